This is an optimization exercise on Yosys and OpenROAD, whose aim is small area, a short achievable clock period and few clock cycles, not a production implementation. At most, simulation tests tie the RTL to the original design; equivalence was not proved. Order is by start time. A run may have started before the one above it ended, and the first run may already hold edits. The series may have gaps, and a smaller design here may also do less where the tests do not look. Function not checked in run 2: the RTL went through the layout flow alone. Power is estimated from default activity; no workload was simulated.

File: flow/design.v
package icache_pkg;
   localparam int ADDR_W         = 32;
   localparam int FETCH_W        = 64;    
   localparam int MEM_W          = 32;    
   localparam int WORDS_PER_LINE = 2;
   localparam int BEATS_PER_LINE = FETCH_W / MEM_W * WORDS_PER_LINE;
   localparam int LINE_W         = FETCH_W * WORDS_PER_LINE;
   localparam int ID_W           = 8;
   localparam int BYTE_OFF_W = $clog2(FETCH_W / 8);
   localparam int WORD_SEL_W = $clog2(WORDS_PER_LINE);
   localparam int LINE_OFF_W = BYTE_OFF_W + WORD_SEL_W;    
   typedef union packed {
      logic [BEATS_PER_LINE-1:0][MEM_W-1:0]   beats;
      logic [WORDS_PER_LINE-1:0][FETCH_W-1:0] words;
   } line_u;
endpackage
`timescale 1ns/10ps
module icache_top
(
   input  logic                             clk,
   input  logic                             rst_n,
   input  logic                             fetch_req_i,
   input  logic [icache_pkg::ADDR_W-1:0]    fetch_addr_i,
   input  logic [icache_pkg::ID_W-1:0]      fetch_id_i,
   output logic                             fetch_grant_o,
   output logic                             fetch_r_valid_o,
   output logic [icache_pkg::FETCH_W-1:0]   fetch_r_data_o,
   output logic [icache_pkg::ID_W-1:0]      fetch_r_id_o,
   output logic                             mem_ar_valid_o,
   input  logic                             mem_ar_ready_i,
   output logic [icache_pkg::ADDR_W-1:0]    mem_ar_addr_o,
   output logic [7:0]                       mem_ar_len_o,
   input  logic                             mem_r_valid_i,
   output logic                             mem_r_ready_o,
   input  logic [icache_pkg::MEM_W-1:0]     mem_r_data_i,
   input  logic                             mem_r_last_i,
   input  logic                             ctrl_enable_req_i,
   output logic                             ctrl_enable_ack_o,
   input  logic                             ctrl_disable_req_i,
   output logic                             ctrl_disable_ack_o,
   input  logic                             ctrl_flush_req_i,
   output logic                             ctrl_flush_ack_o,
   output logic                             ctrl_pending_o
);
   localparam int QD  = 8;               
   localparam int QW  = $clog2(QD);
   localparam int MD  = 3;               
   localparam int MW  = 2;
   localparam logic [1:0] K_HIT = 2'd0;
   localparam logic [1:0] K_MISS = 2'd1;
   localparam logic [1:0] K_BYP = 2'd2;
   logic            enabled_q;
   logic            rdy_q;               
   logic            idle_q;              
   logic            s1_valid_q;
   logic [31:3]     s1_addr_q;
   logic [7:0]      s1_id_q;
   logic [23:0]     tags_q  [16][2];
   logic [1:0]      valid_q [16];
   logic            rr_q    [16];
   logic [31:0]     data_q  [2][16][4];
   logic [7:0]      q_id    [QD];
   logic [1:0]      q_kind  [QD];
   logic [3:0]      q_set   [QD];
   logic            q_way   [QD];
   logic            q_word  [QD];
   logic [QW-1:0]   q_head_q, q_tail_q;
   logic [QW:0]     q_cnt_q;
   logic [31:3]     m_addr  [MD];
   logic            m_byp   [MD];
   logic            m_way   [MD];
   logic            m_hold  [MD];
   logic [MW-1:0]   m_head_q, m_tail_q;
   logic [MW:0]     m_cnt_q;
   logic            b_act_q;
   logic            b_byp_q;
   logic            b_hold_q;
   logic [3:0]      b_set_q;
   logic            b_way_q;
   logic [1:0]      b_beat_q;
   logic [QW:0]     lines_q;             
   logic            r_valid_q;
   logic [7:0]      r_id_q;
   logic [63:0]     r_data_q;
   logic grant;
   assign grant              = fetch_req_i & rdy_q;
   assign fetch_grant_o      = grant;
   assign ctrl_enable_ack_o  = ctrl_enable_req_i & idle_q;
   assign ctrl_disable_ack_o = ctrl_disable_req_i & idle_q;
   assign ctrl_flush_ack_o   = ctrl_flush_req_i & idle_q;
   assign ctrl_pending_o     = s1_valid_q | (q_cnt_q != '0) | r_valid_q;
   logic [3:0]  s1_set;
   logic [23:0] s1_tag;
   logic [23:0] t0, t1;
   logic [1:0]  v;
   logic        h0, h1, hit, victim, way;
   logic        do_fill;             
   logic        push_m;              
   logic        conflict;
   assign s1_set = s1_addr_q[7:4];
   assign s1_tag = s1_addr_q[31:8];
   assign t0     = tags_q[s1_set][0];
   assign t1     = tags_q[s1_set][1];
   assign v      = valid_q[s1_set];
   assign h0     = v[0] & (t0 == s1_tag);
   assign h1     = v[1] & (t1 == s1_tag);
   assign hit    = h0 | h1;
   assign victim = ~v[0] ? 1'b0 : ~v[1] ? 1'b1 : rr_q[s1_set];
   assign way    = hit ? h1 : victim;
   assign do_fill = s1_valid_q & enabled_q & ~hit;
   assign push_m  = s1_valid_q & ~(enabled_q & hit);
   always_comb
   begin
      conflict = 1'b0;
      for (int i = 0; i < QD; i++)
         if (((QW+1)'(i - int'(q_head_q)) & (QW+1)'(QD-1)) < q_cnt_q &&
             q_kind[i] != K_BYP && q_set[i] == s1_set && q_way[i] == victim)
            conflict = 1'b1;
   end
   logic        ar_hs, beat_ok, last_ok, b_free;
   logic        head_valid;
   logic [1:0]  head_kind;
   logic [3:0]  head_set;
   logic        head_way, head_word;
   logic [7:0]  head_id;
   assign head_valid = q_cnt_q != '0;
   assign head_kind  = q_kind[q_head_q];
   assign head_set   = q_set[q_head_q];
   assign head_way   = q_way[q_head_q];
   assign head_word  = q_word[q_head_q];
   assign head_id    = q_id[q_head_q];
   assign b_free = ~b_hold_q | (head_valid & (head_kind == K_MISS) & (lines_q == '0));
   assign mem_ar_valid_o = (m_cnt_q != '0) & ~b_act_q;
   assign mem_ar_addr_o  = {m_addr[m_head_q][31:4],
                            m_byp[m_head_q] & m_addr[m_head_q][3], 3'b000};
   assign mem_ar_len_o   = m_byp[m_head_q] ? 8'd1 : 8'd3;
   assign mem_r_ready_o  = b_act_q & b_free;
   assign ar_hs   = mem_ar_valid_o & mem_ar_ready_i;
   assign beat_ok = b_act_q & b_free & mem_r_valid_i;
   assign last_ok = beat_ok & mem_r_last_i;
   logic        pop_arr, pop_byp, pop;
   logic [63:0] rd_word;
   assign pop_arr = head_valid & ((head_kind == K_HIT) |
                                  ((head_kind == K_MISS) & (lines_q != '0)));
   assign pop_byp = beat_ok & b_byp_q & (b_beat_q == 2'd1);
   assign pop     = pop_arr | pop_byp;
   assign rd_word = {data_q[head_way][head_set][{head_word, 1'b1}],
                     data_q[head_way][head_set][{head_word, 1'b0}]};
   assign fetch_r_valid_o = r_valid_q;
   assign fetch_r_id_o    = r_id_q;
   assign fetch_r_data_o  = r_data_q;
   logic [QW:0] q_cnt_n;
   logic [MW:0] m_cnt_n;
   logic        s1_valid_n, b_act_n;
   assign q_cnt_n    = q_cnt_q + (QW+1)'(s1_valid_q) - (QW+1)'(pop);
   assign m_cnt_n    = m_cnt_q + (MW+1)'(push_m) - (MW+1)'(ar_hs);
   assign s1_valid_n = grant;
   assign b_act_n    = ar_hs | (b_act_q & ~last_ok);
   always_ff @(posedge clk or negedge rst_n)
   begin
      if (!rst_n)
      begin
         enabled_q  <= 1'b0;
         rdy_q      <= 1'b0;
         idle_q     <= 1'b0;
         s1_valid_q <= 1'b0;
         q_head_q   <= '0;
         q_tail_q   <= '0;
         q_cnt_q    <= '0;
         m_head_q   <= '0;
         m_tail_q   <= '0;
         m_cnt_q    <= '0;
         b_act_q    <= 1'b0;
         b_beat_q   <= '0;
         lines_q    <= '0;
         r_valid_q  <= 1'b0;
         for (int s = 0; s < 16; s++)
         begin
            valid_q[s] <= '0;
            rr_q[s]    <= 1'b0;
         end
      end
      else
      begin
         if (ctrl_enable_ack_o)
            enabled_q <= 1'b1;
         else if (ctrl_disable_ack_o)
            enabled_q <= 1'b0;
         s1_valid_q <= s1_valid_n;
         rdy_q  <= (q_cnt_n + (QW+1)'(s1_valid_n) <= (QW+1)'(QD - 1)) &&
                   (m_cnt_n + (MW+1)'(s1_valid_n) <= (MW+1)'(MD - 1));
         idle_q <= ~s1_valid_n & (q_cnt_n == '0) & (m_cnt_n == '0) & ~b_act_n;
         if (s1_valid_q)
            q_tail_q <= q_tail_q + 1'b1;
         if (pop)
            q_head_q <= q_head_q + 1'b1;
         q_cnt_q <= q_cnt_n;
         if (push_m)
            m_tail_q <= (m_tail_q == MW'(MD - 1)) ? '0 : m_tail_q + 1'b1;
         if (ar_hs)
            m_head_q <= (m_head_q == MW'(MD - 1)) ? '0 : m_head_q + 1'b1;
         m_cnt_q <= m_cnt_n;
         b_act_q <= b_act_n;
         if (ar_hs)
            b_beat_q <= '0;
         else if (beat_ok)
            b_beat_q <= b_beat_q + 1'b1;
         lines_q <= lines_q + (QW+1)'(last_ok & ~b_byp_q)
                            - (QW+1)'(pop_arr & (head_kind == K_MISS));
         r_valid_q <= pop;
         if (ctrl_flush_ack_o)
         begin
            for (int s = 0; s < 16; s++)
               valid_q[s] <= '0;
         end
         else if (do_fill)
         begin
            valid_q[s1_set][victim] <= 1'b1;
            rr_q[s1_set]            <= ~rr_q[s1_set];
         end
      end
   end
   always_ff @(posedge clk)
   begin
      if (grant)
      begin
         s1_addr_q <= fetch_addr_i[31:3];
         s1_id_q   <= fetch_id_i;
      end
      if (do_fill)
         tags_q[s1_set][victim] <= s1_tag;
      if (s1_valid_q)
      begin
         q_id[q_tail_q]   <= s1_id_q;
         q_kind[q_tail_q] <= ~enabled_q ? K_BYP : hit ? K_HIT : K_MISS;
         q_set[q_tail_q]  <= s1_set;
         q_way[q_tail_q]  <= way;
         q_word[q_tail_q] <= s1_addr_q[3];
      end
      if (push_m)
      begin
         m_addr[m_tail_q] <= s1_addr_q;
         m_byp[m_tail_q]  <= ~enabled_q;
         m_way[m_tail_q]  <= victim;
         m_hold[m_tail_q] <= conflict;
      end
      if (ar_hs)
      begin
         b_byp_q  <= m_byp[m_head_q];
         b_hold_q <= m_hold[m_head_q] & ~m_byp[m_head_q];
         b_set_q  <= m_addr[m_head_q][7:4];
         b_way_q  <= m_way[m_head_q];
      end
      else if (b_free)
         b_hold_q <= 1'b0;
      if (beat_ok & ~b_byp_q)
         data_q[b_way_q][b_set_q][b_beat_q] <= mem_r_data_i;
      if (pop_arr)
      begin
         r_id_q   <= head_id;
         r_data_q <= rd_word;
      end
      else if (beat_ok & b_byp_q)
      begin
         if (b_beat_q == 2'd0)
            r_data_q[31:0]  <= mem_r_data_i;
         else
         begin
            r_data_q[63:32] <= mem_r_data_i;
            r_id_q          <= head_id;
         end
      end
   end
endmodule
File: flow/run.sh
#!/bin/bash
# synth_recipe.tcl (not shown) runs the flow's synth.tcl, then flattens the netlist and writes it again
# the make line also repeats each setting of config.mk as NAME=value (left out here)
make -C /OpenROAD-flow-scripts/flow DESIGN_CONFIG=/design/flow/config.mk WORK_HOME=/design/flow/orfs CLKGATE_MAP_FILE= SYNTH_SCRIPT=/design/flow/synth_recipe.tcl finish
File: flow/config.mk
export PLATFORM = sky130hd
export DESIGN_NAME = icache_top
export DESIGN_NICKNAME = icache_top
export VERILOG_FILES = /design/flow/design.v
export SDC_FILE = /design/flow/constraint.sdc
export NUM_CORES = 4
export LEC_CHECK = 0
export CAP_MARGIN = 20
export CORE_MARGIN = 2
export CORE_UTILIZATION = 40
export SLEW_MARGIN = 20
File: flow/constraint.sdc
create_clock -name core_clock -period 8.0 [get_ports {clk}]
set_input_delay 1.6000 -clock core_clock [delete_from_list [all_inputs] [get_ports {clk}]]
set_output_delay 1.6000 -clock core_clock [all_outputs]
set_load 0.01 [all_outputs]
==> results.yml, run 1 <==
outcome:
  status: "timing/DRC/antenna clean"
worst_setup_path:
  cp-startpoint: "s1_addr_q[4]"
  path_cells: "buf_4 -> mux4_2 -> a211o_1 -> a2111oi_0 -> buf_4 -> o2111ai_1 -> nor4_1 -> nand3_1 -> o211ai_2 -> ha_1 -> inv_1 -> ha_1 -> inv_1 -> fa_1 -> xnor2_1 -> xnor2_1 -> xor2_1 -> a211oi_1"
  critPathKind: "reg2reg"
  required_ns: 8.94
  crit_arrival_ns: 7.19
  timing.rr.start: "s1_addr_q[4]"
  worstSetupEndpointType: "flip-flop"
  slowest_stage: "edfxtp_1"
  start_kind: "flip-flop"
  crit_family: "compound AO/OA/AOI/OAI gates"
  crit_fanout: 13
  max_stage_delay_ns: 0.96
  crit_buf_inv: 4
die:
  die-height_um: 727
  ios: 201
  coreArea_mm2: 0.521
  dieArea_mm2: 0.529
  core.rowCount: 265
  die_w_um: 727
  initial_core_util_pct: 40.1
power:
  p_switching_mw: 37.2
  clkPwrFrac_pct: 27.0
  peakVddDrop_mv: 0.397
  p_sw_share_pct: 40.3
  leakage_nw: 79.6
  p_comb_share_pct: 38.5
  p_int_mw: 55.2
  seqPwrFrac_pct: 34.5
  power_density_mw_per_mm2: 386
routing:
  ant_nets: 0
  via_count: 130066
  wl_per_cell_um: 27.8
  detail_route.vias_per_cell: 5.79
  drcViolationCount: 0
  routed_wl_um: 625000
  drt_iter0_markers: 17606
  drt_pre_antenna_iters: 6
global_routing:
  grt_pass1_wl_um: 891000
  grt_usage_pct: 22.9
  grt_pass1_vias: 122634
  grt_overflow: 0
  grt_antenna_before_repair: 43
  grt_max_degree: 160
place:
  place_congestion: 0.829
  placed_cells: 21466
  port-buffer-count: 187
  placed_cell_area_mm2: 0.222
  hpwl_um: 349000
synth:
  ys.flop_type: "edfxtp_1"
  synth_warnings: 3
  synth.top_cells.by_area: "edfxtp_1, nand2_1, nand3_1, mux4_2, a311oi_1"
  synthCells: 14833
  yosysUniqueCellTypes: 78
  ys_seq_area_share_pct: 75.7
  synth_area_leader_cell: "edfxtp_1"
  synth.avg_cell_area_um2: 14.1
  synth_edf_count: 5204
  ys_seq_elements: 5285
  async_flop_share_pct: 1.46
  netlist_area_mm2: 0.209
  synth_top_area_share_pct: 74.7
finish:
  layout-drive-gt1-share_pct: 11.5
  final_util_pct: 45.9
  final_area_mm2: 0.239
  area_growth_pct: 14.4
  nNetsFinal: 15208
  stdcell_count: 22482
hold_path:
  hold_path_class: "reg2reg"
  hp-start: "valid_q[1][1]"
clock_network:
  cts_repair_resize_count: 0
  cts_sinks: 5285
  htree_levels: 6
  cts_tree: "built"
  cts.clk_slew.worst_paths_ns: 0.06
  cts.root.buffer_cell: "clkbuf_16"
  clock_path_buffers: 4
  hold_buffers: 0
  post-cts-setup-buffer-count: 0
  clk_latency_ns: 1.12
  cts_inserted_buffers: 558
sta:
  slew_headroom_pct: 11.0
  worstMarginPinSlew_ns: 1.33
  rsz0062_at_grt: "no"
  fin_crit_ns: 6.25
  finClkSkew_ns: 0.167
  slew_violations: 0
  tns_ns: 0
  setup_violations: 0
  hold_viol: 0
  max_freq_ghz: 0.160
  timing.final.crit_share_pct: 78.2
run:
  cap_violations: 0
worst register-to-register path, delay by kind of cell, from the launching register on:
family          cells  cell delay [ns]
fa+ha+maj           3             0.84
simple gates        2             1.07
compound gates      5             1.40
xor+xnor            3             0.55
mux                 1             0.59
buf+inv             4             0.71
flops               1             0.96
kinds of logic (layout without fill, tap and decap cells):
family | count (synthesis) | in the layout | share of synthesized area [%]
xor+xnor | 96 | 96 | 0.406
compound gates | 1112 | 1112 | 4.07
mux | 452 | 452 | 3.70
simple gates | 6802 | 6802 | 14.0
fa+ha+maj | 35 | 35 | 0.220
buf+inv | 1049 | 1736 | 1.96
other cells | 2 | 22 | 0.00359
flops | 5285 | 5285 | 75.7
Yosys cell counts, drive strengths merged, types with 54 or more instances:
| library cell | count |
|---|---|
| clkbuf | 730 |
| a21oi | 79 |
| edfxtp | 5204 |
| mux2i | 148 |
| mux2 | 54 |
| nand2 | 4108 |
| dfrtp | 77 |
| inv | 61 |
| nand3 | 2040 |
| nor2 | 241 |
| and3 | 256 |
| buf | 258 |
| a31oi | 119 |
| mux4 | 250 |
| a311oi | 536 |
| o21ai | 119 |
| xnor2 | 75 |
power by group through the flow:
stage	logic (mW)	registers [mW]	clock network, mW
3_5_place_dp	35.0	32.5	0
3_3_place_gp	34.9	32.5	0
4_1_cts	35.1	31.9	25.2
2_1_floorplan	20.5	32.3	0
5_1_grt	38.0	31.9	26.3
6_report	35.6	31.9	25.0
registers in the layout (all words and copies together), names as in the netlist, 8 cells and up, named ones only:
name       flops
r_id_q         8
m_addr        87
q_word         8
q_id          64
q_way          8
r_data_q      64
valid_q       32
data_q      4096
s1_id_q        8
q_kind        16
tags_q       768
rr_q          16
q_set         32
s1_addr_q     29
cell type report:
type	count	area [um^2]
sequential	5285	158000
fill	45061	282000
antenna	12	30.0
clock buffer	709	14700
multi-input combinational	8507	48200
clock inverter	287	2690
timing repair buffer	679	6360
inverter	61	229
tap	6942	8690
metal layers:
layer | part of all wire (%) | wire (um) | global-route usage [%] | vias to the layer above
met5 | 0.017 | 104 | 0 | -
met4 | 3.5 | 21800 | 7.54 | 16
met3 | 9.6 | 60300 | 3.76 | 1091
met2 | 46 | 289000 | 36.1 | 6616
met1 | 41 | 254000 | 32.6 | 66262
li1 | - | - | - | 56081
through the flow:
| step | power (mW) | hold WS [ns] | setup slack (ns) |
|---|---|---|---|
| after floorplan | 52.7 | 0.440 | 2.11 |
| after global placement | 67.3 | 0.458 | 1.72 |
| after detailed placement | 67.4 | 0.463 | 1.70 |
| after CTS | 92.2 | 0.415 | 1.66 |
| after global routing | 96.2 | 0.465 | 1.23 |
| final | 92.4 | 0.476 | 1.75 |
layout by cell type, fill, tap and decap left out, drive strengths merged, types with 12 or more instances in the layout:
master	synthesis	final
dfrtp	77	77
clkinv	0	222
buf	258	525
o31ai	36	36
a31oi	119	119
nor4	17	17
nor2b	19	19
diode	0	12
and2	13	13
nand4	31	31
mux4	250	250
bufinv	0	23
edfxtp	5204	5204
a21oi	79	79
a32oi	15	15
xor2	21	21
clkdlybuf4s50	0	154
nor2	241	241
a311oi	536	536
nand3	2040	2040
nand2	4108	4108
mux2i	148	148
mux2	54	54
o21ai	119	119
a22oi	22	22
o2111ai	41	41
ha	32	32
a221oi	17	17
and3	256	256
o22ai	41	41
inv	61	92
nor3	37	37
xnor2	75	75
clkbuf	730	709
worst paths after layout:
| path | to | slack (ns) | cells past startpoint |
|---|---|---|---|
| worst max register to register | rdy_q | 1.75 | 18 |
| min in group asynchronous | m_tail_q[1] | 0.49 | 1 |
| max in group asynchronous | m_head_q[1] | 6.38 | 2 |
| worst max-delay path | rdy_q | 1.75 | 18 |
| worst min-delay path | valid_q[1][1] | 0.48 | 2 |
| worst min register to register | valid_q[1][1] | 0.48 | 2 |
Testbench counts, summed over its fixed seeds: cycles 42,333.
==> inputs of run 2 (changes only) <==
==> flow/design.v (replaced) <==
package icache_pkg;
   localparam int ADDR_W         = 32;
   localparam int FETCH_W        = 64;    
   localparam int MEM_W          = 32;    
   localparam int WORDS_PER_LINE = 2;
   localparam int BEATS_PER_LINE = FETCH_W / MEM_W * WORDS_PER_LINE;
   localparam int LINE_W         = FETCH_W * WORDS_PER_LINE;
   localparam int ID_W           = 8;
   localparam int BYTE_OFF_W = $clog2(FETCH_W / 8);
   localparam int WORD_SEL_W = $clog2(WORDS_PER_LINE);
   localparam int LINE_OFF_W = BYTE_OFF_W + WORD_SEL_W;    
   typedef union packed {
      logic [BEATS_PER_LINE-1:0][MEM_W-1:0]   beats;
      logic [WORDS_PER_LINE-1:0][FETCH_W-1:0] words;
   } line_u;
endpackage
`timescale 1ns/10ps
module icache_top
(
   input  logic                             clk,
   input  logic                             rst_n,
   input  logic                             fetch_req_i,
   input  logic [icache_pkg::ADDR_W-1:0]    fetch_addr_i,
   input  logic [icache_pkg::ID_W-1:0]      fetch_id_i,
   output logic                             fetch_grant_o,
   output logic                             fetch_r_valid_o,
   output logic [icache_pkg::FETCH_W-1:0]   fetch_r_data_o,
   output logic [icache_pkg::ID_W-1:0]      fetch_r_id_o,
   output logic                             mem_ar_valid_o,
   input  logic                             mem_ar_ready_i,
   output logic [icache_pkg::ADDR_W-1:0]    mem_ar_addr_o,
   output logic [7:0]                       mem_ar_len_o,
   input  logic                             mem_r_valid_i,
   output logic                             mem_r_ready_o,
   input  logic [icache_pkg::MEM_W-1:0]     mem_r_data_i,
   input  logic                             mem_r_last_i,
   input  logic                             ctrl_enable_req_i,
   output logic                             ctrl_enable_ack_o,
   input  logic                             ctrl_disable_req_i,
   output logic                             ctrl_disable_ack_o,
   input  logic                             ctrl_flush_req_i,
   output logic                             ctrl_flush_ack_o,
   output logic                             ctrl_pending_o
);
   localparam int QD  = 8;               
   localparam int QW  = $clog2(QD);
   localparam int MD  = 3;               
   localparam int MW  = $clog2(MD + 1);
   logic            enabled_q;
   logic            rdy_q;               
   logic            idle_q;              
   logic            s1_valid_q;
   logic [31:3]     s1_addr_q;
   logic [7:0]      s1_id_q;
   logic [15:0]     s1_soh_q;            
   logic [23:0]     s1_t0_q, s1_t1_q;    
   logic [1:0]      s1_v_q;
   logic            s1_rr_q;
   logic [23:0]     tags_q  [16][2];
   logic [1:0]      valid_q [16];
   logic            rr_q    [16];
   logic [63:0]     data_q  [64];
   logic [7:0]      q_id    [QD];
   logic            q_miss  [QD];
   logic [3:0]      q_set   [QD];
   logic            q_way   [QD];
   logic            q_word  [QD];
   logic [QW-1:0]   q_head_q, q_tail_q;
   logic [QW:0]     q_cnt_q;
   logic            hd_miss_q;
   logic [3:0]      hd_set_q;
   logic            hd_way_q, hd_word_q;
   logic [63:0]     hd_oh_q;
   logic [31:3]     m_addr  [MD];
   logic            m_byp   [MD];
   logic            m_way   [MD];
   logic            m_hold  [MD];
   logic [MW-1:0]   m_cnt_q;
   logic            ar_valid_q;
   logic            r_ready_q;
   logic            pend_q;
   logic            b_act_q;
   logic            b_byp_q;
   logic            b_hold_q;
   logic [3:0]      b_set_q;
   logic            b_way_q;
   logic [1:0]      b_beat_q;
   logic            b_ans_q;             
   logic [QW:0]     lines_q;             
   logic            r_valid_q;
   logic [7:0]      r_id_q;
   logic [63:0]     r_data_q;
   logic grant;
   assign grant              = fetch_req_i & rdy_q;
   assign fetch_grant_o      = grant;
   assign ctrl_enable_ack_o  = ctrl_enable_req_i & idle_q;
   assign ctrl_disable_ack_o = ctrl_disable_req_i & idle_q;
   assign ctrl_flush_ack_o   = ctrl_flush_req_i & idle_q;
   assign ctrl_pending_o     = pend_q;
   logic [3:0]  s1_set;
   logic [23:0] s1_tag;
   logic        h0, h1, hit, victim, way;
   logic        do_fill;             
   logic        push_m;              
   logic        conflict;
   assign s1_set = s1_addr_q[7:4];
   assign s1_tag = s1_addr_q[31:8];
   assign h0      = s1_v_q[0] & (s1_t0_q == s1_tag);
   assign h1      = s1_v_q[1] & (s1_t1_q == s1_tag);
   assign hit     = h0 | h1;
   assign victim  = ~s1_v_q[0] ? 1'b0 : ~s1_v_q[1] ? 1'b1 : s1_rr_q;
   assign way     = hit ? h1 : victim;
   assign do_fill = s1_valid_q & enabled_q & ~hit;
   assign push_m  = s1_valid_q & ~(enabled_q & hit);
   always_comb
   begin
      conflict = 1'b0;
      for (int i = 0; i < QD; i++)
         if (QW'(i - int'(q_head_q)) < q_cnt_q &&
             q_set[i] == s1_set && q_way[i] == victim)
            conflict = 1'b1;
   end
   logic [15:0] g_soh;
   logic [23:0] g_t0, g_t1;
   logic [1:0]  g_v;
   logic        g_rr, g_fw;
   always_comb
   begin
      g_soh = 16'(1) << fetch_addr_i[7:4];
      g_t0  = '0;
      g_t1  = '0;
      g_v   = '0;
      g_rr  = 1'b0;
      for (int s = 0; s < 16; s++)
      begin
         g_t0 = g_t0 | (tags_q[s][0] & {24{g_soh[s]}});
         g_t1 = g_t1 | (tags_q[s][1] & {24{g_soh[s]}});
         g_v  = g_v  | (valid_q[s]   & {2{g_soh[s]}});
         g_rr = g_rr | (rr_q[s] & g_soh[s]);
      end
   end
   assign g_fw = do_fill & (fetch_addr_i[7:4] == s1_set);
   logic        ar_hs, beat_ok, last_ok;
   logic        head_valid;
   assign head_valid = q_cnt_q != '0;
   assign mem_ar_valid_o = ar_valid_q;
   assign mem_ar_addr_o  = {m_addr[0][31:4], m_byp[0] & m_addr[0][3], 3'b000};
   assign mem_ar_len_o   = {6'd0, ~m_byp[0], 1'b1};
   assign mem_r_ready_o  = r_ready_q;
   assign ar_hs   = ar_valid_q & mem_ar_ready_i;
   assign beat_ok = r_ready_q & mem_r_valid_i;
   assign last_ok = beat_ok & mem_r_last_i;
   logic        pop_arr, pop_cap, pop_byp, pop;
   logic        match, word_pend, miss_pend, ans_now;
   logic [63:0] rd_word;
   assign match     = r_ready_q & ~b_byp_q & ~(hd_miss_q & b_ans_q) &
                      (b_set_q == hd_set_q) & (b_way_q == hd_way_q);
   assign word_pend = match & (hd_word_q | ~b_beat_q[1]);
   assign miss_pend = hd_miss_q & (lines_q == '0);
   assign pop_cap   = head_valid & enabled_q & word_pend & beat_ok &
                      (b_beat_q == {hd_word_q, 1'b1});
   assign pop_arr   = head_valid & enabled_q & ~word_pend & (~miss_pend | match);
   assign pop_byp   = beat_ok & b_byp_q & (b_beat_q == 2'd1);
   assign pop       = pop_arr | pop_cap | pop_byp;
   assign ans_now   = (pop_arr | pop_cap) & miss_pend;
   always_comb
   begin
      rd_word = '0;
      for (int e = 0; e < 64; e++)
         rd_word = rd_word | (data_q[e] & {64{hd_oh_q[e]}});
   end
   assign fetch_r_valid_o = r_valid_q;
   assign fetch_r_id_o    = r_id_q;
   assign fetch_r_data_o  = r_data_q;
   logic [QW:0]   q_cnt_n;
   logic [MW-1:0] m_cnt_n;
   logic          s1_valid_n, b_act_n, b_hold_n;
   logic [MW-1:0] m_wr;
   logic [QW-1:0] q_head_n, q_head1;
   logic          nh_s1;              
   logic [5:0]    s_word, h1_word, nh_word;
   logic [63:0]   s_oh, h1_oh;
   assign q_cnt_n    = q_cnt_q + (QW+1)'(s1_valid_q) - (QW+1)'(pop);
   assign m_cnt_n    = m_cnt_q + MW'(push_m) - MW'(ar_hs);
   assign s1_valid_n = fetch_req_i & rdy_q;
   assign b_act_n    = ar_hs | (b_act_q & ~last_ok);
   assign m_wr       = m_cnt_q - MW'(ar_hs);
   assign b_hold_n   = ar_hs ? (m_hold[0] & ~m_byp[0])
                             : b_hold_q & ~(head_valid & hd_miss_q & (lines_q == '0));
   assign q_head_n   = q_head_q + QW'(pop);
   assign q_head1    = q_head_q + 1'b1;
   assign nh_s1      = q_cnt_q == (QW+1)'(pop);
   assign s_word     = {way, s1_set, s1_addr_q[3]};
   assign h1_word    = {q_way[q_head1], q_set[q_head1], q_word[q_head1]};
   assign s_oh       = 64'(1) << s_word;
   assign h1_oh      = 64'(1) << h1_word;
   assign nh_word    = nh_s1 ? s_word : pop ? h1_word
                                            : {hd_way_q, hd_set_q, hd_word_q};
   always_ff @(posedge clk or negedge rst_n)
   begin
      if (!rst_n)
      begin
         enabled_q  <= 1'b0;
         rdy_q      <= 1'b0;
         idle_q     <= 1'b0;
         s1_valid_q <= 1'b0;
         q_head_q   <= '0;
         q_tail_q   <= '0;
         q_cnt_q    <= '0;
         ar_valid_q <= 1'b0;
         r_ready_q  <= 1'b0;
         pend_q     <= 1'b0;
         b_hold_q   <= 1'b0;
         m_cnt_q    <= '0;
         b_act_q    <= 1'b0;
         b_beat_q   <= '0;
         b_ans_q    <= 1'b0;
         lines_q    <= '0;
         r_valid_q  <= 1'b0;
         for (int s = 0; s < 16; s++)
         begin
            valid_q[s] <= '0;
            rr_q[s]    <= 1'b0;
         end
      end
      else
      begin
         if (ctrl_enable_ack_o)
            enabled_q <= 1'b1;
         else if (ctrl_disable_ack_o)
            enabled_q <= 1'b0;
         s1_valid_q <= s1_valid_n;
         rdy_q  <= (q_cnt_q + (QW+1)'(s1_valid_q) + (QW+1)'(s1_valid_n)
                    <= (QW+1)'(QD - 1)) &&
                   (m_cnt_q + MW'(s1_valid_q) + MW'(s1_valid_n) <= MW'(MD - 1));
         idle_q <= ~s1_valid_n & ~s1_valid_q & (q_cnt_q == '0) & (m_cnt_q == '0) &
                   ~b_act_q;
         if (s1_valid_q)
            q_tail_q <= q_tail_q + 1'b1;
         q_head_q <= q_head_n;
         q_cnt_q  <= q_cnt_n;
         m_cnt_q    <= m_cnt_n;
         ar_valid_q <= (m_cnt_n != '0) & ~b_act_n;
         r_ready_q  <= b_act_n & ~b_hold_n;
         pend_q     <= s1_valid_n | (q_cnt_n != '0) | pop;
         b_hold_q   <= b_hold_n;
         b_act_q <= b_act_n;
         if (ar_hs)
            b_beat_q <= '0;
         else if (beat_ok)
            b_beat_q <= b_beat_q + 1'b1;
         lines_q <= lines_q + (QW+1)'(last_ok & ~b_byp_q & ~b_ans_q & ~ans_now)
                            - (QW+1)'((pop_arr | pop_cap) & hd_miss_q & ~miss_pend);
         if (ar_hs)
            b_ans_q <= 1'b0;
         else if (ans_now)
            b_ans_q <= 1'b1;
         r_valid_q <= pop;
         for (int s = 0; s < 16; s++)
         begin
            if (ctrl_flush_ack_o)
               valid_q[s] <= '0;
            else if (do_fill & s1_soh_q[s])
            begin
               valid_q[s][victim] <= 1'b1;
               rr_q[s]            <= ~rr_q[s];
            end
         end
      end
   end
   always_ff @(posedge clk)
   begin
      s1_addr_q <= fetch_addr_i[31:3];
      s1_id_q   <= fetch_id_i;
      s1_soh_q  <= g_soh;
      s1_t0_q   <= (g_fw & ~victim) ? s1_tag : g_t0;
      s1_t1_q   <= (g_fw &  victim) ? s1_tag : g_t1;
      s1_v_q    <= g_v | (g_fw ? (victim ? 2'b10 : 2'b01) : 2'b00);
      s1_rr_q   <= g_rr ^ g_fw;
      for (int s = 0; s < 16; s++)
         if (do_fill & s1_soh_q[s])
            tags_q[s][victim] <= s1_tag;
      if (s1_valid_q)
      begin
         q_id[q_tail_q]   <= s1_id_q;
         q_miss[q_tail_q] <= ~hit;
         q_set[q_tail_q]  <= s1_set;
         q_way[q_tail_q]  <= way;
         q_word[q_tail_q] <= s1_addr_q[3];
      end
      hd_miss_q <= nh_s1 ? ~hit : pop ? q_miss[q_head1] : hd_miss_q;
      hd_set_q  <= nh_word[4:1];
      hd_way_q  <= nh_word[5];
      hd_word_q <= nh_word[0];
      hd_oh_q   <= nh_s1 ? s_oh : pop ? h1_oh : hd_oh_q;
      for (int i = 0; i < MD; i++)
      begin
         if (push_m && MW'(i) == m_wr)
         begin
            m_addr[i] <= s1_addr_q;
            m_byp[i]  <= ~enabled_q;
            m_way[i]  <= victim;
            m_hold[i] <= conflict;
         end
         else if (ar_hs && i < MD - 1)
         begin
            m_addr[i] <= m_addr[i+1];
            m_byp[i]  <= m_byp[i+1];
            m_way[i]  <= m_way[i+1];
            m_hold[i] <= m_hold[i+1];
         end
      end
      if (ar_hs)
      begin
         b_byp_q  <= m_byp[0];
         b_set_q  <= m_addr[0][7:4];
         b_way_q  <= m_way[0];
      end
      for (int e = 0; e < 64; e++)
      begin
         if (beat_ok & ~b_byp_q & ({b_way_q, b_set_q, b_beat_q[1]} == 6'(e)))
         begin
            if (b_beat_q[0])
               data_q[e][63:32] <= mem_r_data_i;
            else
               data_q[e][31:0]  <= mem_r_data_i;
         end
      end
      if (pop_arr)
      begin
         r_id_q   <= q_id[q_head_q];
         r_data_q <= rd_word;
      end
      else if (pop_cap)
      begin
         r_id_q   <= q_id[q_head_q];
         r_data_q <= {mem_r_data_i, rd_word[31:0]};
      end
      else if (beat_ok & b_byp_q)
      begin
         if (b_beat_q == 2'd0)
            r_data_q[31:0]  <= mem_r_data_i;
         else
         begin
            r_data_q[63:32] <= mem_r_data_i;
            r_id_q          <= q_id[q_head_q];
         end
      end
   end
endmodule
--- a/flow/config.mk
+++ b/flow/config.mk
@@ -8,4 +8,5 @@
 export CAP_MARGIN = 20
 export CORE_MARGIN = 2
 export CORE_UTILIZATION = 40
+export SETUP_SLACK_MARGIN = 4.4
 export SLEW_MARGIN = 20
==> results.yml, run 2 <==
finish:
  reg.largest.list: "data_q: 4096 flops, tags_q: 768 flops, m_addr: 87 flops"
  final_cell_mix: "edfxtp_1, a22o_1, a221oi_1"
  area_growth_pct: 17.1
  nFillCells: 39726
  final_common_cell: "edfxtp_1"
  largest_reg_flops: 4096
  final_area_mm2: 0.228
  regMostFlops: "data_q"
  nNetsFinal: 10917
  layout-drive-gt1-share_pct: 17.2
worst_setup_path:
  worstSetupEndpointType: "flip-flop"
  required_ns: 8.70
  crit_arrival_ns: 4.46
  start_kind: "flip-flop"
  crit_path_frequent_cell: "buf_4"
  critPathKind: "reg2reg"
  slowest_stage: "o21ai_0"
  crit_fanout: 29
  path_cells: "buf_4 -> buf_4 -> a221oi_1 -> nand4_1 -> nor4_1 -> o21ai_0"
  max_stage_delay_ns: 0.93
sta:
  finClkSkew_ns: 0.0794
  rsz0062_at_grt: "yes"
  timing.final.crit_share_pct: 47.0
  fin_crit_ns: 3.76
  setup_violations: 0
  hold_viol: 0
  slew_violations: 0
  tns_ns: 0
  slew_headroom_pct: 17.2
  max_freq_ghz: 0.266
  worstMarginPinSlew_ns: 1.24
run:
  cap_violations: 0
place:
  port-buffer-count: 187
  hpwl_um: 415000
  place_congestion: 0.862
  placed_cell_area_mm2: 0.208
routing:
  via_count: 124091
  routed_wl_um: 795000
  drcViolationCount: 0
  wl_per_cell_um: 44.9
  drt_iter0_markers: 26825
  detail_route.vias_per_cell: 7.00
  drt_pre_antenna_iters: 8
  ant_nets: 0
synth:
  synthTopCellsByCount: "edfxtp_1, a221oi_1, a22o_1, clkbuf_1, nand4_1"
  ys_seq_area_share_pct: 82.5
  synth.top_cells.by_area: "edfxtp_1, a221oi_1, a22o_1, dfxtp_1, nand4_1"
  ys_seq_elements: 5410
  ys.flop_type: "edfxtp_1"
  yosysUniqueCellTypes: 59
  synth.avg_cell_area_um2: 19.5
  netlist_area_mm2: 0.195
  synth_top_area_share_pct: 80.5
  synth_area_leader_cell: "edfxtp_1"
  yosysMostFrequentCell: "edfxtp_1"
  async_flop_share_pct: 1.42
  synth_edf_count: 5229
  synthCells: 9985
  synth_warnings: 8
clock_network:
  htree_levels: 6
  cts.root.buffer_cell: "clkbuf_16"
  hold_buffers: 0
  cts_sinks: 5410
  clk_latency_ns: 1.11
  clock_path_buffers: 4
  cts_inserted_buffers: 547
  cts.clk_slew.worst_paths_ns: 0.06
  cts_tree: "built"
global_routing:
  grt_antenna_before_repair: 60
  grt_max_degree: 101
  grt_pass1_wl_um: 1040000
  grt_pass1_vias: 114608
  grt_overflow: 0
  grt_usage_pct: 31.3
die:
  die_w_um: 702
  core.rowCount: 256
  coreArea_mm2: 0.486
  die-height_um: 702
  dieArea_mm2: 0.493
  ios: 201
  initial_core_util_pct: 40.1
outcome:
  status: "timing/DRC/antenna clean"
power:
  leakage_nw: 72.2
  peakVddDrop_mv: 0.412
  power_density_mw_per_mm2: 333
hold_path:
  hold_path_class: "reg2reg"
==> run 2: where the power goes <==
part	internal (mW)	switching (mW)
Sequential	32.1	0.846
Clock	13.9	11.1
Combinational	4.84	13.2
==> run 2: what timing repair did <==
action / CTS / global route
setup buffers: 200 / 18
resized for setup: 325 / 53
setup endpoints to repair: 5120 / 510
pin swaps: 82 / 10
gates cloned: 6 / 1
==> run 2: worst max-delay path, delay by kind of cell (launching register included) <==
| family | cells | cell delay [ns] |
|---|---|---|
| buf+inv | 2 | 1.58 |
| flops | 1 | 0.32 |
| compound gates | 2 | 1.13 |
| simple gates | 2 | 0.33 |
==> run 2: worst paths after layout <==
check | from | slack (ns) | to | cells after the start
hold / removal | m_way[0] | 0.43 | b_way_q | 0
setup / recovery | hd_oh_q[25] | 4.24 | r_data_q[45] | 6
max in group asynchronous | rst_n | 6.31 | q_head_q[1] | 2
setup reg to reg | hd_oh_q[25] | 4.24 | r_data_q[45] | 6
min in group asynchronous | rst_n | 0.47 | valid_q[9][0] | 1
hold reg to reg | m_way[0] | 0.43 | b_way_q | 0
==> run 2: cells by family after synthesis <==
group	after synthesis	synth area share (%)
AO/OA/AOI/OAI	2658	11.7
XOR/XNOR	132	0.593
adder cells (fa/ha/maj)	34	0.226
buffers and inverters	715	1.49
flip-flops	5410	82.5
multiplexers	154	1.10
other	2	0.00385
AND/OR/NAND/NOR	880	2.39
==> run 2: layout make-up <==
type / instances / area (um^2) / area share (%)
Sequential cell: 5410 / 161000 / 70.5
Multi-Input combinational cell: 3873 / 32900 / 14.4
Clock buffer: 716 / 14700 / 6.43
Timing Repair Buffer: 927 / 9090 / 3.98
Tap cell: 6450 / 8070 / 3.53
Clock inverter: 259 / 2360 / 1.04
Inverter: 43 / 171 / 0.0750
Antenna cell: 51 / 128 / 0.0559
==> run 2: per-stage QoR <==
| step | total power [mW] | hold WS (ns) | setup slack (ns) | instances | utilization [%] |
|---|---|---|---|---|---|
| final | 76.0 | 0.429 | 4.24 | 17729 | 47.0 |
| after global placement | 50.2 | 0.403 | 1.92 | 16462 | 42.8 |
| after CTS | 74.9 | 0.403 | 4.27 | 17658 | 46.9 |
| after global routing | 76.8 | 0.436 | 4.35 | 17683 | 47.0 |
| after detailed placement | 50.3 | 0.407 | 1.93 | 16477 | 42.9 |
| after floorplan | 41.0 | 0.400 | 3.86 | 9993 | - |
==> run 2: routing by layer <==
metal  up-vias  wire, um  GRT usage [%]
met4        39     55400           17.3
met2     13103    345000           46.7
met5         -       513          0.382
met3      2888    131000           10.7
met1     63508    263000           40.1
li1      44553         -              -
==> inputs of run 3 (changes only) <==
--- a/flow/design.v
+++ b/flow/design.v
@@ -144,7 +144,7 @@
    logic        head_valid;
    assign head_valid = q_cnt_q != '0;
    assign mem_ar_valid_o = ar_valid_q;
-   assign mem_ar_addr_o  = {m_addr[0][31:4], m_byp[0] & m_addr[0][3], 3'b000};
+   assign mem_ar_addr_o  = {m_addr[0], 3'b000};
    assign mem_ar_len_o   = {6'd0, ~m_byp[0], 1'b1};
    assign mem_r_ready_o  = r_ready_q;
    assign ar_hs   = ar_valid_q & mem_ar_ready_i;
@@ -297,7 +297,7 @@
       begin
          if (push_m && MW'(i) == m_wr)
          begin
-            m_addr[i] <= s1_addr_q;
+            m_addr[i] <= {s1_addr_q[31:4], s1_addr_q[3] & ~enabled_q};
             m_byp[i]  <= ~enabled_q;
             m_way[i]  <= victim;
             m_hold[i] <= conflict;
==> results.yml, run 3 <==
sta:
  tns_ns: 0
  max_freq_ghz: 0.263
  finClkSkew_ns: 0.132
  worstMarginPinSlew_ns: 1.26
  slew_headroom_pct: 15.7
  slew_violations: 0
  setup_violations: 0
  layout_setup_ws_ns: 4.20
  rsz0062_at_grt: "yes"
  fin_crit_ns: 3.80
  hold_viol: 0
  timing.final.crit_share_pct: 47.5
hold_path:
  whs_endpoint: "b_way_q"
  hold_path_class: "reg2reg"
  hp-start: "m_way[0]"
  min_path_cells: 0
synth:
  ys_seq_area_share_pct: 82.7
  synth_warnings: 8
  synthCells: 9967
  netlist_area_mm2: 0.195
  async_flop_share_pct: 1.42
  synth.avg_cell_area_um2: 19.5
  synth_area_leader_cell: "edfxtp_1"
  yosysMostFrequentCell: "edfxtp_1"
  yosysUniqueCellTypes: 61
  synth.top_cells.by_area: "edfxtp_1, a221oi_1, a22o_1, dfxtp_1, nand4_1"
  synthTopCellsByCount: "edfxtp_1, a221oi_1, a22o_1, clkbuf_1, nand4_1"
  synth_edf_count: 5229
  ys_seq_elements: 5410
  synth_top_area_share_pct: 80.6
  ys.flop_type: "edfxtp_1"
die:
  dieArea_mm2: 0.492
  ios: 201
  coreArea_mm2: 0.486
  core.rowCount: 256
  initial_core_util_pct: 40.1
  die_w_um: 702
  die-height_um: 702
worst_setup_path:
  r2r_end: "r_data_q[34]"
  crit_fanout: 24
  crit_buf_inv: 3
  path_cells: "buf_4 -> buf_4 -> buf_6 -> a221oi_1 -> nand4_1 -> nor4_1 -> a21oi_1"
  start_kind: "flip-flop"
  timing.rr.start: "hd_oh_q[10]"
  worstSetupEndpointType: "flip-flop"
  r2r_slack_ns: 4.20
  crit_arrival_ns: 4.55
  crit_path_frequent_cell: "buf_4"
  slowest_stage: "a21oi_1"
  required_ns: 8.76
  critPathKind: "reg2reg"
  r2r_cells: 7
  max_stage_delay_ns: 0.79
  crit_family: "buffers and inverters"
power:
  leakage_nw: 71.6
  peakVddDrop_mv: 0.440
  power_density_mw_per_mm2: 333
finish:
  layout-drive-gt1-share_pct: 16.2
  area_growth_pct: 16.6
  stdcell_count: 17657
  final_cell_mix: "edfxtp_1, a22o_1, a221oi_1"
  regMostFlops: "data_q"
  reg.largest.list: "data_q: 4096 flops, tags_q: 768 flops, m_addr: 87 flops"
  final_area_mm2: 0.227
  final_common_cell: "edfxtp_1"
  largest_reg_flops: 4096
  nNetsFinal: 10857
routing:
  wl_per_cell_um: 44.2
  drt_pre_antenna_iters: 8
  drt_iter0_markers: 27823
  via_count: 123096
  drcViolationCount: 0
  routed_wl_um: 780000
  ant_nets: 0
  detail_route.vias_per_cell: 6.97
clock_network:
  htree_levels: 6
  cts_inserted_buffers: 550
  hold_buffers: 0
  clock_path_buffers: 4
  cts.root.buffer_cell: "clkbuf_16"
  clk_latency_ns: 1.14
  cts_sinks: 5410
  cts.clk_slew.worst_paths_ns: 0.06
  cts_tree: "built"
global_routing:
  grt_max_degree: 106
  grt_usage_pct: 30.8
  grt_antenna_before_repair: 65
  grt_pass1_wl_um: 1020000
  grt_overflow: 0
  grt_pass1_vias: 113964
run:
  cap_violations: 0
place:
  hpwl_um: 392000
  placed_cell_area_mm2: 0.208
  port-buffer-count: 187
  place_congestion: 0.857
  place_ws_ns: 1.95
  placed_cells: 16465
outcome:
  status: "timing/DRC/antenna clean"
==> run 3: worst reg2reg max path: cells and delay by family, from the launching register on <==
kind            cells  cell delay [ns]
buf+inv             3             1.72
compound gates      2             1.04
simple gates        2             0.43
flops               1             0.34
==> run 3: through the flow <==
stage / utilization, % / hold slack [ns] / power (mW)
2_1_floorplan: - / 0.400 / 40.9
3_3_place_gp: 42.7 / 0.414 / 50.1
3_5_place_dp: 42.8 / 0.411 / 50.2
4_1_cts: 46.7 / 0.443 / 74.5
6_report: 46.8 / 0.446 / 75.5
5_1_grt: 46.7 / 0.463 / 76.4
==> run 3: cell families (layout without fill, tap and decap cells) <==
kind of cell               count (synthesis)  in the layout  share of synthesized area (%)
AOI/OAI and AO/OA                       2635           2635                           11.5
xor gates and xnor gates                 131            131                          0.589
adders and majority gates                 34             34                          0.226
buffers and inverters                    673           1848                           1.37
DFF                                     5410           5410                           82.7
muxes                                    149            149                           1.07
other                                      2             60                        0.00386
and+or+nand+nor                          933            940                           2.50
==> run 3: timing repair <==
item | 4_1_cts | 5_1_grt
pin swaps | 82 | 3
setup buffers | 158 | 7
gates cloned | 6 | 1
endpoints found under the setup margin | 4961 | 1143
gates resized for setup | 241 | 44
==> run 3: power breakdown <==
| part | internal, mW | total (mW) | switching [mW] |
|---|---|---|---|
| clock network | 13.7 | 24.8 | 11.1 |
| logic | 4.74 | 18.0 | 13.2 |
| registers | 32.1 | 32.7 | 0.619 |
| total | 50.6 | 75.5 | 24.9 |
==> run 3: how the worst max path moves through the flow <==
stage                  start        endpoint  slack [ns]  depth (start not counted)
4_1_cts        s1_addr_q[23]      ar_valid_q        4.21                         14
2_1_floorplan  mem_r_valid_i   data_q[16][0]        3.90                          6
6_report         hd_oh_q[10]    r_data_q[34]        4.20                          7
3_3_place_gp   mem_r_valid_i  data_q[37][51]        1.87                          6
5_1_grt        s1_addr_q[31]      ar_valid_q        4.26                         14
3_5_place_dp   mem_r_valid_i  data_q[32][33]        1.95                          6
==> run 3: layout make-up <==
type	instances	area [um^2]
Inverter	42	168
Clock buffer	695	14600
Timing Repair Buffer	839	8100
Antenna cell	50	125
Multi-Input combinational cell	3899	32600
Tap cell	6450	8070
Sequential cell	5410	161000
Clock inverter	272	2350
Fill cell	40128	258000
==> run 3: routing by layer <==
metal / up-vias / wire [um] / GRT usage, %
li1: 44351 / - / -
met1: 62927 / 260000 / 39.9
met2: 12884 / 337000 / 45.5
met3: 2892 / 126000 / 9.72
met4: 42 / 56800 / 18.4
met5: - / 269 / 0
Testbench counts for the RTL of run 3, summed over its fixed seeds: cycles 42,056.
==> inputs of run 4 (changes only) <==
--- a/flow/config.mk
+++ b/flow/config.mk
@@ -7,6 +7,7 @@
 export LEC_CHECK = 0
 export CAP_MARGIN = 20
 export CORE_MARGIN = 2
-export CORE_UTILIZATION = 40
+export CORE_UTILIZATION = 50
+export CTS_BUF_LIST = sky130_fd_sc_hd__clkbuf_8
 export SETUP_SLACK_MARGIN = 4.4
 export SLEW_MARGIN = 20
==> results.yml, run 4 <==
outcome:
  status: "timing/DRC/antenna clean"
die:
  dieArea_mm2: 0.394
  initial_core_util_pct: 50.2
  coreArea_mm2: 0.388
  die-height_um: 628
  ios: 201
  die_w_um: 628
  core.rowCount: 229
sta:
  worstMarginPinSlew_ns: 1.26
  setup_violations: 0
  max_freq_ghz: 0.262
  fin_crit_ns: 3.82
  slew_violations: 0
  rsz0062_at_grt: "yes"
  slew_headroom_pct: 16.0
  finClkSkew_ns: 0.0809
  tns_ns: 0
  hold_viol: 0
  timing.final.crit_share_pct: 47.8
worst_setup_path:
  cp-startpoint: "idle_q"
  required_ns: 6.40
  crit_fanout: 5
  r2r_cells: 6
  r2r_end: "r_data_q[52]"
  timing.rr.start: "hd_oh_q[34]"
  start_kind: "flip-flop"
  worstSetupEndpointType: "output port"
  crit_arrival_ns: 2.22
  critPathKind: "reg2out"
  r2r_slack_ns: 4.22
clock_network:
  cts_sinks: 5410
  hold_buffers: 0
  cts_tree: "built"
  clock_path_buffers: 4
  cts.root.buffer_cell: "clkbuf_8"
  htree_levels: 6
  cts_inserted_buffers: 825
  clk_latency_ns: 1.36
  cts.clk_slew.worst_paths_ns: 0.07
power:
  p_comb_share_pct: 24.8
  p_int_mw: 47.4
  power_density_mw_per_mm2: 322
  leakage_nw: 72.2
  clkPwrFrac_pct: 29.9
  seqPwrFrac_pct: 45.3
  p_sw_share_pct: 34.4
  p_switching_mw: 24.8
  peakVddDrop_mv: 0.421
routing:
  routed_wl_um: 780000
  drt_pre_antenna_iters: 9
  wl_met1_um: 262000
  wl_met3_um: 128000
  drcViolationCount: 0
  detail_route.vias_per_cell: 7.34
  wl_per_cell_um: 46.1
  highest_layer: "met5"
  ant_nets: 0
  route.met2.wl_um: 338000
  via_count: 124245
  drt_iter0_markers: 26692
synth:
  synth_edf_count: 5229
  yosysMostFrequentCell: "edfxtp_1"
  netlist_area_mm2: 0.195
  synth.top_cells.by_area: "edfxtp_1, a221oi_1, a22o_1, dfxtp_1, nand4_1"
  ys_seq_elements: 5410
  ys_seq_area_share_pct: 82.7
  synth.avg_cell_area_um2: 19.5
  synth_top_area_share_pct: 80.6
  synthCells: 9967
  yosysUniqueCellTypes: 61
  synthTopCellsByCount: "edfxtp_1, a221oi_1, a22o_1, clkbuf_1, nand4_1"
  ys.flop_type: "edfxtp_1"
  synth_area_leader_cell: "edfxtp_1"
  synth_warnings: 8
  async_flop_share_pct: 1.42
finish:
  final_common_cell: "edfxtp_1"
  layout-drive-gt1-share_pct: 18.4
  final_cell_mix: "edfxtp_1, a22o_1, a221oi_1"
  nFillCells: 28853
  final_util_pct: 57.7
  area_growth_pct: 15.0
  final_area_mm2: 0.224
  regMostFlops: "data_q"
  largest_reg_flops: 4096
  nNetsFinal: 11148
  reg.largest.list: "data_q: 4096 flops, tags_q: 768 flops, m_addr: 87 flops"
  stdcell_count: 16935
run:
  cap_violations: 0
place:
  port-buffer-count: 187
  placed_cell_area_mm2: 0.206
  placed_cells: 15219
  place_congestion: 0.858
  hpwl_um: 388000
global_routing:
  grt_pass1_wl_um: 1020000
  grt_pass1_vias: 115769
  grt_antenna_before_repair: 53
  grt_usage_pct: 38.4
  grt_max_degree: 115
  grt_overflow: 0
hold_path:
  hold_path_class: "in2async"
run 4: cell counts after synthesis:
Identical to the previous run, type by type.
run 4: area by class of cell:
class                           count  area (um^2)  area share (%)
Clock buffer                      870        12000            5.35
Tap cell                         5197         6500            2.90
Sequential cell                  5410       161000            71.9
Multi-Input combinational cell   3899        32500            14.5
Clock inverter                    629         3200            1.43
Timing Repair Buffer              855         8350            3.73
Inverter                           42          163          0.0727
Antenna cell                       33         82.6          0.0369
run 4: per-layer routing:
layer	vias to the layer above	GRT usage, %
met5	-	0
met4	44	20.3
met3	2714	12.2
met2	13041	56.9
met1	63399	51.1
li1	45047	-
run 4: repair_timing:
action,4_1_cts,5_1_grt
setup endpoints to repair,3806,1161
resized for setup,432,92
setup buffers,135,37
endpoints found under the hold margin,0,0
gates cloned,3,8
pin swaps,61,22
run 4: power groups by stage:
stage / logic, mW / clock network (mW) / registers, mW
2_1_floorplan: 7.85 / 0 / 33.1
3_3_place_gp: 16.8 / 0 / 33.3
3_5_place_dp: 16.8 / 0 / 33.3
4_1_cts: 16.8 / 21.5 / 32.7
5_1_grt: 17.6 / 22.8 / 32.7
6_report: 17.9 / 21.6 / 32.7
run 4: cells by family (layout without fill, tap and decap cells):
| logic type | Yosys count | after routing | share of synthesized area (%) |
|---|---|---|---|
| and+or+nand+nor | 933 | 940 | 2.50 |
| DFF | 5410 | 5410 | 82.7 |
| adders and majority gates | 34 | 34 | 0.226 |
| xor gates and xnor gates | 131 | 131 | 0.589 |
| muxes | 149 | 149 | 1.07 |
| other | 2 | 43 | 0.00386 |
| buffers and inverters | 673 | 2396 | 1.37 |
| AOI/OAI and AO/OA | 2635 | 2635 | 11.5 |
run 4: worst max path at each step:
stage / endpoint / slack [ns] / cells after the start
finish: ctrl_flush_ack_o / 4.18 / 4
global route: ctrl_flush_ack_o / 4.14 / 4
CTS: ctrl_flush_ack_o / 3.75 / 3
detailed placement: data_q[38][50] / 1.96 / 6
global placement: data_q[40][50] / 1.91 / 6
floorplan: data_q[16][0] / 3.90 / 6
run 4: metrics by stage:
stage	total power, mW	setup WS, ns	hold slack [ns]
4_1_cts	71.0	3.75	0.0801
3_5_place_dp	50.1	1.96	0.449
6_report	72.2	4.18	0.149
3_3_place_gp	50.0	1.91	0.450
5_1_grt	73.1	4.14	0.139
2_1_floorplan	40.9	3.90	0.400
run 4: worst max-delay path: stages, from the launching register on:
cell and delay [ns]:
dfrtp_2 0.39, buf_8 0.15, nand2_8 0.10, inv_6 0.12
clkbuf_2 0.14
==> inputs of run 5 (changes only) <==
--- a/flow/design.v
+++ b/flow/design.v
@@ -326,25 +326,11 @@
                data_q[e][31:0]  <= mem_r_data_i;
          end
       end
-      if (pop_arr)
-      begin
-         r_id_q   <= q_id[q_head_q];
-         r_data_q <= rd_word;
-      end
-      else if (pop_cap)
-      begin
-         r_id_q   <= q_id[q_head_q];
-         r_data_q <= {mem_r_data_i, rd_word[31:0]};
-      end
-      else if (beat_ok & b_byp_q)
-      begin
-         if (b_beat_q == 2'd0)
-            r_data_q[31:0]  <= mem_r_data_i;
-         else
-         begin
-            r_data_q[63:32] <= mem_r_data_i;
-            r_id_q          <= q_id[q_head_q];
-         end
-      end
+      r_id_q <= q_id[q_head_q];
+      if (enabled_q)
+         r_data_q[31:0] <= rd_word[31:0];
+      else if (beat_ok & ~b_beat_q[0])
+         r_data_q[31:0] <= mem_r_data_i;
+      r_data_q[63:32] <= (pop_cap | ~enabled_q) ? mem_r_data_i : rd_word[63:32];
    end
 endmodule
--- a/flow/config.mk
+++ b/flow/config.mk
@@ -7,7 +7,6 @@
 export LEC_CHECK = 0
 export CAP_MARGIN = 20
 export CORE_MARGIN = 2
-export CORE_UTILIZATION = 50
-export CTS_BUF_LIST = sky130_fd_sc_hd__clkbuf_8
-export SETUP_SLACK_MARGIN = 4.4
+export CORE_UTILIZATION = 40
+export SETUP_SLACK_MARGIN = 4.6
 export SLEW_MARGIN = 20
==> results.yml, run 5 <==
outcome:
  status: "timing/DRC/antenna clean"
worst_setup_path:
  max_stage_delay_ns: 0.75
  timing.rr.start: "hd_oh_q[15]"
  crit_fanout: 26
  slowest_stage: "buf_4"
  start_kind: "flip-flop"
  crit_buf_inv: 2
  r2r_cells: 6
  crit_path_end: "r_data_q[53]"
  path_cells: "buf_4 -> buf_4 -> a221oi_1 -> nand4_1 -> nor4_1 -> a21oi_2"
  critPathKind: "reg2reg"
  crit_arrival_ns: 4.62
  required_ns: 8.92
  crit_path_frequent_cell: "buf_4"
  worstSetupPathDepth: 6
  cp-startpoint: "hd_oh_q[15]"
  r2r_end: "r_data_q[53]"
  crit_family: "buffers and inverters"
  worstSetupEndpointType: "flip-flop"
  r2r_slack_ns: 4.30
synth:
  synth_area_leader_cell: "edfxtp_1"
  synth.top_cells.by_area: "edfxtp_1, a221oi_1, a22o_1, a22oi_1, dfxtp_1"
  netlist_area_mm2: 0.194
  async_flop_share_pct: 1.42
  synth_top_area_share_pct: 80.2
  ys_seq_area_share_pct: 82.7
  ys_seq_elements: 5410
  yosysMostFrequentCell: "edfxtp_1"
  synth_warnings: 8
  ys.flop_type: "edfxtp_1"
  synth_edf_count: 5189
  synthCells: 10104
  yosysUniqueCellTypes: 65
  synthTopCellsByCount: "edfxtp_1, a221oi_1, a22o_1, a22oi_1, clkbuf_1"
  synth.avg_cell_area_um2: 19.2
place:
  place_ws_ns: 1.66
  place_congestion: 0.868
  port-buffer-count: 187
  hpwl_um: 401000
  placed_cells: 16606
  placed_cell_area_mm2: 0.207
routing:
  route.met2.wl_um: 342000
  wl_met3_um: 126000
  wl_met1_um: 259000
  routed_wl_um: 789000
  drt_iter0_markers: 27097
  highest_layer: "met5"
  detail_route.vias_per_cell: 6.94
  ant_nets: 0
  wl_per_cell_um: 44.1
  drt_pre_antenna_iters: 8
  via_count: 124035
  drcViolationCount: 0
global_routing:
  grt_pass1_wl_um: 1030000
  grt_max_degree: 107
  grt_pass1_vias: 115753
  grt_overflow: 0
  grt_usage_pct: 31.1
  grt_antenna_before_repair: 61
finish:
  final_util_pct: 47.3
  regMostFlops: "data_q"
  final_common_cell: "edfxtp_1"
  nFillCells: 39486
  stdcell_count: 17879
  reg.largest.list: "data_q: 4096 flops, tags_q: 768 flops, m_addr: 87 flops"
  largest_reg_flops: 4096
  layout-drive-gt1-share_pct: 17.1
  nNetsFinal: 11079
  final_area_mm2: 0.228
  final_cell_mix: "edfxtp_1, a221oi_1, a22o_1"
  area_growth_pct: 17.5
sta:
  finClkSkew_ns: 0.0974
  slew_violations: 0
  timing.final.crit_share_pct: 46.3
  tns_ns: 0
  fin_hold_ws_ns: 0.443
  slew_headroom_pct: 17.4
  setup_violations: 0
  worstMarginPinSlew_ns: 1.23
  fin_crit_ns: 3.70
  layout_setup_ws_ns: 4.30
  hold_viol: 0
  rsz0062_at_grt: "yes"
  max_freq_ghz: 0.270
power:
  p_switching_mw: 21.4
  peakVddDrop_mv: 0.285
  leakage_nw: 71.7
  clkPwrFrac_pct: 35.1
  power_density_mw_per_mm2: 311
  p_comb_share_pct: 19.1
  total_power_mw: 70.9
  p_int_mw: 49.5
  p_sw_share_pct: 30.2
  seqPwrFrac_pct: 45.8
die:
  ios: 201
  core.rowCount: 255
  coreArea_mm2: 0.483
  dieArea_mm2: 0.491
  initial_core_util_pct: 40.2
  die-height_um: 701
  die_w_um: 701
clock_network:
  cts.clk_slew.worst_paths_ns: 0.06
  clk_latency_ns: 1.11
  hold_buffers: 0
  clock_path_buffers: 4
  cts_inserted_buffers: 549
  cts_sinks: 5410
  htree_levels: 6
  cts_tree: "built"
  cts.root.buffer_cell: "clkbuf_16"
run:
  cap_violations: 0
hold_path:
  hold_path_class: "reg2reg"
  hp-start: "m_way[0]"
==> run 5: cells by family after synthesis <==
group | count (synthesis) | share of synthesized area [%]
other | 2 | 0.00387
AO/OA/AOI/OAI | 2620 | 11.1
multiplexers | 152 | 1.05
XOR/XNOR | 132 | 0.599
adder cells (fa/ha/maj) | 33 | 0.220
AND/OR/NAND/NOR | 1094 | 2.94
flip-flops | 5410 | 82.7
buffers and inverters | 661 | 1.34
==> run 5: area by class of cell <==
class | count | area (um^2) | share of cell area (%)
timing repair buffer | 916 | 9220 | 4.04
tap | 6425 | 8040 | 3.52
inverter | 40 | 164 | 0.0718
sequential | 5410 | 161000 | 70.4
clock inverter | 259 | 2190 | 0.960
multi-input combinational | 4048 | 32800 | 14.4
antenna | 39 | 97.6 | 0.0428
clock buffer | 742 | 15000 | 6.55
==> run 5: metal layers <==
| metal | vias up | track usage (%) |
|---|---|---|
| li1 | 44783 | - |
| met1 | 63046 | 39.8 |
| met2 | 13198 | 46.2 |
| met3 | 2974 | 9.70 |
| met4 | 34 | 19.4 |
| met5 | - | 0.0882 |
==> run 5: power by group through the flow <==
stage	Combinational [mW]	Clock (mW)	Sequential [mW]
after detailed placement	12.5	0	33.1
after CTS	12.7	24.9	32.5
after floorplan	6.14	0	32.8
final	13.5	24.9	32.5
after global placement	12.4	0	33.1
after global routing	13.5	26.0	32.5
==> run 5: how the worst min path moves through the flow <==
stage / to / slack [ns] / cells after the start
2_1_floorplan: b_way_q / 0.40 / 0
3_3_place_gp: m_addr[2][10] / 0.44 / 0
3_5_place_dp: m_addr[2][10] / 0.45 / 0
4_1_cts: valid_q[12][1] / 0.39 / 1
5_1_grt: valid_q[12][1] / 0.44 / 1
6_report: b_way_q / 0.44 / 0
==> run 5: repair_timing <==
item / CTS / global route
resized for setup: 493 / 48
setup endpoints to repair: 5320 / 302
gates cloned: 4 / 3
setup buffers: 212 / 14
pin swaps: 99 / 7
Testbench counts for the RTL of run 5, summed over its fixed seeds: cycles 42,056.
==> inputs of run 6 (changes only) <==
--- a/flow/design.v
+++ b/flow/design.v
@@ -44,7 +44,7 @@
 );
    localparam int QD  = 8;               
    localparam int QW  = $clog2(QD);
-   localparam int MD  = 3;               
+   localparam int MD  = 2;               
    localparam int MW  = $clog2(MD + 1);
    logic            enabled_q;
    logic            rdy_q;               
@@ -189,6 +189,15 @@
                              : b_hold_q & ~(head_valid & hd_miss_q & (lines_q == '0));
    assign q_head_n   = q_head_q + QW'(pop);
    assign q_head1    = q_head_q + 1'b1;
+   logic          q_room0, q_room1, m_room0, m_room1;
+   logic [QW+1:0] q_need;
+   logic [MW:0]   m_need;
+   assign q_need  = (QW+2)'(q_cnt_q) + (QW+2)'(s1_valid_q) + (QW+2)'(s1_valid_n);
+   assign m_need  = (MW+1)'(m_cnt_q) + (MW+1)'(s1_valid_n) - (MW+1)'(ar_hs);
+   assign q_room0 = q_need <= (QW+2)'(QD - 1);
+   assign q_room1 = q_need <= (QW+2)'(QD);
+   assign m_room0 = m_need <= (MW+1)'(MD - 1);
+   assign m_room1 = m_need <= (MW+1)'(MD - 2);
    assign nh_s1      = q_cnt_q == (QW+1)'(pop);
    assign s_word     = {way, s1_set, s1_addr_q[3]};
    assign h1_word    = {q_way[q_head1], q_set[q_head1], q_word[q_head1]};
@@ -230,9 +239,7 @@
          else if (ctrl_disable_ack_o)
             enabled_q <= 1'b0;
          s1_valid_q <= s1_valid_n;
-         rdy_q  <= (q_cnt_q + (QW+1)'(s1_valid_q) + (QW+1)'(s1_valid_n)
-                    <= (QW+1)'(QD - 1)) &&
-                   (m_cnt_q + MW'(s1_valid_q) + MW'(s1_valid_n) <= MW'(MD - 1));
+         rdy_q  <= (pop ? q_room1 : q_room0) & (push_m ? m_room1 : m_room0);
          idle_q <= ~s1_valid_n & ~s1_valid_q & (q_cnt_q == '0) & (m_cnt_q == '0) &
                    ~b_act_q;
          if (s1_valid_q)
==> results.yml, run 6 <==
die:
  die-height_um: 701
  dieArea_mm2: 0.491
  initial_core_util_pct: 40.2
  die_w_um: 701
  core.rowCount: 255
  coreArea_mm2: 0.483
  ios: 201
routing:
  highest_layer: "met5"
  route.met2.wl_um: 342000
  drt_iter0_markers: 28480
  detail_route.vias_per_cell: 6.98
  via_count: 127340
  drcViolationCount: 0
  wl_per_cell_um: 44.0
  ant_nets: 0
  wl_met1_um: 267000
  wl_met3_um: 134000
  drt_pre_antenna_iters: 18
  routed_wl_um: 803000
global_routing:
  grt_max_degree: 94
  grt_antenna_before_repair: 54
  grt_usage_pct: 31.6
  grt_overflow: 0
  grt_pass1_wl_um: 1050000
  grt_pass1_vias: 118271
clock_network:
  cts.clk_slew.worst_paths_ns: 0.06
  clock_path_buffers: 4
  cts.root.buffer_cell: "clkbuf_16"
  clk_latency_ns: 1.12
  cts_inserted_buffers: 554
  cts_tree: "built"
  hold_buffers: 0
  htree_levels: 6
  cts_sinks: 5378
sta:
  slew_violations: 0
  worstMarginPinSlew_ns: 1.27
  finClkSkew_ns: 0.146
  fin_crit_ns: 3.63
  hold_viol: 0
  slew_headroom_pct: 15.3
  max_freq_ghz: 0.275
  timing.final.crit_share_pct: 45.4
  rsz0062_at_grt: "yes"
  tns_ns: 0
  setup_violations: 0
  layout_setup_ws_ns: 4.37
finish:
  regArea_mm2: 0.160
  final_common_cell: "edfxtp_1"
  nFillCells: 39873
  regMostFlops: "data_q"
  layout-drive-gt1-share_pct: 17.6
  nNetsFinal: 11464
  area_growth_pct: 17.9
  largest_reg_flops: 4096
  reg.largest.list: "data_q: 4096 flops, tags_q: 768 flops"
  final_cell_mix: "edfxtp_1, a22oi_1, clkbuf_16"
  multi_input_area_mm2: 0.0344
synth:
  synth_area_leader_cell: "edfxtp_1"
  ys.flop_type: "edfxtp_1"
  synth_edf_count: 5157
  yosysUniqueCellTypes: 69
  synth_top_area_share_pct: 79.7
  synthTopCellsByCount: "edfxtp_1, a22oi_1, a221oi_1, a22o_1, nor2_1"
  ys_seq_area_share_pct: 82.2
  netlist_area_mm2: 0.194
  async_flop_share_pct: 1.43
  synthCells: 10487
  yosysMostFrequentCell: "edfxtp_1"
  synth_warnings: 8
  synth.top_cells.by_area: "edfxtp_1, a22oi_1, a221oi_1, a22o_1, dfxtp_1"
  synth.avg_cell_area_um2: 18.5
  ys_seq_elements: 5378
power:
  power_density_mw_per_mm2: 318
  leakage_nw: 72.3
  peakVddDrop_mv: 0.347
hold_path:
  hold_path_class: "in2async"
worst_setup_path:
  start_kind: "primary input"
  path_cells: "buf_12 -> nand2_8 -> inv_8 -> buf_6"
  slowest_stage: "inv_8"
  cp-startpoint: "ctrl_flush_req_i"
  critPathKind: "in2out"
  crit_fanout: 2
  timing.rr.start: "b_set_q[1]"
  max_stage_delay_ns: 0.13
  crit_arrival_ns: 2.03
  required_ns: 6.40
  worstSetupEndpointType: "output port"
place:
  port-buffer-count: 187
  place_congestion: 0.873
  place_ws_ns: 2.05
  hpwl_um: 416000
run:
  cap_violations: 0
outcome:
  status: "timing/DRC/antenna clean"
[run 6: cell types whose count changed in the layout (fill, tap and decap cells not counted), sizes merged, moves of 39 or more]
cell | previous run | this run
a221oi | 860 | 492
a22o | 828 | 479
nand2 | 127 | 205
nand3 | 145 | 216
nor2 | 269 | 460
nand4 | 348 | 308
a21oi | 90 | 129
o21ai | 6 | 45
a31oi | 5 | 51
a22oi | 707 | 1269
mux2i | 10 | 51
[run 6: per-layer routing]
| metal | vias up | global-route usage (%) |
|---|---|---|
| li1 | 45685 | - |
| met1 | 64481 | 41.0 |
| met2 | 14068 | 46.3 |
| met3 | 3086 | 10.4 |
| met4 | 20 | 19.1 |
| met5 | - | 0.431 |
[run 6: where the power goes]
group          internal [mW]  switching (mW)
registers               31.6           0.507
logic                   4.26            11.1
clock network           14.2            11.2
[run 6: final timing paths]
check / to / slack, ns / cells after the start
max: ctrl_flush_ack_o / 4.37 / 4
min: valid_q[8][1] / 0.32 / 1
max reg2reg: hd_oh_q[22] / 4.47 / 14
min reg2reg: rr_q[7] / 0.41 / 2
max in group asynchronous: b_beat_q[1] / 6.65 / 3
min in group core_clock: rr_q[7] / 0.41 / 2
[run 6: cell type report]
| type | count | share of cell area, % |
|---|---|---|
| clock buffers | 706 | 6.45 |
| clock inverters | 284 | 1.22 |
| diodes | 44 | 0.0481 |
| inverters | 49 | 0.0890 |
| flip-flops and latches | 5378 | 69.7 |
| well taps | 6425 | 3.51 |
| repair buffers | 911 | 3.95 |
| multi-input cells | 4448 | 15.0 |
[run 6: critical path: cells and delay by family]
kind	cells	cell delay, ns
simple gates	1	0.09
buf+inv	3	0.33
[run 6: cells by family (layout without fill, tap and decap cells)]
kind of cell | count (synthesis) | after routing | synth area share [%]
DFF | 5378 | 5378 | 82.2
other | 2 | 54 | 0.00387
xor gates and xnor gates | 125 | 125 | 0.564
muxes | 171 | 171 | 1.23
and+or+nand+nor | 1418 | 1424 | 3.54
buffers and inverters | 676 | 1950 | 1.36
AOI/OAI and AO/OA | 2676 | 2677 | 10.8
adders and majority gates | 41 | 41 | 0.280
[run 6: timing repair]
item                                   4_1_cts  5_1_grt
pin swaps                                   76       35
setup buffers                              163       38
endpoints found under the hold margin        0        0
setup endpoints to repair                 4502     1211
gates cloned                                 5        2
resized for setup                          403      150
[run 6: through the flow]
stage / total power, mW / util [%] / hold WS (ns) / instances / instance area [um^2]
floorplan: 39.0 / - / 0.400 / 10495 / 196000
global placement: 46.0 / 43.0 / 0.457 / 16977 / 208000
detailed placement: 46.1 / 43.1 / 0.452 / 16999 / 208000
CTS: 71.5 / 47.2 / 0.258 / 18157 / 228000
global route: 73.8 / 47.4 / 0.311 / 18207 / 229000
finish: 72.9 / 47.4 / 0.322 / 18245 / 229000
Testbench counts for the RTL of run 6, summed over its fixed seeds: cycles 41,931.
==> inputs of run 7 (changes only) <==
--- a/flow/config.mk
+++ b/flow/config.mk
@@ -7,6 +7,6 @@
 export LEC_CHECK = 0
 export CAP_MARGIN = 20
 export CORE_MARGIN = 2
-export CORE_UTILIZATION = 40
+export CORE_UTILIZATION = 55
 export SETUP_SLACK_MARGIN = 4.6
 export SLEW_MARGIN = 20
==> results.yml, run 7 <==
outcome:
  status: "timing/DRC/antenna clean"
worst_setup_path:
  required_ns: 8.71
  crit_fanout: 42
  critPathKind: "reg2reg"
  crit_arrival_ns: 4.39
  worstSetupEndpointType: "flip-flop"
  start_kind: "flip-flop"
sta:
  tns_ns: 0
  setup_violations: 0
  fin_crit_ns: 3.68
  hold_viol: 0
  worstMarginPinSlew_ns: 1.34
  slew_violations: 0
  timing.final.crit_share_pct: 46.0
  slew_headroom_pct: 10.0
  rsz0062_at_grt: "yes"
  max_freq_ghz: 0.272
  finClkSkew_ns: 0.0570
finish:
  final_util_pct: 64.2
  final_cell_mix: "edfxtp_1, a22oi_1, clkbuf_16"
  regMostFlops: "data_q"
  stdcell_count: 16548
  layout-drive-gt1-share_pct: 16.7
  reg.largest.list: "data_q: 4096 flops, tags_q: 768 flops"
  nNetsFinal: 11460
  final_common_cell: "edfxtp_1"
  largest_reg_flops: 4096
  area_growth_pct: 16.5
routing:
  detail_route.vias_per_cell: 7.67
  ant_nets: 0
  routed_wl_um: 804000
  drt_iter0_markers: 29769
  drcViolationCount: 0
  wl_per_cell_um: 48.6
  via_count: 126871
  drt_pre_antenna_iters: 9
power:
  peakVddDrop_mv: 0.340
  total_power_mw: 71.9
  power_density_mw_per_mm2: 318
  leakage_nw: 72.1
die:
  core.rowCount: 218
  dieArea_mm2: 0.358
  die_w_um: 598
  die-height_um: 598
  ios: 201
  initial_core_util_pct: 55.2
  coreArea_mm2: 0.352
clock_network:
  htree_levels: 6
  cts_sinks: 5378
  hold_buffers: 0
  cts_tree: "built"
  cts_inserted_buffers: 550
  cts.root.buffer_cell: "clkbuf_16"
  clock_path_buffers: 4
  clk_latency_ns: 1.09
  cts.clk_slew.worst_paths_ns: 0.06
synth:
  synth_warnings: 8
  async_flop_share_pct: 1.43
  ys_seq_elements: 5378
  synth.top_cells.by_area: "edfxtp_1, a22oi_1, a221oi_1, a22o_1, dfxtp_1"
  netlist_area_mm2: 0.194
  synth.avg_cell_area_um2: 18.5
  synthTopCellsByCount: "edfxtp_1, a22oi_1, a221oi_1, a22o_1, nor2_1"
  synth_area_leader_cell: "edfxtp_1"
  synth_top_area_share_pct: 79.7
  yosysUniqueCellTypes: 69
  ys_seq_area_share_pct: 82.2
  synth_edf_count: 5157
  ys.flop_type: "edfxtp_1"
  synthCells: 10487
  yosysMostFrequentCell: "edfxtp_1"
global_routing:
  grt_antenna_before_repair: 57
  grt_max_degree: 99
  grt_usage_pct: 44.3
  grt_overflow: 0
  grt_pass1_wl_um: 1050000
  grt_pass1_vias: 116544
place:
  port-buffer-count: 187
  hpwl_um: 411000
  placed_cells: 15295
  place_congestion: 0.888
hold_path:
  hold_path_class: "in2async"
run:
  cap_violations: 0
run 7: final cells by class:
class | count | area [um^2]
multi-input combinational | 4445 | 34100
antenna | 47 | 118
sequential | 5378 | 160000
timing repair buffer | 914 | 8970
clock inverter | 233 | 1920
clock buffer | 752 | 15300
tap | 4730 | 5920
fill | 24207 | 126000
inverter | 49 | 195
run 7: path summary, 6_finish.rpt:
check,start,end,slack [ns],depth (start not counted)
setup / recovery,hd_oh_q[33],r_data_q[13],4.32,6
hold / removal,rst_n,s1_valid_q,0.36,1
setup reg to reg,hd_oh_q[33],r_data_q[13],4.32,6
hold reg to reg,m_way[0],b_way_q,0.43,0
max in group asynchronous,rst_n,enabled_q,6.47,2
min in group core_clock,m_way[0],b_way_q,0.43,0
run 7: kinds of logic (layout without fill, tap and decap cells):
family / after synthesis / after routing / synth area share, %
buffers and inverters: 676 / 1948 / 1.36
other: 2 / 57 / 0.00387
xor gates and xnor gates: 125 / 125 / 0.564
DFF: 5378 / 5378 / 82.2
adders and majority gates: 41 / 41 / 0.280
AOI/OAI and AO/OA: 2676 / 2677 / 10.8
muxes: 171 / 171 / 1.23
and+or+nand+nor: 1418 / 1421 / 3.54
run 7: routing by layer:
layer | share of wire, % | vias up | track usage, % | wire length, um
met5 | 0.037 | - | 0.201 | 299
met2 | 42 | 14016 | 63.8 | 342000
met4 | 7.5 | 32 | 25.9 | 60200
met1 | 33 | 64105 | 59.1 | 262000
met3 | 17 | 3037 | 15.0 | 140000
li1 | - | 45681 | - | -
run 7: metrics by stage:
stage                     setup WS (ns)  hold WS (ns)  area [um^2]
after floorplan                    3.99         0.400       196000
after global placement             2.34         0.417       206000
after detailed placement           2.30         0.417       206000
after CTS                          4.46         0.329       225000
after global routing               4.41         0.363       226000
final                              4.32         0.362       226000
run 7: where the power goes:
group | switching (mW) | internal [mW] | total (mW)
clock | 10.8 | 14.2 | 25.0
combinational | 10.7 | 4.03 | 14.8
sequential | 0.490 | 31.6 | 32.1
total | 22.1 | 49.8 | 71.9
run 7: critical path, cell delays in order (launching register included):
cell      delay, ns
edfxtp_1       0.41
buf_12         0.26
buf_4          0.50
a221oi_1       0.59
nand4_1        0.24
nor4_1         0.79
a21oi_2        0.36
run 7: timing repair:
| action | in CTS | in global routing |
|---|---|---|
| resized for setup | 303 | 109 |
| pin swaps | 83 | 19 |
| endpoints found under the setup margin | 4514 | 723 |
| cloned | 4 | 2 |
| endpoints found under the hold margin | 0 | 0 |
| setup buffers | 181 | 32 |
==> inputs of run 8 (changes only) <==
==> flow/flow/run.sh (new file) <==
#!/bin/bash
set -e
cp standard.sh standard_sh_copy.log
export CTS_ARGS="-sink_clustering_enable -repair_clock_nets -dont_use_dummy_load"
bash standard.sh > standard.log 2>&1
==> flow/standard.sh (new file) <==
#!/bin/bash
# synth_recipe.tcl (not shown) runs the flow's synth.tcl, then flattens the netlist and writes it again
# the make line also repeats each setting of config.mk as NAME=value (left out here)
make -C /OpenROAD-flow-scripts/flow DESIGN_CONFIG=/design/flow/config.mk WORK_HOME=/design/flow/orfs CLKGATE_MAP_FILE= SYNTH_SCRIPT=/design/flow/synth_recipe.tcl "${@:-finish}"
--- a/flow/config.mk
+++ b/flow/config.mk
@@ -7,6 +7,6 @@
 export LEC_CHECK = 0
 export CAP_MARGIN = 20
 export CORE_MARGIN = 2
-export CORE_UTILIZATION = 55
+export CORE_UTILIZATION = 40
 export SETUP_SLACK_MARGIN = 4.6
 export SLEW_MARGIN = 20
removed: flow/run.sh
==> results.yml, run 8 <==
global_routing:
  grt_pass1_vias: 117537
  busiest_layer: "met2"
  grt_overflow: 0
  grt_usage_pct: 31.6
  grt_antenna_before_repair: 58
  grt_max_degree: 94
  grt_pass1_wl_um: 1050000
  grt_util_met1_pct: 40.9
  grt_use_met2_pct: 46.2
  grt.met3_usage_pct: 10.4
clock_network:
  cts.clk_slew.worst_paths_ns: 0.05
  cts_tree: "built"
  hold_buffers: 0
  cts_sinks: 5378
  htree_levels: 6
  cts.root.buffer_cell: "clkbuf_16"
  clk_latency_ns: 1.09
  clock_path_buffers: 4
  cts_inserted_buffers: 554
die:
  ios: 201
  coreArea_mm2: 0.483
  core.rowCount: 255
  dieArea_mm2: 0.491
  die_w_um: 701
  die-height_um: 701
  initial_core_util_pct: 40.2
sta:
  timing.final.crit_share_pct: 45.5
  tns_ns: 0
  slew_headroom_pct: 17.2
  rsz0062_at_grt: "yes"
  setup_violations: 0
  slew_violations: 0
  hold_viol: 0
  max_freq_ghz: 0.275
  finClkSkew_ns: 0.162
  worstMarginPinSlew_ns: 1.24
  fin_crit_ns: 3.64
synth:
  synth.top_cells.by_area: "edfxtp_1, a22oi_1, a221oi_1, a22o_1, dfxtp_1"
  async_flop_share_pct: 1.43
  ys_seq_elements: 5378
  synth_adder_area_share_pct: 0.280
  synth_warnings: 8
  synth_comb_area_leader: "compound AO/OA/AOI/OAI gates"
  synth.avg_cell_area_um2: 18.5
  synth_area_leader_cell: "edfxtp_1"
  netlist_area_mm2: 0.194
  synthTopCellsByCount: "edfxtp_1, a22oi_1, a221oi_1, a22o_1, nor2_1"
  muxShareOfSynthArea_pct: 1.23
  synth_edf_count: 5157
  ys_seq_area_share_pct: 82.2
  yosysMostFrequentCell: "edfxtp_1"
  synthSimpleGateAreaFrac_pct: 3.54
  synthXorXnorAreaFrac_pct: 0.564
  synth_top_area_share_pct: 79.7
  yosysUniqueCellTypes: 69
  synthCells: 10487
  synth_compound_area_share_pct: 10.8
  ys.flop_type: "edfxtp_1"
worst_setup_path:
  slowest_stage: "a2111oi_4"
  path_cells: "buf_6 -> xor2_4 -> a2111oi_4 -> and4b_1 -> nor4_4 -> a31oi_4 -> inv_2 -> ha_4 -> nand3_4 -> buf_6 -> buf_6 -> a31oi_4 -> nor2b_4 -> nand2_2 -> nor2_1"
  crit_family: "simple AND/OR/NAND/NOR gates"
  max_stage_delay_ns: 0.42
  crit_arrival_ns: 4.51
  worstSetupEndpointType: "flip-flop"
  crit_path_frequent_cell: "buf_6"
  crit_buf_inv: 4
  start_kind: "flip-flop"
  critPathKind: "reg2reg"
  crit_fanout: 5
  required_ns: 8.87
finish:
  layout-drive-gt1-share_pct: 16.4
  area_growth_pct: 16.1
  final_common_cell: "edfxtp_1"
  nNetsFinal: 11482
  reg.largest.list: "data_q: 4096 flops, tags_q: 768 flops"
  final_cell_mix: "edfxtp_1, a22oi_1, buf_4"
  regMostFlops: "data_q"
  final_area_mm2: 0.226
  largest_reg_flops: 4096
routing:
  via_count: 125881
  drt_iter0_markers: 28073
  drcViolationCount: 0
  routed_wl_um: 801000
  drt_pre_antenna_iters: 6
  detail_route.vias_per_cell: 7.06
  wl_per_cell_um: 44.9
  ant_nets: 0
place:
  place_congestion: 0.873
  hpwl_um: 416000
  port-buffer-count: 187
  placed_cell_area_mm2: 0.208
power:
  total_power_mw: 69.5
  seqPwrFrac_pct: 46.2
  power_density_mw_per_mm2: 308
  p_sw_share_pct: 31.0
  leakage_nw: 70.6
  p_int_mw: 47.9
  clkPwrFrac_pct: 31.7
  p_switching_mw: 21.5
  peakVddDrop_mv: 0.362
  p_comb_share_pct: 22.1
run:
  cap_violations: 0
hold_path:
  hold_path_class: "in2async"
outcome:
  status: "timing/DRC/antenna clean"
run 8: cell count changes in the layout (fill, tap and decap cells not counted), moves of 10 or more:
cell and delta:
nor2_1 -29, clkinv_2 -59, clkinv_1 -117, nor2_4 +16, buf_6 +10, nor2_2 +15, clkbuf_16 -27, bufinv_16 -25
dlygate4sd2_1 -28, inv_6 -14, clkdlybuf4s15_2 +11, clkdlybuf4s15_1 +19, clkbuf_1 -162
run 8: metal layers:
layer / wire length [um] / part of all wire (%)
met4: 60400 / 7.5
met2: 341000 / 43
met5: 640 / 0.080
met1: 265000 / 33
met3: 134000 / 17
run 8: path summary, 6_finish.rpt:
kind / startpoint / end / slack [ns] / cells after the start
hold reg to reg: s1_soh_q[7] / rr_q[7] / 0.38 / 2
hold / removal: rst_n / valid_q[15][1] / 0.32 / 1
min in group core_clock: s1_soh_q[7] / rr_q[7] / 0.38 / 2
setup reg to reg: b_set_q[0] / hd_oh_q[16] / 4.36 / 15
setup / recovery: b_set_q[0] / hd_oh_q[16] / 4.36 / 15
max in group asynchronous: rst_n / valid_q[5][0] / 6.60 / 3
run 8: what timing repair did:
action,CTS,global route
pin swaps,91,38
gates cloned,9,1
gates resized for setup,375,148
setup buffers,173,42
endpoints found under the setup margin,4538,1303
run 8: area by class of cell:
class                           instances  area (um^2)
Timing Repair Buffer                  928         9260
Antenna cell                           44          110
Multi-Input combinational cell       4449        34400
Inverter                               49          204
Clock buffer                          554        13900
Fill cell                           40074       257000
Sequential cell                      5378       160000
Tap cell                             6425         8040
run 8: power groups by stage:
stage / Sequential, mW / Clock (mW) / Combinational, mW
4_1_cts: 32.1 / 22.0 / 14.2
5_1_grt: 32.1 / 23.0 / 15.3
6_report: 32.1 / 22.0 / 15.3
3_5_place_dp: 32.7 / 0 / 13.4
3_3_place_gp: 32.7 / 0 / 13.3
2_1_floorplan: 32.5 / 0 / 6.52
run 8: cell families (layout without fill, tap and decap cells):
group	after synthesis	in the layout
compound gates	2676	2677
other cells	2	54
mux	171	171
xor+xnor	125	125
buf+inv	676	1531
flops	5378	5378
simple gates	1418	1425
fa+ha+maj	41	41
run 8: stage by stage:
stage	setup WS, ns	utilization (%)	hold slack, ns	instances
finish	4.36	46.7	0.319	17827
detailed placement	2.05	43.1	0.452	16999
CTS	3.94	46.5	0.264	17735
global placement	1.93	43.0	0.457	16977
floorplan	3.99	-	0.400	10495
global route	4.30	46.7	0.320	17789
==> inputs of run 9 (changes only) <==
==> flow/run.sh (new file) <==
#!/bin/bash
# synth_recipe.tcl (not shown) runs the flow's synth.tcl, then flattens the netlist and writes it again
# the make line also repeats each setting of config.mk as NAME=value (left out here)
make -C /OpenROAD-flow-scripts/flow DESIGN_CONFIG=/design/flow/config.mk WORK_HOME=/design/flow/orfs CLKGATE_MAP_FILE= SYNTH_SCRIPT=/design/flow/synth_recipe.tcl finish
--- a/flow/config.mk
+++ b/flow/config.mk
@@ -5,8 +5,8 @@
 export SDC_FILE = /design/flow/constraint.sdc
 export NUM_CORES = 4
 export LEC_CHECK = 0
-export CAP_MARGIN = 20
+export CAP_MARGIN = 10
 export CORE_MARGIN = 2
 export CORE_UTILIZATION = 40
 export SETUP_SLACK_MARGIN = 4.6
-export SLEW_MARGIN = 20
+export SLEW_MARGIN = 10
removed: flow/flow/run.sh
removed: flow/standard.sh
==> results.yml, run 9 <==
sta:
  fin_crit_ns: 3.63
  fin_hold_ws_ns: 0.328
  worstMarginPinSlew_ns: 1.35
  max_freq_ghz: 0.276
  tns_ns: 0
  rsz0062_at_grt: "yes"
  slew_violations: 0
  setup_violations: 0
  timing.final.crit_share_pct: 45.3
  finClkSkew_ns: 0.145
  slew_headroom_pct: 10.2
  hold_viol: 0
  layout_setup_ws_ns: 4.37
synth:
  synth.top_cells.by_area: "edfxtp_1, a22oi_1, a221oi_1, a22o_1, dfxtp_1"
  synth_edf_count: 5157
  yosysMostFrequentCell: "edfxtp_1"
  synth_top_area_share_pct: 79.7
  async_flop_share_pct: 1.43
  ys.flop_type: "edfxtp_1"
  synth_warnings: 8
  ys_seq_area_share_pct: 82.2
  netlist_area_mm2: 0.194
  ys_seq_elements: 5378
  synthCells: 10487
  yosysUniqueCellTypes: 69
  synth.avg_cell_area_um2: 18.5
  synth_area_leader_cell: "edfxtp_1"
  synthTopCellsByCount: "edfxtp_1, a22oi_1, a221oi_1, a22o_1, nor2_1"
global_routing:
  grt_antenna_before_repair: 57
  grt_pass1_vias: 117832
  grt_max_degree: 94
  grt_overflow: 0
  grt_usage_pct: 31.7
  grt_pass1_wl_um: 1050000
finish:
  final_util_pct: 47.4
  regMostFlops: "data_q"
  area_growth_pct: 17.9
  reg.largest.list: "data_q: 4096 flops, tags_q: 768 flops"
  layout-drive-gt1-share_pct: 17.3
  final_cell_mix: "edfxtp_1, a22oi_1, buf_4"
  final_common_cell: "edfxtp_1"
  largest_reg_flops: 4096
  final_area_mm2: 0.229
  nNetsFinal: 11461
  stdcell_count: 18250
worst_setup_path:
  crit_family: "buffers and inverters"
  cp-startpoint: "ctrl_flush_req_i"
  crit_buf_inv: 3
  required_ns: 6.40
  worstSetupEndpointType: "output port"
  critPathKind: "in2out"
  slowest_stage: "nand2_8"
  path_cells: "buf_12 -> nand2_8 -> inv_8 -> buf_6"
  timing.rr.start: "b_set_q[0]"
  max_stage_delay_ns: 0.12
  crit_fanout: 2
  crit_arrival_ns: 2.03
  start_kind: "primary input"
clock_network:
  clock_path_buffers: 4
  cts.clk_slew.worst_paths_ns: 0.06
  htree_levels: 6
  cts_sinks: 5378
  cts.root.buffer_cell: "clkbuf_16"
  cts_inserted_buffers: 552
  hold_buffers: 0
  cts_tree: "built"
  clk_latency_ns: 1.14
hold_path:
  hold_path_class: "in2async"
routing:
  via_count: 126471
  wl_per_cell_um: 44.1
  drcViolationCount: 0
  routed_wl_um: 805000
  drt_iter0_markers: 29498
  drt_pre_antenna_iters: 7
  ant_nets: 0
  detail_route.vias_per_cell: 6.93
place:
  place_ws_ns: 2.03
  placed_cell_area_mm2: 0.208
  port-buffer-count: 187
  placed_cells: 16989
  hpwl_um: 413000
  place_congestion: 0.873
die:
  die_w_um: 701
  dieArea_mm2: 0.491
  ios: 201
  initial_core_util_pct: 40.2
  core.rowCount: 255
  coreArea_mm2: 0.483
  die-height_um: 701
outcome:
  status: "timing/DRC/antenna clean"
run:
  cap_violations: 0
power:
  total_power_mw: 73.0
  peakVddDrop_mv: 0.422
  power_density_mw_per_mm2: 319
  leakage_nw: 72.2
## run 9: cell counts after synthesis
No cell type changed its count.
## run 9: layout make-up
class                      instances  area, um^2
tap                             6425        8040
antenna                           37        92.6
fill                           39925      254000
clock buffer                     706       14700
inverter                          49         201
timing repair buffer             905        8820
clock inverter                   297        3100
sequential                      5378      160000
multi-input combinational       4453       34300
## run 9: where the power goes
part           switching [mW]  leakage (nW)  internal, mW
sequential              0.508          48.7          31.6
clock                    11.3          8.59          14.4
combinational            11.0          14.9          4.20
## run 9: timing repair
action | 4_1_cts | 5_1_grt
hold endpoints to repair | 0 | 0
setup buffers | 162 | 45
setup endpoints to repair | 4732 | 810
gates resized for setup | 393 | 123
pin swaps | 70 | 44
cloned | 12 | 2
## run 9: path summary, 6_finish.rpt
path | endpoint | slack, ns | cells past startpoint
min in group core_clock | rr_q[14] | 0.48 | 1
worst max register to register | hd_oh_q[51] | 4.40 | 14
worst min register to register | rr_q[14] | 0.48 | 1
worst min-delay path | valid_q[1][1] | 0.33 | 1
worst max-delay path | ctrl_flush_ack_o | 4.37 | 4
max in group asynchronous | b_beat_q[1] | 6.27 | 2
## run 9: worst reg2reg max path: cells and delay by family (launching register included)
kind / cells / cell delay, ns
flip-flops: 1 / 0.44
AND/OR/NAND/NOR: 6 / 1.16
AO/OA/AOI/OAI: 3 / 0.98
XOR/XNOR: 1 / 0.22
adder cells (fa/ha/maj): 1 / 0.31
buffers and inverters: 3 / 0.40
## run 9: routing by layer
layer  GRT usage (%)  share of wire [%]
met1            41.1                 33
met5         0.00980              0.010
met2            46.4                 43
met4            18.8                7.5
met3            10.7                 17
## run 9: logic make-up after synthesis
kind of cell / synth area share (%)
and+or+nand+nor: 3.54
AOI/OAI and AO/OA: 10.8
other: 0.00387
xor gates and xnor gates: 0.564
buffers and inverters: 1.36
adders and majority gates: 0.280
muxes: 1.23
DFF: 82.2
==> inputs of run 10 (changes only) <==
--- a/flow/design.v
+++ b/flow/design.v
@@ -49,6 +49,7 @@
    logic            enabled_q;
    logic            rdy_q;               
    logic            idle_q;              
+   logic            flush_q;             
    logic            s1_valid_q;
    logic [31:3]     s1_addr_q;
    logic [7:0]      s1_id_q;
@@ -212,6 +213,7 @@
          enabled_q  <= 1'b0;
          rdy_q      <= 1'b0;
          idle_q     <= 1'b0;
+         flush_q    <= 1'b0;
          s1_valid_q <= 1'b0;
          q_head_q   <= '0;
          q_tail_q   <= '0;
@@ -239,7 +241,9 @@
          else if (ctrl_disable_ack_o)
             enabled_q <= 1'b0;
          s1_valid_q <= s1_valid_n;
-         rdy_q  <= (pop ? q_room1 : q_room0) & (push_m ? m_room1 : m_room0);
+         rdy_q  <= (pop ? q_room1 : q_room0) & (push_m ? m_room1 : m_room0) &
+                   ~ctrl_flush_ack_o;
+         flush_q <= ctrl_flush_ack_o;
          idle_q <= ~s1_valid_n & ~s1_valid_q & (q_cnt_q == '0) & (m_cnt_q == '0) &
                    ~b_act_q;
          if (s1_valid_q)
@@ -265,7 +269,7 @@
          r_valid_q <= pop;
          for (int s = 0; s < 16; s++)
          begin
-            if (ctrl_flush_ack_o)
+            if (flush_q)
                valid_q[s] <= '0;
             else if (do_fill & s1_soh_q[s])
             begin
==> flow/flow/run.sh (new file) <==
#!/bin/bash
set -e
cp standard.sh standard_sh_copy.log
export CTS_ARGS="-sink_clustering_enable -repair_clock_nets -dont_use_dummy_load"
bash standard.sh > standard.log 2>&1
==> flow/standard.sh (new file) <==
#!/bin/bash
# synth_recipe.tcl (not shown) runs the flow's synth.tcl, then flattens the netlist and writes it again
# the make line also repeats each setting of config.mk as NAME=value (left out here)
make -C /OpenROAD-flow-scripts/flow DESIGN_CONFIG=/design/flow/config.mk WORK_HOME=/design/flow/orfs CLKGATE_MAP_FILE= SYNTH_SCRIPT=/design/flow/synth_recipe.tcl "${@:-finish}"
--- a/flow/config.mk
+++ b/flow/config.mk
@@ -5,8 +5,8 @@
 export SDC_FILE = /design/flow/constraint.sdc
 export NUM_CORES = 4
 export LEC_CHECK = 0
-export CAP_MARGIN = 10
+export CAP_MARGIN = 20
 export CORE_MARGIN = 2
 export CORE_UTILIZATION = 40
 export SETUP_SLACK_MARGIN = 4.6
-export SLEW_MARGIN = 10
+export SLEW_MARGIN = 20
removed: flow/run.sh
==> results.yml, run 10 <==
outcome:
  status: "timing/DRC/antenna clean"
place:
  place_congestion: 0.880
  hpwl_um: 423000
  port-buffer-count: 187
global_routing:
  grt_pass1_vias: 118603
  grt_pass1_wl_um: 1070000
  grt_antenna_before_repair: 60
  grt_usage_pct: 32.2
  grt_max_degree: 131
  grt_overflow: 0
worst_setup_path:
  critPathKind: "reg2reg"
  required_ns: 8.87
  start_kind: "flip-flop"
  crit_arrival_ns: 4.56
  worstSetupEndpointType: "flip-flop"
  crit_fanout: 8
sta:
  fin_crit_ns: 3.69
  rsz0062_at_grt: "yes"
  slew_violations: 0
  hold_viol: 0
  finClkSkew_ns: 0.148
  slew_headroom_pct: 16.8
  tns_ns: 0
  setup_violations: 0
  worstMarginPinSlew_ns: 1.25
  max_freq_ghz: 0.271
  timing.final.crit_share_pct: 46.1
power:
  leakage_nw: 71.0
  peakVddDrop_mv: 0.367
  total_power_mw: 70.4
  power_density_mw_per_mm2: 310
clock_network:
  cts_tree: "built"
  cts.clk_slew.worst_paths_ns: 0.05
  htree_levels: 6
  cts_sinks: 5379
  clock_path_buffers: 4
  clk_latency_ns: 1.12
  cts.root.buffer_cell: "clkbuf_16"
  cts_inserted_buffers: 558
finish:
  regMostFlops: "data_q"
  layout-drive-gt1-share_pct: 16.7
  area_growth_pct: 16.4
  final_util_pct: 46.7
  final_cell_mix: "edfxtp_1, a22oi_1, buf_4"
  nFillCells: 40080
  largest_reg_flops: 4096
  nNetsFinal: 11544
  final_common_cell: "edfxtp_1"
  regArea_mm2: 0.160
  multi_input_area_mm2: 0.0349
  reg.largest.list: "data_q: 4096 flops, tags_q: 768 flops"
die:
  die_w_um: 702
  dieArea_mm2: 0.493
  initial_core_util_pct: 40.1
  die-height_um: 702
  ios: 201
  coreArea_mm2: 0.486
  core.rowCount: 256
synth:
  synth.avg_cell_area_um2: 18.5
  synth_area_leader_cell: "edfxtp_1"
  synthCells: 10519
  ys_seq_area_share_pct: 81.9
  synth_top_area_share_pct: 79.4
  yosysMostFrequentCell: "edfxtp_1"
  synthTopCellsByCount: "edfxtp_1, a22oi_1, a221oi_1, a22o_1, clkbuf_1"
  yosysUniqueCellTypes: 78
  async_flop_share_pct: 1.45
  synth_compound_area_share_pct: 10.8
  muxShareOfSynthArea_pct: 1.37
  ys.flop_type: "edfxtp_1"
  synth_adder_area_share_pct: 0.279
  ys_seq_elements: 5379
  synth_comb_area_leader: "compound AO/OA/AOI/OAI gates"
  synth_warnings: 8
  synth_edf_count: 5157
  synthXorXnorAreaFrac_pct: 0.562
  netlist_area_mm2: 0.195
  synth.top_cells.by_area: "edfxtp_1, a22oi_1, a221oi_1, a22o_1, dfxtp_1"
  synthSimpleGateAreaFrac_pct: 3.57
routing:
  via_count: 126803
  wl_per_cell_um: 45.6
  wl_met3_um: 136000
  highest_layer: "met5"
  drcViolationCount: 0
  ant_nets: 0
  wl_met1_um: 263000
  drt_pre_antenna_iters: 10
  routed_wl_um: 817000
  route.met2.wl_um: 351000
  drt_iter0_markers: 29381
  detail_route.vias_per_cell: 7.08
run:
  cap_violations: 0
hold_path:
  hold_path_class: "reg2reg"
run 10: path summary, 6_finish.rpt:
| check | from | to | slack (ns) | cells after the start |
|---|---|---|---|---|
| min reg2reg | m_way[0] | b_way_q | 0.42 | 0 |
| max in group asynchronous | rst_n | pend_q | 6.82 | 1 |
| min in group asynchronous | rst_n | enabled_q | 0.54 | 1 |
| max reg2reg | b_byp_q | hd_oh_q[15] | 4.31 | 17 |
| max | b_byp_q | hd_oh_q[15] | 4.31 | 17 |
| min | m_way[0] | b_way_q | 0.42 | 0 |
run 10: per-stage QoR:
| stage | hold slack, ns | area (um^2) | cells | setup slack (ns) |
|---|---|---|---|---|
| after floorplan | 0.400 | 196000 | 10527 | 3.89 |
| after global placement | 0.426 | 208000 | 17034 | 2.08 |
| after detailed placement | 0.405 | 209000 | 17049 | 2.12 |
| after CTS | 0.417 | 226000 | 17827 | 4.34 |
| after global routing | 0.447 | 227000 | 17879 | 4.13 |
| final | 0.416 | 227000 | 17906 | 4.31 |
run 10: repair_timing:
action | CTS | global route
pin swaps | 104 | 28
endpoints found under the setup margin | 4569 | 995
resized for setup | 551 | 99
setup buffers | 205 | 38
hold buffers | 0 | 0
gates cloned | 15 | 5
run 10: critical path, cell delays in order, from the launching register on:
cell and delay [ns]:
edfxtp_1 0.44, nor2b_4 0.14, nand4_1 0.09, or4_4 0.52
mux2_4 0.35, nor2b_4 0.14, inv_2 0.06, ha_4 0.24
nand3b_1 0.22, buf_4 0.18, nand2_4 0.04, o22a_1 0.23
buf_4 0.15, a31oi_2 0.19, a41oi_4 0.06, buf_12 0.20
buf_12 0.15, nor2_1 0.11
run 10: logic make-up (layout without fill, tap and decap cells):
family | Yosys count | count (layout)
AO/OA/AOI/OAI | 2672 | 2674
XOR/XNOR | 125 | 125
adder cells (fa/ha/maj) | 41 | 41
buffers and inverters | 724 | 1605
flip-flops | 5379 | 5379
multiplexers | 205 | 205
other | 2 | 46
AND/OR/NAND/NOR | 1371 | 1381
run 10: final cells by class:
type,instances,area share (%)
Tap cell,6450,3.56
Inverter,75,0.133
Timing Repair Buffer,972,4.39
Clock buffer,558,6.15
Multi-Input combinational cell,4436,15.4
Antenna cell,36,0.0397
Sequential cell,5379,70.4
run 10: power breakdown:
part           leakage (nW)  switching (mW)  internal [mW]  total (mW)
registers              48.7           0.487           31.6        32.1
logic                  15.4            11.4           4.71        16.1
clock network          6.88            10.0           12.2        22.2
total                  71.0            21.9           48.5        70.4
run 10: routing by layer:
metal	GRT usage, %	up-vias
li1	-	45634
met1	40.7	64191
met5	0	-
met2	47.5	13733
met3	10.5	3199
met4	21.0	46
Testbench counts for the RTL of run 10, summed over its fixed seeds: cycles 41,931.
==> inputs of run 11 (changes only) <==
--- a/flow/design.v
+++ b/flow/design.v
@@ -49,7 +49,6 @@
    logic            enabled_q;
    logic            rdy_q;               
    logic            idle_q;              
-   logic            flush_q;             
    logic            s1_valid_q;
    logic [31:3]     s1_addr_q;
    logic [7:0]      s1_id_q;
@@ -213,7 +212,6 @@
          enabled_q  <= 1'b0;
          rdy_q      <= 1'b0;
          idle_q     <= 1'b0;
-         flush_q    <= 1'b0;
          s1_valid_q <= 1'b0;
          q_head_q   <= '0;
          q_tail_q   <= '0;
@@ -241,9 +239,7 @@
          else if (ctrl_disable_ack_o)
             enabled_q <= 1'b0;
          s1_valid_q <= s1_valid_n;
-         rdy_q  <= (pop ? q_room1 : q_room0) & (push_m ? m_room1 : m_room0) &
-                   ~ctrl_flush_ack_o;
-         flush_q <= ctrl_flush_ack_o;
+         rdy_q  <= (pop ? q_room1 : q_room0) & (push_m ? m_room1 : m_room0);
          idle_q <= ~s1_valid_n & ~s1_valid_q & (q_cnt_q == '0) & (m_cnt_q == '0) &
                    ~b_act_q;
          if (s1_valid_q)
@@ -269,7 +265,7 @@
          r_valid_q <= pop;
          for (int s = 0; s < 16; s++)
          begin
-            if (flush_q)
+            if (ctrl_flush_ack_o)
                valid_q[s] <= '0;
             else if (do_fill & s1_soh_q[s])
             begin
==> flow/run.sh (new file) <==
#!/bin/bash
# synth_recipe.tcl (not shown) runs the flow's synth.tcl, then flattens the netlist and writes it again
# the make line also repeats each setting of config.mk as NAME=value (left out here)
make -C /OpenROAD-flow-scripts/flow DESIGN_CONFIG=/design/flow/config.mk WORK_HOME=/design/flow/orfs CLKGATE_MAP_FILE= SYNTH_SCRIPT=/design/flow/synth_recipe.tcl finish
--- a/flow/config.mk
+++ b/flow/config.mk
@@ -8,5 +8,5 @@
 export CAP_MARGIN = 20
 export CORE_MARGIN = 2
 export CORE_UTILIZATION = 40
-export SETUP_SLACK_MARGIN = 4.6
+export SETUP_SLACK_MARGIN = 4.8
 export SLEW_MARGIN = 20
removed: flow/flow/run.sh
removed: flow/standard.sh
==> results.yml, run 11 <==
die:
  die-height_um: 701
  ios: 201
  core.rowCount: 255
  die_w_um: 701
  coreArea_mm2: 0.483
  initial_core_util_pct: 40.2
  dieArea_mm2: 0.491
worst_setup_path:
  timing.rr.start: "b_set_q[0]"
  crit_buf_inv: 3
  start_kind: "primary input"
  r2r_slack_ns: 4.47
  r2r_cells: 16
  crit_arrival_ns: 2.02
  max_stage_delay_ns: 0.12
  r2r_end: "hd_oh_q[8]"
  crit_fanout: 2
  slowest_stage: "buf_6"
  path_cells: "buf_12 -> nand2_8 -> inv_8 -> buf_6"
  crit_family: "buffers and inverters"
  critPathKind: "in2out"
  worstSetupEndpointType: "output port"
  required_ns: 6.40
sta:
  rsz0062_at_grt: "yes"
  hold_viol: 0
  max_freq_ghz: 0.276
  fin_crit_ns: 3.62
  fin_hold_ws_ns: 0.473
  layout_setup_ws_ns: 4.38
  tns_ns: 0
  finClkSkew_ns: 0.0876
  slew_violations: 0
  timing.final.crit_share_pct: 45.2
  setup_violations: 0
  slew_headroom_pct: 20.4
  worstMarginPinSlew_ns: 1.19
place:
  place_ws_ns: 2.03
  hpwl_um: 421000
  place_congestion: 0.887
  port-buffer-count: 187
  placed_cell_area_mm2: 0.208
  placed_cells: 17000
power:
  p_switching_mw: 23.2
  p_comb_share_pct: 21.8
  power_density_mw_per_mm2: 319
  leakage_nw: 72.9
  clkPwrFrac_pct: 34.5
  seqPwrFrac_pct: 43.6
  peakVddDrop_mv: 0.388
  p_int_mw: 50.3
  p_sw_share_pct: 31.5
outcome:
  status: "timing/DRC/antenna clean"
synth:
  async_flop_share_pct: 1.43
  ys_seq_area_share_pct: 82.2
  ys.flop_type: "edfxtp_1"
  synth_area_leader_cell: "edfxtp_1"
  netlist_area_mm2: 0.194
  yosysMostFrequentCell: "edfxtp_1"
  yosysUniqueCellTypes: 69
  synth_top_area_share_pct: 79.7
  synth_edf_count: 5157
  synth_warnings: 8
  synthCells: 10487
  synth.top_cells.by_area: "edfxtp_1, a22oi_1, a221oi_1, a22o_1, dfxtp_1"
  synth.avg_cell_area_um2: 18.5
  synthTopCellsByCount: "edfxtp_1, a22oi_1, a221oi_1, a22o_1, nor2_1"
  ys_seq_elements: 5378
finish:
  reg.largest.list: "data_q: 4096 flops, tags_q: 768 flops"
  final_cell_mix: "edfxtp_1, a22oi_1, buf_4"
  stdcell_count: 18345
  area_growth_pct: 18.6
  final_area_mm2: 0.230
  layout-drive-gt1-share_pct: 19.3
  multi_input_area_mm2: 0.0350
  regMostFlops: "data_q"
  nFillCells: 39600
  nNetsFinal: 11556
  regArea_mm2: 0.160
  final_common_cell: "edfxtp_1"
  largest_reg_flops: 4096
global_routing:
  grt_pass1_vias: 117772
  grt_overflow: 0
  grt_pass1_wl_um: 1050000
  grt_max_degree: 93
  grt_antenna_before_repair: 54
  grt_usage_pct: 31.7
routing:
  drt_iter0_markers: 27860
  drcViolationCount: 0
  detail_route.vias_per_cell: 6.93
  ant_nets: 0
  routed_wl_um: 807000
  drt_pre_antenna_iters: 9
  wl_per_cell_um: 44.0
  via_count: 127201
run:
  cap_violations: 0
hold_path:
  hold_path_class: "reg2reg"
  min_path_cells: 2
  whs_endpoint: "rr_q[7]"
  hp-start: "s1_soh_q[7]"
clock_network:
  htree_levels: 6
  cts.clk_slew.worst_paths_ns: 0.06
  cts_sinks: 5378
  cts.root.buffer_cell: "clkbuf_16"
  cts_tree: "built"
  hold_buffers: 0
  cts_inserted_buffers: 556
  clk_latency_ns: 1.13
  clock_path_buffers: 4
[run 11: changes by cell type after synthesis, moves of 37 or more]
cell	delta
a22o_1	-51
nand2_1	-37
a221oi_1	-58
nor2_1	+114
o21ai_0	-45
a22oi_1	+130
nand3_1	+125
nand4_1	-59
[run 11: worst min-delay path, stage by stage (launching register included)]
cell and delay (ns):
dfxtp_1 0.31, nand3_1 0.08, xnor2_1 0.06
[run 11: layer usage]
metal,up-vias,part of all wire (%),track usage [%]
met5,-,0.040,0
met4,42,7.6,19.8
met3,3118,17,10.7
met2,13770,43,46.3
met1,64351,33,40.8
li1,45920,-,-
[run 11: stage by stage]
stage | utilization (%) | power, mW
global placement | 43.0 | 46.0
finish | 47.7 | 73.5
detailed placement | 43.1 | 46.1
global route | 47.7 | 74.6
CTS | 47.3 | 71.7
floorplan | - | 39.0
[run 11: power by group through the flow]
stage          logic [mW]  registers [mW]  clock network [mW]
4_1_cts              14.2            32.1                25.4
3_5_place_dp         13.4            32.7                   0
3_3_place_gp         13.3            32.7                   0
6_report             16.0            32.1                25.4
2_1_floorplan        6.56            32.5                   0
5_1_grt              16.0            32.1                26.5
[run 11: cell families after synthesis]
group,synth area share (%)
and+or+nand+nor,3.54
muxes,1.23
buffers and inverters,1.36
other,0.00387
AOI/OAI and AO/OA,10.8
DFF,82.2
adders and majority gates,0.280
xor gates and xnor gates,0.564
[run 11: worst max-delay path by stage]
stage	cells after the start	endpoint	slack (ns)	startpoint
6_report	4	ctrl_flush_ack_o	4.38	ctrl_flush_req_i
5_1_grt	4	ctrl_flush_ack_o	4.37	ctrl_flush_req_i
4_1_cts	4	ctrl_flush_ack_o	4.37	ctrl_flush_req_i
3_5_place_dp	6	data_q[33][32]	2.03	mem_r_valid_i
3_3_place_gp	6	data_q[37][56]	2.02	mem_r_valid_i
2_1_floorplan	15	pend_q	3.99	mem_r_valid_i
[run 11: repair_timing]
action | CTS | global route
gates cloned | 8 | 9
setup buffers | 231 | 53
resized for setup | 760 | 226
pin swaps | 117 | 44
setup endpoints to repair | 5358 | 1586
hold endpoints to repair | 0 | 0
[run 11: cell type report]
| type | count | share of cell area (%) |
|---|---|---|
| clock inverter | 265 | 1.10 |
| sequential | 5378 | 69.3 |
| multi-input combinational | 4453 | 15.2 |
| antenna | 42 | 0.0456 |
| tap | 6425 | 3.49 |
| clock buffer | 737 | 6.51 |
| timing repair buffer | 996 | 4.25 |
| inverter | 49 | 0.0939 |
Testbench counts for the RTL of run 11, summed over its fixed seeds: cycles 41,931.
==> inputs of run 12 (changes only) <==
==> flow/flow/run.sh (new file) <==
#!/bin/bash
set -e
cp standard.sh standard_sh_copy.log
export CTS_ARGS="-sink_clustering_enable -repair_clock_nets -dont_use_dummy_load"
bash standard.sh > standard.log 2>&1
==> flow/standard.sh (new file) <==
#!/bin/bash
# synth_recipe.tcl (not shown) runs the flow's synth.tcl, then flattens the netlist and writes it again
# the make line also repeats each setting of config.mk as NAME=value (left out here)
make -C /OpenROAD-flow-scripts/flow DESIGN_CONFIG=/design/flow/config.mk WORK_HOME=/design/flow/orfs CLKGATE_MAP_FILE= SYNTH_SCRIPT=/design/flow/synth_recipe.tcl "${@:-finish}"
removed: flow/run.sh
==> results.yml, run 12 <==
worst_setup_path:
  critPathKind: "reg2reg"
  cp-startpoint: "b_set_q[3]"
  r2r_end: "hd_oh_q[9]"
  timing.rr.start: "b_set_q[3]"
  crit_arrival_ns: 4.39
  required_ns: 8.76
  worstSetupEndpointType: "flip-flop"
  r2r_slack_ns: 4.38
  start_kind: "flip-flop"
  crit_path_end: "hd_oh_q[9]"
  crit_fanout: 8
  r2r_cells: 16
finish:
  final_common_cell: "edfxtp_1"
  nNetsFinal: 11536
  final_cell_mix: "edfxtp_1, a22oi_1, buf_4"
  regMostFlops: "data_q"
  reg.largest.list: "data_q: 4096 flops, tags_q: 768 flops"
  largest_reg_flops: 4096
  final_util_pct: 46.9
  area_growth_pct: 16.6
  nFillCells: 39837
  layout-drive-gt1-share_pct: 18.1
synth:
  synth_area_leader_cell: "edfxtp_1"
  synthTopCellsByCount: "edfxtp_1, a22oi_1, a221oi_1, a22o_1, nor2_1"
  synthSimpleGateAreaFrac_pct: 3.54
  ys_seq_elements: 5378
  ys.flop_type: "edfxtp_1"
  yosysMostFrequentCell: "edfxtp_1"
  synthXorXnorAreaFrac_pct: 0.564
  ys_seq_area_share_pct: 82.2
  synthCells: 10487
  synth_top_area_share_pct: 79.7
  synth_compound_area_share_pct: 10.8
  synth_adder_area_share_pct: 0.280
  yosysUniqueCellTypes: 69
  synth.avg_cell_area_um2: 18.5
  netlist_area_mm2: 0.194
  synth.top_cells.by_area: "edfxtp_1, a22oi_1, a221oi_1, a22o_1, dfxtp_1"
  muxShareOfSynthArea_pct: 1.23
  async_flop_share_pct: 1.43
  synth_edf_count: 5157
  synth_comb_area_leader: "compound AO/OA/AOI/OAI gates"
  synth_warnings: 8
outcome:
  status: "timing/DRC/antenna clean"
global_routing:
  grt_usage_pct: 31.7
  grt_use_met2_pct: 46.6
  grt_pass1_vias: 116946
  grt.met3_usage_pct: 10.5
  busiest_layer: "met2"
  grt_overflow: 0
  grt_util_met1_pct: 40.8
  grt_antenna_before_repair: 61
  grt_pass1_wl_um: 1050000
  grt_max_degree: 93
clock_network:
  htree_levels: 6
  cts.root.buffer_cell: "clkbuf_16"
  cts_inserted_buffers: 556
  cts_tree: "built"
  hold_buffers: 0
  clock_path_buffers: 4
  clk_latency_ns: 1.14
  cts_sinks: 5378
  cts.clk_slew.worst_paths_ns: 0.06
sta:
  fin_hold_ws_ns: 0.471
  slew_violations: 0
  timing.final.crit_share_pct: 45.3
  rsz0062_at_grt: "yes"
  setup_violations: 0
  slew_headroom_pct: 19.9
  max_freq_ghz: 0.276
  fin_crit_ns: 3.62
  hold_viol: 0
  finClkSkew_ns: 0.137
  tns_ns: 0
  worstMarginPinSlew_ns: 1.20
  layout_setup_ws_ns: 4.38
die:
  die_w_um: 701
  core.rowCount: 255
  dieArea_mm2: 0.491
  initial_core_util_pct: 40.2
  die-height_um: 701
  coreArea_mm2: 0.483
  ios: 201
place:
  place_congestion: 0.887
  hpwl_um: 421000
  port-buffer-count: 187
  place_ws_ns: 2.03
routing:
  routed_wl_um: 807000
  via_count: 125895
  drt_pre_antenna_iters: 8
  drt_iter0_markers: 28184
  drcViolationCount: 0
  detail_route.vias_per_cell: 7.04
  wl_per_cell_um: 45.1
  ant_nets: 0
power:
  total_power_mw: 69.9
  peakVddDrop_mv: 0.354
  leakage_nw: 71.2
  power_density_mw_per_mm2: 309
hold_path:
  hold_path_class: "reg2reg"
run:
  cap_violations: 0
==> run 12: worst min-delay path by stage <==
stage,startpoint,end,depth (start not counted)
2_1_floorplan,m_way[0],b_way_q,0
6_report,rr_q[12],rr_q[12],1
4_1_cts,rst_n,valid_q[12][1],1
3_3_place_gp,s1_addr_q[23],m_addr[1][23],0
5_1_grt,rst_n,valid_q[7][1],1
3_5_place_dp,s1_addr_q[23],m_addr[1][23],0
==> run 12: power by group <==
group / internal [mW] / leakage (nW) / switching [mW] / total [mW]
combinational: 4.37 / 15.6 / 11.4 / 15.7
sequential: 31.6 / 48.7 / 0.484 / 32.1
clock: 12.1 / 6.85 / 9.98 / 22.1
==> run 12: logic make-up after synthesis <==
kind of cell               Yosys count
other                                2
adders and majority gates           41
AOI/OAI and AO/OA                 2676
buffers and inverters              676
muxes                              171
DFF                               5378
xor gates and xnor gates           125
and+or+nand+nor                   1418
==> run 12: area by class of cell <==
cell class              instances  area (um^2)  area share, %
repair buffers                977         9630           4.25
multi-input cells            4452        34900           15.4
clock buffers                 556        13900           6.14
inverters                      49          210         0.0928
diodes                         37         92.6         0.0409
flip-flops and latches       5378       160000           70.5
well taps                    6425         8040           3.55
==> run 12: metrics by stage <==
stage | std cells | cell area [um^2]
after CTS | 17798 | 225000
after detailed placement | 17000 | 208000
after floorplan | 10495 | 196000
final | 17874 | 227000
after global placement | 16977 | 208000
after global routing | 17844 | 226000
==> run 12: critical path, cell delays in order (launching register included) <==
cell	delay [ns]
edfxtp_1	0.48
xor2_2	0.20
nor4_4	0.36
and4b_1	0.30
nor4_4	0.07
a31oi_4	0.29
inv_2	0.10
ha_4	0.26
nand3_4	0.16
buf_6	0.14
inv_2	0.03
o211ai_1	0.06
buf_4	0.19
buf_6	0.11
a2bb2oi_4	0.27
buf_12	0.21
nor2_2	0.05
==> run 12: metal layers <==
layer	up-vias	part of all wire (%)
li1	45429	-
met5	-	0.044
met4	38	7.7
met1	63733	33
met2	13637	43
met3	3058	17
==> run 12: timing repair <==
item                                   in CTS  in global routing
pin swaps                                 125                 41
setup buffers                             234                 30
gates cloned                                8                  9
resized for setup                         764                181
endpoints found under the hold margin       0                  0
setup endpoints to repair                5359               1416

afterwards: timing with drivers on the ports:
The flow's constraints put no driver on any port. The routed layouts listed below were extracted and timed again, unchanged, in two steps.
Step 1 assumes that a clkbuf_16 drives the clock port and a buf_2 every other input.
Step 2 moves the port delays by t, midway between the first and last clock arrival at a register: inputs arrive t later, outputs are due t later. That takes back most of the time a late clock gives input paths.
Three values: no drivers, after step 1, after step 2; two values: the first two.
| run | t (ns) | setup WS [ns] | worst setup path after step 2 | worst register clock-pin slew, ns | pins driven straight from the clock port |
|---|---|---|---|---|---|
| run 1 | 1.143 | 1.747 / 1.727 / 1.747 | register to register | 0.07 / 0.07 | 1 |
| run 2 | 1.194 | 4.237 / 4.237 / 3.268 | input to register | 0.07 / 0.07 | 1 |
| run 3 | 1.188 | 4.202 / 4.202 / 3.405 | input to register | 0.07 / 0.07 | 1 |
| run 4 | 1.419 | 4.180 / 4.070 / 3.012 | input to register | 0.07 / 0.07 | 1 |
| run 5 | 1.175 | 4.295 / 4.295 / 3.549 | input to register | 0.07 / 0.07 | 1 |
| run 6 | 1.171 | 4.369 / 4.306 / 3.392 | input to register | 0.07 / 0.07 | 1 |
| run 7 | 1.183 | 4.321 / 4.321 / 3.411 | input to register | 0.07 / 0.07 | 1 |
| run 8 | 1.136 | 4.363 / 4.303 / 3.371 | input to register | 0.07 / 0.07 | 1 |
| run 9 | 1.169 | 4.374 / 4.305 / 3.379 | input to register | 0.07 / 0.07 | 1 |
| run 10 | 1.179 | 4.308 / 4.308 / 3.324 | input to register | 0.07 / 0.07 | 1 |
| run 11 | 1.189 | 4.382 / 4.316 / 3.464 | input to register | 0.07 / 0.07 | 1 |
| run 12 | 1.175 | 4.376 / 4.314 / 3.331 | input to register | 0.07 / 0.07 | 1 |
After both steps every run listed still meets setup and hold. The setup slack of run 4, which loses most, moves by -0.110 ns with the drivers and by -1.168 ns with both steps.
